Source: an optimization exercise on an open RTL-to-GDS flow (aim: small area). Production flows keep margins and buffers that such runs may drop. In this exercise RTL edits were held to simulation tests only and were not proved equivalent to the original. Runs are listed by start time; runs that overlapped did not see each other's results, and the first one shown may already differ from the original design. The series may have gaps, and a smaller design here may also do less where the tests do not look. Power figures rest on the tool's default switching activity, not on a simulated workload. The flow treats the clock pin as an ideal source, which a real chip does not have.

## design/flow/config.mk

```make
export PLATFORM = sky130hd
export DESIGN_NAME = molecule_scheduler
export DESIGN_NICKNAME = molecule_scheduler
export VERILOG_FILES = /design/flow/design.v
export SDC_FILE = /design/flow/constraint.sdc
export NUM_CORES = 4
export LEC_CHECK = 0
export CAP_MARGIN = 20
export CORE_AREA = 5 5 475 475
export DIE_AREA = 0 0 480 480
export SLEW_MARGIN = 20
```

## design/flow/constraint.sdc

```tcl
create_clock -name core_clock -period 5.0 [get_ports {clk}]
set_input_delay 1.0000 -clock core_clock [delete_from_list [all_inputs] [get_ports {clk}]]
set_output_delay 1.0000 -clock core_clock [all_outputs]
set_load 0.01 [all_outputs]
```

## design/flow/design.v

```verilog
module molecule_scheduler #(
  parameter int  SLICE_W    = 256,
  parameter int  NUM_SLICES = 4,
  parameter int  TIMEOUT    = 1024,
  localparam int IDX_W      = $clog2(NUM_SLICES),
  localparam int TMR_W      = $clog2(TIMEOUT)
) (
  input  logic                          clk,
  input  logic                          reset,
  input  logic [SLICE_W*NUM_SLICES-1:0] global_challenges,
  input  logic                          challenge_valid,
  input  logic [NUM_SLICES-1:0]         slice_mask,
  output logic                          challenge_ready,
  output logic [SLICE_W-1:0]            current_molecule,
  output logic                          molecule_valid,
  input  logic                          molecule_ready,
  input  logic                          analysis_done,
  output logic [IDX_W-1:0]              slice_index,
  output logic                          batch_busy,
  output logic                          batch_done,
  output logic [NUM_SLICES-1:0]         timeout_flags
);
  typedef enum logic [2:0] {
    S_IDLE, S_SELECT, S_ISSUE, S_WAIT, S_FINISH
  } state_t;
  localparam logic [TMR_W-1:0] TMR_MAX = TMR_W'(TIMEOUT - 1);
  state_t                          state_q, state_d;
  logic [SLICE_W*NUM_SLICES-1:0]   bundle_q;
  logic [NUM_SLICES-1:0]           pending_q;
  logic [TMR_W-1:0]                timer_q;
  logic                            found;
  logic [IDX_W-1:0]                pick_idx;
  logic                            timer_end;
  assign challenge_ready = (state_q == S_IDLE);
  assign batch_busy      = (state_q != S_IDLE);
  assign timer_end       = (timer_q == TMR_MAX);
  always_comb begin
    found    = 1'b0;
    pick_idx = '0;
    for (int i = NUM_SLICES - 1; i >= 0; i--) begin
      if (pending_q[i]) begin
        found    = 1'b1;
        pick_idx = IDX_W'(i);
      end
    end
  end
  always_comb begin
    state_d = state_q;
    case (state_q)
      S_IDLE:   if (challenge_valid) state_d = S_SELECT;
      S_SELECT: state_d = found ? S_ISSUE : S_FINISH;
      S_ISSUE:  if (molecule_ready) state_d = S_WAIT;
      S_WAIT:   if (analysis_done || timer_end) state_d = S_SELECT;
      S_FINISH: state_d = S_IDLE;
      default:  state_d = S_IDLE;
    endcase
  end
  always_ff @(posedge clk or negedge reset) begin
    if (!reset) begin
      state_q <= S_IDLE;
    end else begin
      state_q <= state_d;
    end
  end
  always_ff @(posedge clk or negedge reset) begin
    if (!reset) begin
      bundle_q         <= '0;
      pending_q        <= '0;
      timer_q          <= '0;
      current_molecule <= '0;
      slice_index      <= '0;
      molecule_valid   <= 1'b0;
      batch_done       <= 1'b0;
      timeout_flags    <= '0;
    end else begin
      molecule_valid <= (state_d == S_ISSUE);
      batch_done     <= (state_d == S_FINISH);
      case (state_q)
        S_IDLE: begin
          if (challenge_valid) begin
            bundle_q      <= global_challenges;
            pending_q     <= slice_mask;
            timeout_flags <= '0;
          end
        end
        S_SELECT: begin
          if (found) begin
            current_molecule <= bundle_q[pick_idx*SLICE_W +: SLICE_W];
            slice_index      <= pick_idx;
          end
        end
        S_ISSUE: begin
          if (molecule_ready) timer_q <= '0;
        end
        S_WAIT: begin
          if (analysis_done) begin
            pending_q[slice_index] <= 1'b0;
          end else if (timer_end) begin
            pending_q[slice_index]     <= 1'b0;
            timeout_flags[slice_index] <= 1'b1;
          end else begin
            timer_q <= timer_q + 1'b1;
          end
        end
        default: ;
      endcase
    end
  end
endmodule
```

## design/flow/run.sh

```bash
#!/bin/bash
# synth_recipe.tcl (not shown) runs the flow's synth.tcl, then flattens the netlist and writes it again
# the make line also repeats each setting of config.mk as NAME=value (left out here)
make -C /OpenROAD-flow-scripts/flow DESIGN_CONFIG=/design/flow/config.mk WORK_HOME=/design/flow/orfs CLKGATE_MAP_FILE= SYNTH_SCRIPT=/design/flow/synth_recipe.tcl finish
```

==> notes.md, run 1 <==
After clock tree synthesis, the clock-pin slew on the worst setup and hold paths is 0.06 ns. The final-report max-slew violation count is 0. The gate count of the mapped netlist is 5,865. The number of hold-repair buffers added at the cts stage came out at 0.

Timing analysis after detailed placement gives a worst setup slack of 1.752 ns. The total non-filler cell area in the finished layout came out at 75,190 sq um. The final number of hold-violating endpoints came out at 0.

When the netlist entered floorplanning its net count stood at 6,899. The most used flip-flop cell after synthesis is dfrtp_1. The number of antenna-violating nets in the routed design came out at 0.

The biggest fanout along the worst timing path came out at 7. The net count of the finished layout is 8,082. The half-perimeter wire length of the detailed placement result is 169,900 microns. The initial standard-cell utilization of the core came out at 24.54%. Dividing the synthesized area by the synthesized cell count gives 9.195 sq um. By startpoint and endpoint, the worst setup path is classified as reg2out.

The largest area contributor in the netlist is dfrtp_1. For the worst setup path, the data arrival time is 2.46 ns. The initial antenna violation count came out at 81. The routed via count came out at 46,640. In this run, CTS created clock tree buffers numbering 151. The minimum hold slack came out at 0.1738 ns. The CTS H-tree depth came out at 4. Setup total negative slack on the finished layout was measured at 0 ns. The required time at the endpoint of the critical path came out at 4.00 ns. Yosys attributes the largest share of cell area to dfrtp_1 (61%), nand2_1 (23%), mux2i_1 (4.8%). The worst voltage drop across the vdd grid is 274.8 uV. The length of the first detailed-routing pass in iterations came out at 6.

The placement-stage cell area is 70,100 sq um. The area growth from synthesis to layout is 39.43%. Summing every instance area after synthesis gives 53,930 sq um. The slack of the critical path came out at 1.542 ns. For this run, design rule violations remaining after detail routing come to 0.

The pin count of the biggest net entering global routing came out at 145. Sorting the synthesized cells by how often they occur yields nand2_1 (3,337), dfrtp_1 (1,305), o211ai_1 (258). The kind of capture point of the worst setup path is a primary output. The die is 480 microns wide. At the pin with the least slew margin, the transition time is 1.088 ns. The post-CTS setup repair buffer count came out at 0.

The path class of the tightest hold or removal check is in2async. The total power came out at 46.84 mW. For the final database, setup skew stands at 0.05286 ns. The clock root buffer is clkbuf_16. The total clock sinks is 1,305.

The relative max-transition margin came out at 27.49%. The share of synthesized flip-flops with an asynchronous set or reset is 100.0%. The first-pass GRT wire length came out at 333,300 microns. After layout, the worst path uses 69.16% of the clock period. Global routing finished with a remaining overflow of 0.

The Yosys warning count came out at 1. The area of the placeable core is 219,700 sq um. The overall die height came out at 480 microns.

The post-cts gate resize count is 0. The most numerous cell in the Yosys netlist is nand2_1. In this run the power density over the cells is 623.0 nW/um^2. The number of port buffers is 1,298. STA classifies the critical path startpoint as a register. The via count of the first global-routing pass came out at 47,560. For this run, the top clock speed supported by timing is 289.2 MHz. The initial DRC count came out at 3,668.

Setup violations remaining at the end of the flow were counted as 0. Summed over all layers, the routed wires come to 231,600 microns. Counting along the longest clock path gives a buffer depth of 3. The average routed wire per standard cell is 22.81 microns. The max-cap violation count came out at 0. The die outline area is 230,400 sq um.

The share of post-route cells with drive strength above 1 came out at 4.846%. The detailed-route vias per instance came out at 4.594. The total of flip-flops plus latches after synthesis is 1,305. Summed over its instances, the top area cell type makes up 60.56% of the synthesized netlist area. Setup repair after global routing left no endpoint under its margin.

During I/O placement, the number of pins put on the boundary was 1,299. The floorplan has 172 rows. The total routing usage reported by global routing came out at 19.42%. The share of the Yosys chip area taken by registers is 60.56%. The number of flops mapped to enable cells by yosys came out at 0.

The minimum period implied by the final worst setup slack is 3.458 ns. For the worst-skew pair, the clock arrives at the later sink with an insertion delay of 0.78 ns. The number of different library cells used by synthesis comes to 40. TritonCTS built the clock tree. The flow ran to the end and the layout has no timing, DRC or antenna violations.

For this design the static power due to leakage is 35.45 nW. The placer congestion estimate came out at 0.9215.
## cell type report
cell class	instances	area, sq um
clock inverter	51	668.1
inverter	9	33.78
tap	2958	3701
clock buffer	214	4337
fill	22530	144500
timing repair buffer	1403	14240
sequential	1305	32660
antenna	35	87.58
multi-input combinational	4178	19470
## critical path, cell delays in order (launching register included)
cell             delay, ns
dfrtp_1               0.44
nor3_1                0.21
buf_4                 0.21
clkdlybuf4s50_1       0.83
## cell usage in the layout (no fill, tap or decap), types with 6 or more instances in the layout
cell,n
a22oi_1,257
buf_12,35
buf_4,70
bufinv_16,7
clkbuf_1,32
clkbuf_16,152
clkbuf_8,30
clkdlybuf4s50_1,1297
clkinv_2,25
dfrtp_1,1305
diode_2,35
inv_1,9
mux2i_1,257
nand2_1,3335
nand3_1,6
nor2_1,10
o211ai_1,258
## registers in the layout, summed over array words and instances (netlist names)
register          cells
bundle_q           1024
current_molecule    256
timer_q              10
pending_q             4
timeout_flags         4
state_q               3
slice_index           2
batch_done            1
molecule_valid        1
## final timing paths
path	slack, ns	cells past startpoint	startpoint	end
max	1.54	3	state_q[1]	challenge_ready
min	0.17	1	reset	bundle_q[636]
max reg2reg	2.20	5	state_q[1]	current_molecule[140]
min reg2reg	0.47	2	bundle_q[101]	current_molecule[101]
max in group asynchronous	3.52	2	reset	bundle_q[135]
min in group core_clock	0.47	2	bundle_q[101]	current_molecule[101]
## metal layers
metal	part of all wire (%)	track usage [%]
met2	47	31.90
met1	40	24.26
met4	3.5	6.659
met3	8.7	5.952
met5	0.17	0
## report_power, final
part | total (mW) | internal (mW) | leakage [nW] | switching (mW)
combinational | 17.1 | 6.94 | 16.6 | 10.1
sequential | 18.6 | 15.4 | 16.4 | 3.11
clock | 11.2 | 6.46 | 2.47 | 4.74
total | 46.8 | 28.8 | 35.4 | 18.0
## cell families (layout without fill, tap and decap cells)
group                    Yosys count  after routing  share of synthesized area (%)
buffers and inverters            382           1677                          3.427
adder cells (fa/ha/maj)            1              1                        0.02320
AND/OR/NAND/NOR                 3378           3378                          23.66
flip-flops                      1305           1305                          60.56
other                              0             35                              0
multiplexers                     258            258                          4.791
AO/OA/AOI/OAI                    541            541                          7.543
## through the flow
stage          cells  utilization (%)
6_report       10150            34.22
5_1_grt        10140            34.21
4_1_cts        10120            34.18
3_5_place_dp    9853            31.90
3_3_place_gp    9853            31.90
2_1_floorplan   5865                -
==> run 2, diff against run 1 <==
==> design/flow/design.v (replaced) <==
module molecule_scheduler #(
  parameter int  SLICE_W    = 256,
  parameter int  NUM_SLICES = 4,
  parameter int  TIMEOUT    = 1024,
  localparam int IDX_W      = $clog2(NUM_SLICES),
  localparam int TMR_W      = $clog2(TIMEOUT)
) (
  input  logic                          clk,
  input  logic                          reset,
  input  logic [SLICE_W*NUM_SLICES-1:0] global_challenges,
  input  logic                          challenge_valid,
  input  logic [NUM_SLICES-1:0]         slice_mask,
  output logic                          challenge_ready,
  output logic [SLICE_W-1:0]            current_molecule,
  output logic                          molecule_valid,
  input  logic                          molecule_ready,
  input  logic                          analysis_done,
  output logic [IDX_W-1:0]              slice_index,
  output logic                          batch_busy,
  output logic                          batch_done,
  output logic [NUM_SLICES-1:0]         timeout_flags
);
  localparam logic [TMR_W-1:0] TMR_MAX = TMR_W'(TIMEOUT - 1);
  logic                          sel_q, iss_q, wait_q, fin_q;
  logic                          idle;
  logic [SLICE_W*NUM_SLICES-1:0] bundle_q;
  logic [NUM_SLICES-1:0]         pending_q;
  logic [TMR_W-1:0]              timer_q;
  logic [NUM_SLICES-1:0]         cur;       
  logic                          found;
  logic                          timer_end;
  logic                          wait_end;
  assign idle            = ~(sel_q | iss_q | wait_q | fin_q);
  assign challenge_ready = idle;
  assign batch_busy      = ~idle;
  assign molecule_valid  = iss_q;
  assign batch_done      = fin_q;
  assign timer_end = (timer_q == TMR_MAX);
  assign wait_end  = wait_q & (analysis_done | timer_end);
  always_comb begin
    found = 1'b0;
    cur   = '0;
    for (int i = 0; i < NUM_SLICES; i++) begin
      if (pending_q[i] && !found) begin
        found  = 1'b1;
        cur[i] = 1'b1;
      end
    end
  end
  always_comb begin
    slice_index = '0;
    for (int i = 0; i < NUM_SLICES; i++)
      if (cur[i]) slice_index = IDX_W'(i);
  end
  always_comb begin
    current_molecule = '1;
    for (int i = 0; i < NUM_SLICES; i++)
      current_molecule = current_molecule
                       & (bundle_q[i*SLICE_W +: SLICE_W] | {SLICE_W{~cur[i]}});
  end
  always_ff @(posedge clk or negedge reset) begin
    if (!reset) begin
      sel_q  <= 1'b0;
      iss_q  <= 1'b0;
      wait_q <= 1'b0;
      fin_q  <= 1'b0;
    end else begin
      sel_q  <= (idle & challenge_valid) | wait_end;
      iss_q  <= (sel_q & found) | (iss_q & ~molecule_ready);
      wait_q <= (iss_q & molecule_ready) | (wait_q & ~wait_end);
      fin_q  <= sel_q & ~found;
    end
  end
  always_ff @(posedge clk or negedge reset) begin
    if (!reset) begin
      timeout_flags <= '0;
    end else if (idle & challenge_valid) begin
      timeout_flags <= '0;
    end else if (wait_q & ~analysis_done & timer_end) begin
      timeout_flags <= timeout_flags | cur;
    end
  end
  always_ff @(posedge clk) begin
    if (idle) bundle_q <= global_challenges;
  end
  always_ff @(posedge clk) begin
    if (idle) pending_q <= slice_mask;
    else if (wait_end) pending_q <= pending_q & ~cur;
  end
  always_ff @(posedge clk) begin
    timer_q <= wait_q ? timer_q + 1'b1 : '0;
  end
endmodule
==> run 2 against run 1 <==
Compared with the run above:
- combinational power is essentially flat
- critical path type unchanged
- sequential share of layout area grew 7.3 points
- maximum frequency shrank 27%
- power shrank 10%
- clock power shrank 15%
- clock skew shrank 0.011 ns
- global-route usage shrank 2.5 points
==> notes.md, run 2 <==
The length of the first detailed-routing pass in iterations is 7 (+1). The register-to-register setup slack is 1.69 ns (-0.51 ns). The run finished with no timing, DRC or antenna violations. The relative max-transition margin came to 27.34% (-0.15 points).

The post-cts gate resize count is 0 (unchanged). The post-CTS setup repair buffer count is 0 (unchanged). The power density normalized to cell area came to 681.5 nW/um^2 (+9.4%). The setup TNS is 0 ns (unchanged).

The buffer depth of the longest clock path came out at 3 (unchanged). The required time at the endpoint of the critical path is 4.00 ns (about the same). The layout overhead on the synthesized area is 50.62%.

The area of the placeable core came to 219,700 sq um (unchanged). STA classifies the critical path endpoint as a primary output. The critical path arrival was 3.75 ns (+1.29 ns).

The number of antenna-violating nets in the routed design came out at 0 (unchanged). The worst voltage drop across the vdd grid is 831.7 uV (+200%). The biggest fanout along the worst timing path came to 50 (+43). The number of top-level pins is 1,299 (unchanged).

The global-route congestion overflow total is 0 (unchanged). The final cycle utilization of the critical path came out at 95.07% (+26 points). The largest area contributor in the netlist is edfxtp_1. The filler cell count in the final layout was 22,080 (-2.0%). The number of placement rows is 172 (unchanged). The utilization after layout is 28.05% (-6.2 points). The total power is 42.00 mW (-10%). By instance count, the leading cell after synthesis is edfxtp_1. The library cell used most frequently in the layout, excluding fill and tap cells, is clkdlybuf4s50_1. The initial DRC count is 2,379 (-35%).

The pin count of the biggest net entering global routing is 151 (+4.1%). The path class of the tightest hold or removal check is reg2reg. Ranked by total cell area, the synthesized netlist is headed by edfxtp_1 (75%), o221ai_2 (7.5%), a2bb2oi_2 (7.3%).

The horizontal die dimension came to 480 microns (unchanged). The end point of the critical path is current_molecule[215]. The clock latency of the later-clocked register in the worst-skew pair was 0.76 ns (-0.02 ns). The average routed wire per standard cell was 31.54 microns (+38%). The Yosys warning count is 1 (unchanged). The placement-stage cell area is 57,250 sq um (-18%). The share of synthesized flip-flops with an asynchronous set or reset is 0.7648% (-99 points). In the synthesized netlist, the cells that appear most often are edfxtp_1 (1,028), nand2_1 (263), o221ai_2 (205).

The routed via count was 26,820 (-43%). The number of unique standard cell types used by synthesis was 46 (+15%). In the final layout, the registers with the most flip-flops are bundle_q (1024), timer_q (10). The final count of negative-setup-slack endpoints came to 0 (unchanged). The total clock sinks is 1,046 (-20%).

The share of post-route cells with drive strength above 1 is 19.47% (+15 points). The total non-filler cell area in the finished layout came out at 61,630 sq um (-18%). The number of flip-flops under the largest register name is 1,024 (unchanged). bundle_q holds more flip-flops than any other register.

The first-pass GRT wire length is 261,800 microns (-21%). The overall die height came out at 480 microns (unchanged). The total CTS buffers came to 132 (-13%). The gate count of the mapped netlist came out at 2,031 (-65%). The final number of hold-violating endpoints was 0 (unchanged). The final-report max-slew violation count is 0 (unchanged).

The source of the critical timing path is pending_q[1]. The leakage component of the power came out at 19.67 nW (-45%). The slew at the pin closest to its max-slew limit came out at 1.090 ns (+0.002279 ns). The number of cells on the worst reg-to-reg path is 4 (-1). The fmax came to 210.4 MHz (-27%). The area share of the largest cell type after synthesis came to 75.44% (+15 points).

The worst setup path is launched from a register. The number of flops mapped to enable cells by yosys was 1,028 (+1,028). The total routing usage reported by global routing is 16.93% (-2.5 points). The total of flip-flops plus latches after synthesis was 1,046 (-20%). The CTS H-tree depth is 4 (unchanged). The final routed DRC violation total is 0 (unchanged). The clock root buffer is clkbuf_16. The share of synthesized area occupied by flip-flops and latches came out at 76.42% (+16 points).

The average size of a mapped cell came out at 20.15 sq um (+120%). The critical path is of the reg2out type. The number of hold-repair buffers added at the cts stage is 0 (unchanged).

In the synthesized netlist the dominant register cell turns out to be edfxtp_1. The number of port buffers is 1,298 (unchanged). The placer congestion estimate is 0.9597 (+4.1%). The max-cap violation count is 0 (unchanged). The initial standard-cell utilization of the core came out at 18.62% (-5.9 points).

The die outline area was 230,400 sq um (unchanged). The minimum period implied by the final worst setup slack came to 4.753 ns (+1.296 ns). The via count of the first global-routing pass is 27,310 (-43%). The net count after synthesis was 3,065 (-56%).

The clock-pin slew reported for the worst setup and hold paths after clock tree synthesis is 0.05 ns (about the same). The half-perimeter wire length of the detailed placement result is 161,000 microns (-5.2%). The final-stage net count is 4,427 (-45%). The clock skew after layout is 0.04222 ns (-0.01064 ns). Setup repair after global routing left no endpoint under its margin. The detailed-route vias per instance is 4.136 (-10%).

The mapped cell area is 40,920 sq um (-24%). In this run the critical register-to-register path is captured at bundle_q[102]. Counting instances, the worst hold path has a depth of 1. The initial antenna violation count came to 169 (+110%). The total routed wirelength is 204,500 microns (-12%).

In this run the critical register-to-register path is launched from iss_q. In the layout the commonest cells are clkdlybuf4s50_1 (1,290), edfxtp_1 (1,028), nand2_1 (263). TritonCTS built the clock tree.
-- run 2: cell types whose count changed after synthesis, moves of 51 or more --
| cell | previous run | this run |
|---|---|---|
| a22oi_1 | 257 | 0 |
| a2bb2oi_1 | 0 | 56 |
| a2bb2oi_2 | 0 | 200 |
| buf_2 | 181 | 59 |
| clkbuf_1 | 156 | 31 |
| dfrtp_1 | 1305 | 8 |
| edfxtp_1 | 0 | 1028 |
| mux2i_1 | 257 | 0 |
| nand2_1 | 3337 | 263 |
| o211ai_1 | 258 | 0 |
| o221ai_1 | 0 | 51 |
| o221ai_2 | 0 | 205 |
-- run 2: area by class of cell --
type,count,area [sq um],share of cell area (%)
Multi-Input combinational cell,835,8447,13.71
Clock inverter,73,852.1,1.383
Tap cell,2958,3701,6.005
Timing Repair Buffer,1371,13800,22.38
Inverter,7,41.29,0.06699
Sequential cell,1046,31270,50.74
Clock buffer,160,3440,5.581
Antenna cell,34,85.08,0.1380
-- run 2: worst min-delay path by stage --
stage	to	slack [ns]	startpoint
after global placement	timer_q[0]	0.43	timer_q[0]
after floorplan	timer_q[0]	0.42	timer_q[0]
after global routing	sel_q	0.49	reset
final	timer_q[0]	0.46	timer_q[0]
after CTS	timeout_flags[1]	0.46	reset
after detailed placement	timer_q[0]	0.45	timer_q[0]
-- run 2: layer usage --
layer	global-route usage (%)	part of all wire, %	vias up
met5	0	0.38	-
met4	4.309	2.3	120
met3	9.461	13	383
met2	26.36	45	1575
met1	20.22	39	13470
li1	-	-	11260
-- run 2: where the power goes --
part	switching (mW)	internal, mW	leakage, nW
combinational	9.58	7.23	7.73
clock	4.12	5.41	2.06
sequential	1.84	13.8	9.88
total	15.5	26.5	19.7
-- run 2: kinds of logic (layout without fill, tap and decap cells) --
group,count (synthesis),count (layout),share of synthesized area (%)
DFF,1046,1046,76.42
buffers and inverters,150,1611,2.990
AOI/OAI and AO/OA,538,538,17.56
and+or+nand+nor,293,293,2.936
adders and majority gates,1,1,0.03057
xor gates and xnor gates,3,3,0.06423
other,0,34,0
-- run 2: critical path, cell delays in order, from the launching register on --
cell	delay (ns)
edfxtp_1	0.57
inv_8	0.47
buf_4	0.41
o221ai_1	0.24
a2bb2oi_1	0.48
clkdlybuf4s50_1	0.64
-- run 2: stage by stage --
stage          setup WS, ns  hold slack (ns)  std cells
6_report             0.2466           0.4550       6484
5_1_grt              0.1084           0.4930       6457
4_1_cts              0.1139           0.4556       6450
3_3_place_gp          1.003           0.4306       6217
2_1_floorplan        0.1721           0.4175       2031
3_5_place_dp         0.9794           0.4471       6217
==> run 3, diff against run 2 <==
==> design/flow/flow/run.sh (new file) <==
#!/bin/bash
set -euo pipefail
bash standard.sh "BUFFER_PORTS_ARGS=-buffer_cell sky130_fd_sc_hd__buf_1" finish > make_finish.log 2>&1
==> design/flow/standard.sh (new file) <==
#!/bin/bash
# synth_recipe.tcl (not shown) runs the flow's synth.tcl, then flattens the netlist and writes it again
# the make line also repeats each setting of config.mk as NAME=value (left out here)
make -C /OpenROAD-flow-scripts/flow DESIGN_CONFIG=/design/flow/config.mk WORK_HOME=/design/flow/orfs CLKGATE_MAP_FILE= SYNTH_SCRIPT=/design/flow/synth_recipe.tcl "${@:-finish}"
--- a/design/flow/config.mk
+++ b/design/flow/config.mk
@@ -5,7 +5,8 @@
 export SDC_FILE = /design/flow/constraint.sdc
 export NUM_CORES = 4
 export LEC_CHECK = 0
+export ABC_AREA = 1
 export CAP_MARGIN = 20
-export CORE_AREA = 5 5 475 475
-export DIE_AREA = 0 0 480 480
+export CORE_AREA = 4 4 276 276
+export DIE_AREA = 0 0 280 280
 export SLEW_MARGIN = 20
removed: design/flow/run.sh
==> run 3 against run 2 <==
Compared with the run above:
- the flow now stops in I/O pin placement
- synthesized cell count grew 13%
- area after synthesis shrank 7.8%
==> notes.md, run 3 <==
The net count after synthesis is 3,324 (+8.5%). The Yosys warning count was 1 (unchanged). By area the synthesized netlist is led by edfxtp_1 (82%), nor2_1 (5.2%), o22ai_1 (4.2%). The mapped cell area came out at 37,740 sq um (-7.8%). The share of synthesized area occupied by flip-flops and latches is 82.86% (+6.4 points). The number of placement rows is 99 (-42%). The initial standard-cell utilization of the core is 51.55% (+33 points).

The average size of a mapped cell came out at 16.48 sq um (-18%). The first error in the log reads "[ERROR PPL-0024] Number of IO pins (1299) exceeds maximum number of available positions (1010). Increase the die perimeter from 1120.00um to 1766.64um". The gate count of the mapped netlist is 2,290 (+13%). The number of unique standard cell types used by synthesis is 29 (-37%).

The total of flip-flops plus latches after synthesis came out at 1,046 (unchanged). The share of synthesized flip-flops with an asynchronous set or reset came out at 0.7648% (unchanged). Among all flip-flop cells after synthesis, the most frequent one is edfxtp_1. The flow stopped in I/O pin placement.

The largest area contributor in the netlist is edfxtp_1. The horizontal die dimension came out at 280 microns (-42%). The number of flops mapped to enable cells by yosys came out at 1,028 (unchanged). The most numerous cell in the Yosys netlist is edfxtp_1. The overall die height came out at 280 microns (-42%). The area share of the largest cell type after synthesis was 81.80% (+6.4 points). The flow did not finish. By count the netlist is led by edfxtp_1 (1,028), nor2_1 (526), o22ai_1 (256).
-- run 3: changes by cell type after synthesis, sizes merged, moves of 3 or more --
cell,change
nor2,+523
a2bb2oi,-256
o221ai,-256
o22ai,+256
nor3,+255
nand2,-228
clkbuf,-23
inv,+12
nand3,+11
buf,-7
a22o,-3
or3,-3
-- run 3: cell families after synthesis --
logic type | count (synthesis) | share of synthesized area [%]
AOI/OAI and AO/OA | 272 | 4.473
adders and majority gates | 1 | 0.03315
buffers and inverters | 131 | 2.129
DFF | 1046 | 82.86
and+or+nand+nor | 840 | 10.50
==> run 4, diff against run 3 <==
--- a/design/flow/design.v
+++ b/design/flow/design.v
@@ -23,9 +23,12 @@
   localparam logic [TMR_W-1:0] TMR_MAX = TMR_W'(TIMEOUT - 1);
   logic                          sel_q, iss_q, wait_q, fin_q;
   logic                          idle;
+  logic                          busy_q;    
   logic [SLICE_W*NUM_SLICES-1:0] bundle_q;
   logic [NUM_SLICES-1:0]         pending_q;
   logic [TMR_W-1:0]              timer_q;
+  logic [NUM_SLICES-1:0]         low;       
+  logic [NUM_SLICES-1:0]         nsel_q;    
   logic [NUM_SLICES-1:0]         cur;       
   logic                          found;
   logic                          timer_end;
@@ -39,14 +42,18 @@
   assign wait_end  = wait_q & (analysis_done | timer_end);
   always_comb begin
     found = 1'b0;
-    cur   = '0;
+    low   = '0;
     for (int i = 0; i < NUM_SLICES; i++) begin
       if (pending_q[i] && !found) begin
         found  = 1'b1;
-        cur[i] = 1'b1;
+        low[i] = 1'b1;
       end
     end
   end
+  always_ff @(posedge clk) begin
+    nsel_q <= ~low;
+  end
+  assign cur = ~nsel_q;
   always_comb begin
     slice_index = '0;
     for (int i = 0; i < NUM_SLICES; i++)
@@ -56,7 +63,7 @@
     current_molecule = '1;
     for (int i = 0; i < NUM_SLICES; i++)
       current_molecule = current_molecule
-                       & (bundle_q[i*SLICE_W +: SLICE_W] | {SLICE_W{~cur[i]}});
+                       & (bundle_q[i*SLICE_W +: SLICE_W] | {SLICE_W{nsel_q[i]}});
   end
   always_ff @(posedge clk or negedge reset) begin
     if (!reset) begin
@@ -73,6 +80,13 @@
   end
   always_ff @(posedge clk or negedge reset) begin
     if (!reset) begin
+      busy_q <= 1'b0;
+    end else begin
+      busy_q <= ~fin_q & ~(idle & ~challenge_valid);
+    end
+  end
+  always_ff @(posedge clk or negedge reset) begin
+    if (!reset) begin
       timeout_flags <= '0;
     end else if (idle & challenge_valid) begin
       timeout_flags <= '0;
@@ -81,11 +95,12 @@
     end
   end
   always_ff @(posedge clk) begin
-    if (idle) bundle_q <= global_challenges;
+    bundle_q <= (global_challenges & {(SLICE_W*NUM_SLICES){idle}})
+              | (bundle_q & {(SLICE_W*NUM_SLICES){busy_q}});
   end
   always_ff @(posedge clk) begin
     if (idle) pending_q <= slice_mask;
-    else if (wait_end) pending_q <= pending_q & ~cur;
+    else if (wait_end) pending_q <= pending_q & nsel_q;
   end
   always_ff @(posedge clk) begin
     timer_q <= wait_q ? timer_q + 1'b1 : '0;
==> design/flow/flow/run.sh (replaced) <==
#!/bin/bash
set -euo pipefail
bash standard.sh \
  "BUFFER_PORTS_ARGS=-buffer_cell sky130_fd_sc_hd__buf_1" \
  "PLACE_PINS_ARGS=-min_distance 1 -min_distance_in_tracks" \
  finish > make_finish.log 2>&1
--- a/design/flow/config.mk
+++ b/design/flow/config.mk
@@ -5,8 +5,9 @@
 export SDC_FILE = /design/flow/constraint.sdc
 export NUM_CORES = 4
 export LEC_CHECK = 0
-export ABC_AREA = 1
 export CAP_MARGIN = 20
 export CORE_AREA = 4 4 276 276
+export CTS_CLUSTER_DIAMETER = 60
+export CTS_CLUSTER_SIZE = 25
 export DIE_AREA = 0 0 280 280
 export SLEW_MARGIN = 20
==> run 4 against run 3 <==
Compared with the run above:
- now clean on timing, DRC and antenna
- synthesized cell count is 43% higher
- area after synthesis is 2.8% lower
==> notes.md, run 4 <==
The largest registers in the layout are bundle_q (1024), timer_q (10). In the synthesized netlist, the cells that appear most often are dfxtp_1 (1,038), a22o_1 (1,025), o22ai_1 (513). After the last flow step, the layout net total stands at 5,363. The average size of a mapped cell is 11.24 sq um (-32%). The initial DRC count is 3,250. The area of the placeable core is 73,210 sq um.

The clock period could shrink to 3.846 ns. The number of flops mapped to enable cells by yosys is 4 (-99.6%). The share of synthesized area occupied by flip-flops and latches is 57.57% (-25 points). By startpoint and endpoint, the worst setup path is classified as reg2out. The library cell used most frequently in the layout, excluding fill and tap cells, is buf_1. For the pin with the worst max-slew slack, the measured transition is 1.063 ns. The clock root buffer is clkbuf_16. The share of total power consumed by net switching came out at 39.07%. The placer congestion estimate came out at 0.9927.

The total routing usage reported by global routing came out at 35.42%. The total routed wirelength is 148,400 microns. The total clock sinks came out at 1,051.

The number of flip-flops under the largest register name came out at 1,024. The net count after synthesis is 4,300 (+29%). The overall die height came out at 280 microns (unchanged).

The final-report max-slew violation count came to 0. The initial antenna violation count was 216. The horizontal die dimension is 280 microns (unchanged).

The most common cell in the synthesized netlist is dfxtp_1. The post-route netlist has 3.988% of its cells at a drive strength greater than 1. The relative max-transition margin came out at 29.13%. The via count of the first global-routing pass is 31,020. The leakage component of the power came out at 16.88 nW. Combinational logic burns 42.0% of the power. The required time at the endpoint of the critical path is 4.00 ns. The number of unique standard cell types used by synthesis is 35 (+21%). At the end of the flow the core is filled with cells to 60.53%. The initial standard-cell utilization of the core came out at 50.13% (-1.4 points). The buffer depth of the longest clock path came out at 3. The number of antenna-violating nets in the routed design came out at 0. The first-pass GRT wire length came out at 208,800 microns. The number of hold-repair buffers added at the cts stage came out at 0. The total of flip-flops plus latches after synthesis was 1,051 (+0.48%).

STA puts the critical path data arrival time at 2.85 ns. Among all flip-flop cells after synthesis, the most frequent one is dfxtp_1. The worst setup path is launched from a register. The final routed DRC violation total is 0. The analysis attributes to net switching a power of 15.39 mW. The largest register by flop count is bundle_q. Of the total power, the clock network draws 16.8%. Power spread over the standard cell area amounts to 888.7 nW/um^2. The worst-case IR drop observed on VDD is 516.8 uV. The share of synthesized flip-flops with an asynchronous set or reset came to 0.8563% (+0.092 points). The mapped cell area came out at 36,700 sq um (-2.8%). On the final layout, the worst clock skew is 0.01996 ns. Ranked by total cell area, the synthesized netlist is headed by dfxtp_1 (57%), a22o_1 (24%), o22ai_1 (8.7%). The worst register-to-register path ends at bundle_q[327]. The final cycle utilization of the critical path came out at 76.92%. The number of cells on the worst reg-to-reg path is 4. The TritonCTS clock tree is built. The clock reaches the later pin of the worst-skew pair after 0.64 ns.

Once the clock tree was built, the resizer swapped 0 gates to a different size. The number of port buffers is 1,298. The final count of negative-setup-slack endpoints is 0. The first TritonRoute pass finished after 6 iterations.

In the routed layout, each cell is associated on average with a via count of 6.037. The internal power summed over all cells came out at 23.99 mW. The gate count of the mapped netlist is 3,266 (+43%). The worst hold path class is in2async. The max-cap violation count is 0. The final number of hold-violating endpoints is 0. The area share of the largest cell type after synthesis was 56.63% (-25 points). Entering global routing, the biggest net connects 200 pins. The setup TNS is 0 ns. In this run the register-to-register setup slack is 2.06 ns. Post-CTS timing repair inserted 0 buffers for setup.

Leaving out fill and tap cells, the most frequent cells in the layout are buf_1 (1,298), dfxtp_1 (1,034), a22o_1 (1,025). The run finished with no timing, DRC or antenna violations. Across all setup checks in the final design, the least slack found is 1.154 ns.

Setup repair after global routing left no endpoint under its margin. The average routed wire per standard cell is 26.96 microns. The fmax is 260.0 MHz. The half-perimeter wire length of the detailed placement result is 105,100 microns.

1,299 I/O pins were placed. The startpoint of the worst-slack reg-to-reg timing path is fin_q. The Yosys warning count is 1 (unchanged).

The area growth from synthesis to layout is 20.75%. The setup slack at placement came out at 1.792 ns. The total overflow left after global routing is 0.

The largest area contributor in the netlist is dfxtp_1. In this run, flip-flops and latches consume 41.1% of the power. The total CTS buffers came out at 71.

The biggest fanout along the worst timing path is 68. The die outline area is 78,400 sq um. The CTS H-tree depth came out at 3.

Clock-pin slew was measured on the worst setup and hold paths at 0.09 ns. The routed via count is 33,250. The number of placement rows came out at 99 (unchanged).

The kind of capture point of the worst setup path is a primary output.
## run 4: worst max path at each step
stage / startpoint / endpoint / depth (start not counted)
final: nsel_q[1] / current_molecule[215] / 4
after global routing: nsel_q[1] / current_molecule[215] / 4
after CTS: nsel_q[3] / current_molecule[140] / 4
after detailed placement: nsel_q[3] / current_molecule[140] / 4
after global placement: nsel_q[1] / current_molecule[215] / 4
after floorplan: fin_q / challenge_ready / 5
## run 4: stage by stage
| step | power (mW) | hold slack [ns] | std cells | cell area [sq um] |
|---|---|---|---|---|
| after floorplan | 27.68 | 0.4175 | 3266 | 36700 |
| after global placement | 32.33 | 0.4265 | 5214 | 41300 |
| after CTS | 39.13 | 0.2959 | 5346 | 43890 |
| after detailed placement | 32.48 | 0.4375 | 5214 | 41300 |
| after global routing | 41.48 | 0.3157 | 5467 | 44210 |
| final | 39.38 | 0.3129 | 5507 | 44310 |
## run 4: per-layer routing
| metal | global-route usage [%] | share of wire [%] | vias up | wire, microns |
|---|---|---|---|---|
| li1 | - | - | 15130 | - |
| met4 | 27.97 | 7.7 | 120 | 11500 |
| met5 | 0.6105 | 0.52 | - | 776 |
| met1 | 42.26 | 38 | 15660 | 56380 |
| met3 | 20.55 | 13 | 514 | 19950 |
| met2 | 45.84 | 40 | 1821 | 59830 |
## run 4: cells by family (layout without fill, tap and decap cells)
logic type / after synthesis / in the layout / synth area share (%)
adder cells (fa/ha/maj): 1 / 1 / 0.03409
XOR/XNOR: 3 / 3 / 0.07162
AND/OR/NAND/NOR: 301 / 301 / 3.250
other: 0 / 160 / 0
buffers and inverters: 353 / 1475 / 5.541
flip-flops: 1051 / 1051 / 57.57
AO/OA/AOI/OAI: 1557 / 1557 / 33.53
## run 4: layout make-up
type,count,area (sq um)
repair buffers,1336,5395
diodes,160,400.4
clock inverters,48,609.3
fillers,6692,28900
inverters,7,42.54
well taps,959,1200
clock buffers,84,1981
flip-flops and latches,1051,21140
multi-input cells,1862,13540
## run 4: power by group through the flow
stage          sequential [mW]  clock [mW]  combinational [mW]
4_1_cts                   16.2        6.73                16.2
6_report                  16.2        6.63                16.6
5_1_grt                   16.7        7.02                17.7
3_5_place_dp              16.3           0                16.2
2_1_floorplan             15.0           0                12.7
3_3_place_gp              16.3           0                16.0
## run 4: worst max-delay path, cell delays in order, from the launching register on
cell,delay [ns]
dfxtp_4,1.04
buf_12,0.41
o22ai_1,0.15
nor2_1,0.39
buf_1,0.21
==> run 5, diff against run 4 <==
==> design/flow/flow/run.sh (replaced) <==
#!/bin/bash
set -euo pipefail
bash standard.sh \
  "BUFFER_PORTS_ARGS=-buffer_cell sky130_fd_sc_hd__buf_1" \
  "PLACE_PINS_ARGS=-min_distance 1 -min_distance_in_tracks -corner_avoidance 6" \
  finish > make_finish.log 2>&1
--- a/design/flow/config.mk
+++ b/design/flow/config.mk
@@ -6,8 +6,9 @@
 export NUM_CORES = 4
 export LEC_CHECK = 0
 export CAP_MARGIN = 20
-export CORE_AREA = 4 4 276 276
+export CORE_AREA = 4 4 258 258
 export CTS_CLUSTER_DIAMETER = 60
 export CTS_CLUSTER_SIZE = 25
-export DIE_AREA = 0 0 280 280
+export DIE_AREA = 0 0 262 262
+export PLACE_DENSITY = 0.72
 export SLEW_MARGIN = 20
==> run 5 against run 4 <==
Compared with the run above:
- core utilization rose by 8.0 points
- hold slack worse by 0.015 ns
- largest power group unchanged
- combinational power is essentially flat
- sequential power is essentially flat
- final cell count is 3.0% lower
- clock skew grew 0.018 ns
- power is 2.8% lower
- highest routed layer unchanged
==> notes.md, run 5 <==
The register-to-register setup slack was 2.09 ns (+0.03 ns). The total CTS buffers is 56 (-21%). The power density normalized to cell area came out at 880.6 nW/um^2 (-0.91%).

The fraction of the mapped netlist area in simple logic gates is 3.249% (unchanged). The number of cells on the worst reg-to-reg path is 4 (unchanged). The global-route congestion overflow total came out at 0 (unchanged). The final count of negative-setup-slack endpoints is 0 (unchanged). The fmax came out at 265.1 MHz (+1.9%). dfxtp_1 takes more of the synthesized area than any other cell. The total routing usage reported by global routing is 39.16% (+3.7 points). The number of flip-flops under the largest register name came out at 1,024 (unchanged). The maximum cell stage delay along the critical path is 0.91 ns (-0.13 ns). The detailed-route vias per instance came out at 6.333 (+4.9%). Ranked by total cell area, the synthesized netlist is headed by dfxtp_1 (57%), a22o_1 (24%), o22ai_1 (8.7%). The setup TNS is 0 ns (unchanged). The final-stage net count came out at 5,346 (-0.32%). The via count of the first global-routing pass came out at 30,770 (-0.80%).

The number of top-level pins came out at 1,299 (unchanged). The area share of the largest cell type after synthesis came to 56.63% (unchanged). The area of the placeable core came out at 63,430 sq um (-13%). The CTS H-tree depth came out at 2 (-1). The number of hold-repair buffers added at the cts stage came out at 0 (unchanged). The die outline area came to 68,640 sq um (-12%). The total clock sinks is 1,051 (unchanged).

The placer congestion estimate came out at 1.010 (+1.7%). The count of buffer and inverter cells on the critical path was 2 (unchanged). The number of placement rows is 92 (-7.1%).

The Yosys warning count came to 1 (unchanged). Setup repair after global routing left no endpoint under its margin. The commonest cells after synthesis are dfxtp_1 (1,038), a22o_1 (1,025), o22ai_1 (513). The number of flops mapped to enable cells by yosys is 4 (unchanged). The number of antenna-violating nets in the routed design is 0 (unchanged). The post-CTS setup repair buffer count came out at 0 (unchanged). The final cell count without fillers was 5,341 (-3.0%). The horizontal die dimension was 262 microns (-6.4%). The endpoint identified for the worst register-to-register timing path is bundle_q[630]. The worst hold path class is in2async. The share of synthesized area spent on multiplexers came out at 0% (unchanged). The critical path arrival is 2.77 ns (-0.08 ns). The worst setup path is captured at a primary output. The biggest fanout along the worst timing path is 56 (-18%). The share of post-route cells with drive strength above 1 came out at 3.148% (-0.84 points). The top cell types in the final layout, fill and taps aside, are buf_1 (1,298), dfxtp_1 (1,034), a22o_1 (1,025). The clock-pin slew reported for the worst setup and hold paths after clock tree synthesis is 0.10 ns (about the same). The clock skew after layout came to 0.03817 ns (+0.01821 ns). The half-perimeter wire length of the detailed placement result came to 101,300 microns (-3.6%). The post-synthesis share of cell area spent on xor and xnor gates was 0.07160% (unchanged). The final cycle utilization of the critical path was 75.45% (-1.5 points). The max-cap violation count is 0 (unchanged).

The slowest cell on the critical path is dfxtp_4. The final-report max-slew violation count is 0 (unchanged). The slew at the pin closest to its max-slew limit came out at 1.051 ns (-0.01218 ns).

bundle_q holds more flip-flops than any other register. The final routed DRC violation total came out at 0 (unchanged). The post-cts gate resize count is 0 (unchanged). The total of flip-flops plus latches after synthesis is 1,051 (unchanged). The setup slack at placement is 1.967 ns (+0.1757 ns). Broken down by cell family, the worst path's largest delay share belongs to flip-flops. The total power came out at 38.28 mW (-2.8%). The clock root buffer is clkbuf_16. The critical path goes through buf_4 > o22ai_1 > nor2_1 > buf_1. The routed via count came to 33,830 (+1.7%). The relative max-transition margin came out at 29.94% (+0.81 points). The leading cell type in the layout, fill and taps excluded is buf_1. The slack of the critical path is 1.228 ns (+0.07336 ns).

The buffer depth of the longest clock path was 3 (unchanged). The complex-gate fraction of the synthesized area came out at 33.53% (unchanged). The initial antenna violation count came out at 169 (-22%). The share of synthesized area occupied by flip-flops and latches came out at 57.57% (unchanged). The gate count of the mapped netlist is 3,266 (unchanged). The mapped cell area came out at 36,700 sq um (unchanged).

The utilization after layout is 68.53% (+8.0 points). STA classifies the critical path startpoint as a register. The cell total after placement came out at 5,100 (-2.2%). The run finished with no timing, DRC or antenna violations. The average routed wire per standard cell is 27.19 microns (+0.88%). The leakage component of the power is 16.55 nW (-2.0%).

The pin count of the biggest net entering global routing is 205 (+2.5%). The length of the first detailed-routing pass in iterations is 6 (unchanged). The filler cell count in the final layout is 5,263 (-21%). The most used flip-flop cell after synthesis is dfxtp_1.

The final number of hold-violating endpoints came out at 0 (unchanged). The worst voltage drop across the vdd grid came out at 665.7 uV (+29%). The total routed wirelength is 145,200 microns (-2.2%). The overall die height came to 262 microns (-6.4%). The adder and majority gate portion of the synthesized area is 0.03410% (unchanged). The net count after synthesis came out at 4,300 (unchanged).

The clock latency of the later-clocked register in the worst-skew pair is 0.67 ns (+0.03 ns). The first-pass GRT wire length is 202,300 microns (-3.1%). The startpoint of the worst-slack reg-to-reg timing path is fin_q.

The kind of critical path is reg2out. The share of synthesized flip-flops with an asynchronous set or reset is 0.8563% (unchanged). By area, the combinational part of the netlist is dominated by compound AO/OA/AOI/OAI gates. Among all cell types in the netlist, the one instantiated most often is dfxtp_1. The number of unique standard cell types used by synthesis was 35 (unchanged). The area growth from synthesis to layout is 18.44%. The number of port buffers came out at 1,298 (unchanged). The initial standard-cell utilization of the core is 57.86% (+7.7 points). The required time at the endpoint of the critical path was 4.00 ns (about the same). The average size of a mapped cell came out at 11.24 sq um (unchanged). The minimum period implied by the final worst setup slack is 3.772 ns (-0.07336 ns).

The initial DRC count came to 3,797 (+17%). TritonCTS built the clock tree. The largest registers in the layout are bundle_q (1024), timer_q (10).
## run 5: cell counts after synthesis
No cell type changed its count.
## run 5: layout make-up
class | count | area [sq um] | area share (%)
Clock inverter | 32 | 396.6 | 0.9126
Sequential cell | 1051 | 21140 | 48.65
Inverter | 7 | 42.54 | 0.09788
Clock buffer | 66 | 1521 | 3.501
Multi-Input combinational cell | 1862 | 13540 | 31.15
Timing Repair Buffer | 1334 | 5405 | 12.44
Tap cell | 846 | 1059 | 2.435
Antenna cell | 143 | 357.8 | 0.8233
## run 5: layer usage
layer / track usage, % / vias up / routed length (microns)
li1: - / 15050 / -
met1: 44.82 / 15890 / 51610
met2: 54.29 / 2160 / 60090
met3: 22.36 / 640 / 20860
met4: 28.57 / 92 / 12040
met5: 1.068 / - / 625
## run 5: cell families (layout without fill, tap and decap cells)
logic type,after synthesis,count (layout)
AO/OA/AOI/OAI,1557,1557
AND/OR/NAND/NOR,301,301
buffers and inverters,353,1439
other,0,143
XOR/XNOR,3,3
adder cells (fa/ha/maj),1,1
flip-flops,1051,1051
## run 5: where the power goes
| part | internal, mW | leakage (nW) | total (mW) | switching, mW |
|---|---|---|---|---|
| sequential | 13.1 | 8.91 | 16.1 | 2.95 |
| combinational | 7.49 | 6.71 | 16.7 | 9.24 |
| clock | 2.52 | 0.935 | 5.46 | 2.95 |
| total | 23.1 | 16.6 | 38.3 | 15.1 |
## run 5: worst reg2reg max path, stage by stage (launching register included)
cell	delay (ns)
dfrtp_1	0.41
or4_1	0.82
inv_16	0.48
buf_12	0.64
a22o_1	0.51
## run 5: how the worst max path moves through the flow
stage / from / slack (ns) / endpoint / cells past startpoint
final: nsel_q[3] / 1.23 / current_molecule[22] / 4
after global routing: nsel_q[1] / 1.15 / current_molecule[130] / 4
after CTS: nsel_q[1] / 1.25 / current_molecule[219] / 4
after detailed placement: nsel_q[1] / 1.97 / current_molecule[219] / 4
after global placement: nsel_q[1] / 1.98 / current_molecule[219] / 4
after floorplan: fin_q / 2.46 / challenge_ready / 5
## run 5: through the flow
step / area [sq um] / hold WS [ns]
2_1_floorplan: 36700 / 0.4175
3_3_place_gp: 41190 / 0.4282
3_5_place_dp: 41190 / 0.4381
4_1_cts: 43110 / 0.2711
5_1_grt: 43340 / 0.3074
6_report: 43460 / 0.2979
==> run 6, diff against run 5 <==
==> design/flow/config.mk (replaced) <==
export PLATFORM = sky130hd
export DESIGN_NAME = molecule_scheduler
export DESIGN_NICKNAME = molecule_scheduler
export VERILOG_FILES = /design/flow/design.v
export SDC_FILE = /design/flow/constraint.sdc
export NUM_CORES = 4
export LEC_CHECK = 0
export CAP_MARGIN = 10
export CORE_AREA = 4 4 276 276
export CTS_CLUSTER_DIAMETER = 60
export CTS_CLUSTER_SIZE = 30
export DIE_AREA = 0 0 280 280
export SLEW_MARGIN = 10
==> run 6 against run 5 <==
Compared with the run above:
- hold slack worse by 0.00053 ns
- area after synthesis stayed put
- clock skew is 0.018 ns lower
- routed wire length is 0.68% higher
- final cell count is 3.1% higher
- count of clock-buffer cells in the layout is 10 higher
- sequential power hardly changed
- first-iteration DRC count is 12% lower
- via count is 2.2% lower
- power is 2.3% higher
- critical path type unchanged
- largest cell class unchanged
==> notes.md, run 6 <==
The mapped cell area came out at 36,700 sq um (unchanged). The max-cap violation count came out at 0 (unchanged). The post-CTS setup repair buffer count came to 0 (unchanged).

The post-cts gate resize count is 0 (unchanged). The final routed DRC violation total is 0 (unchanged). In the layout the commonest cells are buf_1 (1,298), dfxtp_1 (1,034), a22o_1 (1,025). The maximum cell stage delay along the critical path came out at 0.87 ns (-0.04 ns). The average size of a mapped cell is 11.24 sq um (unchanged). Traced cell by cell, the critical path runs through buf_4 > o22ai_1 > nor2_1 > buf_1. The area of the placeable core is 73,210 sq um (+15%). The relative max-transition margin came out at 30.02% (+0.082 points). The net count after synthesis was 4,300 (unchanged). The number of flops mapped to enable cells by yosys is 4 (unchanged). The nature of the critical path startpoint is a register. The largest registers in the layout are bundle_q (1024), timer_q (10). The total CTS buffers was 70 (+25%). The proportion of power drawn by combinational gates is 42.5% (-1.2 points). The Yosys warning count came out at 1 (unchanged). The final count of negative-setup-slack endpoints came out at 0 (unchanged). The internal power summed over all cells came to 23.78 mW (+2.7%).

The area share of the largest cell type after synthesis is 56.63% (unchanged). The path class of the tightest hold or removal check is in2async. The count of buffer and inverter cells on the critical path came out at 2 (unchanged). The proportion of power drawn by flip-flops and latches came to 41.0% (-1.0 points).

The number of logic stages on the critical path including buffering is 4 (unchanged). The number of placement rows came to 99 (+7.6%). Leaving out fill and tap cells, the most frequent cell in the layout is buf_1. The horizontal die dimension came to 280 microns (+6.9%).

The share of synthesized flip-flops with an asynchronous set or reset came out at 0.8563% (unchanged). The via count of the first global-routing pass is 30,940 (+0.54%). The required time at the endpoint of the critical path came out at 4.00 ns (about the same). The length of the first detailed-routing pass in iterations came to 8 (+2).

The fmax came out at 271.1 MHz (+2.3%). The global-route congestion overflow total is 0 (unchanged). The half-perimeter wire length of the detailed placement result is 104,000 microns (+2.7%). The biggest area contributor in the post-synthesis netlist is dfxtp_1. The pin count of the biggest net entering global routing is 206 (+0.49%). TritonCTS built the clock tree. The total routed wirelength came out at 146,200 microns (+0.68%). The kind of critical path is reg2out. The largest register by flop count is bundle_q. The number of cells on the worst reg-to-reg path was 4 (unchanged). The number of antenna-violating nets in the routed design came to 0 (unchanged). By area the synthesized netlist is led by dfxtp_1 (57%), a22o_1 (24%), o22ai_1 (8.7%). The number of unique standard cell types used by synthesis is 35 (unchanged). The net switching power of the design is 15.39 mW (+1.7%). The final-report max-slew violation count was 0 (unchanged). The minimum period implied by the final worst setup slack is 3.688 ns (-0.08395 ns). The clock latency of the later-clocked register in the worst-skew pair is 0.65 ns (-0.02 ns). The share of post-route cells with drive strength above 1 is 4.097% (+0.95 points).

The average routed wire per standard cell came out at 26.54 microns (-2.4%). The routed via count came out at 33,070 (-2.2%). The die outline area is 78,400 sq um (+14%).

The critical path arrival came out at 2.69 ns (-0.08 ns). The number of top-level pins is 1,299 (unchanged). The clock network fraction of design power came out at 16.5% (+2.2 points). Among all flip-flop cells after synthesis, the most frequent one is dfxtp_1. The share of total power consumed by net switching is 39.30% (-0.25 points). The placement-stage cell area is 41,370 sq um (+0.45%). The CTS H-tree depth was 3 (+1). The first-pass GRT wire length came out at 206,600 microns (+2.1%). The final-stage net count came to 5,371 (+0.47%). The family with the most delay on the worst path is flip-flops. The total clock sinks is 1,051 (unchanged).

The biggest fanout along the worst timing path is 53 (-5.4%). The number of hold-repair buffers added at the cts stage is 0 (unchanged). The final cycle utilization of the critical path came to 73.77% (-1.7 points).

The total power is 39.17 mW (+2.3%). The overall die height is 280 microns (+6.9%). The total of flip-flops plus latches after synthesis is 1,051 (unchanged).

The placer congestion estimate came out at 0.9547 (-5.4%). The run finished with no timing, DRC or antenna violations. From synthesis to final layout, the design area changed by 20.63%. The final number of hold-violating endpoints is 0 (unchanged). The share of synthesized area occupied by flip-flops and latches came out at 57.57% (unchanged).

The setup TNS is 0 ns (unchanged). The most numerous cell in the Yosys netlist is dfxtp_1. The total routing usage reported by global routing came out at 34.96% (-4.2 points). The clock-pin slew reported for the worst setup and hold paths after clock tree synthesis came out at 0.09 ns (about the same). The initial antenna violation count is 194 (+15%).

The initial DRC count came out at 3,330 (-12%). The total non-filler cell area in the finished layout came out at 44,270 sq um (+1.8%). The slew at the pin closest to its max-slew limit came to 1.050 ns (-0.001227 ns). The power density normalized to cell area is 884.8 nW/um^2 (+0.48%).

The detailed-route vias per instance came to 6.003 (-5.2%). The buffer depth of the longest clock path is 3 (unchanged). The clock root buffer is clkbuf_16. The leakage component of the power came out at 16.87 nW (+1.9%). The number of port buffers is 1,298 (unchanged). For this design, the slowest cell found on the critical path is dfxtp_4. Setup repair after global routing left no endpoint under its margin. The initial standard-cell utilization of the core is 50.13% (-7.7 points). The gate count of the mapped netlist is 3,266 (unchanged). The clock skew after layout is 0.02067 ns (-0.01750 ns). The worst setup path is captured at a primary output. The number of flip-flops under the largest register name is 1,024 (unchanged). The worst voltage drop across the vdd grid is 538.4 uV (-19%). The commonest cells after synthesis are dfxtp_1 (1,038), a22o_1 (1,025), o22ai_1 (513).
[run 6: changes by cell type in the layout (fill, tap and decap cells not counted), sizes merged]
cell	previous run	this run
buf	1334	1345
clkbuf	66	76
clkinv	12	14
clkinvlp	3	5
diode	143	157
inv	19	35
[run 6: metal layers]
| metal | track usage, % | vias to the layer above | wire length [microns] |
|---|---|---|---|
| met3 | 19.49 | 527 | 19320 |
| met1 | 41.36 | 15600 | 55660 |
| met4 | 26.45 | 114 | 11430 |
| met2 | 46.83 | 1705 | 59120 |
| li1 | - | 15130 | - |
| met5 | 0.4274 | - | 696 |
[run 6: kinds of logic (layout without fill, tap and decap cells)]
family                     Yosys count  in the layout  share of synthesized area, %
buffers and inverters              353           1480                         5.541
xor gates and xnor gates             3              3                       0.07162
adders and majority gates            1              1                       0.03409
other                                0            157                             0
and+or+nand+nor                    301            301                         3.250
AOI/OAI and AO/OA                 1557           1557                         33.53
DFF                               1051           1051                         57.57
[run 6: layout make-up]
cell class | instances | area [sq um]
flip-flops and latches | 1051 | 21140
clock inverters | 52 | 641.9
inverters | 7 | 42.54
well taps | 959 | 1200
multi-input cells | 1862 | 13540
fillers | 6543 | 28940
diodes | 157 | 392.9
clock buffers | 76 | 1858
repair buffers | 1345 | 5450
[run 6: worst register-to-register path, delay by kind of cell (launching register included)]
family	cells	cell delay (ns)
simple gates	1	0.80
flops	1	0.40
compound gates	1	0.55
buf+inv	2	1.19
[run 6: worst paths after layout]
kind | end | startpoint | slack [ns]
max | current_molecule[169] | nsel_q[1] | 1.31
max reg2reg | bundle_q[179] | fin_q | 2.00
min in group core_clock | timer_q[0] | timer_q[0] | 0.45
min reg2reg | timer_q[0] | timer_q[0] | 0.45
min | sel_q | reset | 0.30
max in group asynchronous | busy_q | reset | 4.32
[run 6: metrics by stage]
stage               util, %  std cells  worst slack, ns  hold WS, ns
floorplan                 -       3266            2.464       0.4175
global placement      56.52       5224            2.039       0.4348
detailed placement    56.52       5224            1.998       0.4430
CTS                   59.93       5352            1.282       0.2684
global route          60.29       5457            1.222       0.2985
finish                60.47       5509            1.312       0.2973
[run 6: power groups by stage]
stage	Clock [mW]	Sequential [mW]	Combinational (mW)
floorplan	0	15.0	12.7
global route	6.86	16.6	17.9
CTS	6.55	16.0	16.4
finish	6.47	16.1	16.6
global placement	0	16.1	16.1
detailed placement	0	16.1	16.4
==> run 7, diff against run 6 <==
==> design/flow/config.mk (replaced) <==
export PLATFORM = sky130hd
export DESIGN_NAME = molecule_scheduler
export DESIGN_NICKNAME = molecule_scheduler
export VERILOG_FILES = /design/flow/design.v
export SDC_FILE = /design/flow/constraint.sdc
export NUM_CORES = 4
export LEC_CHECK = 0
export CAP_MARGIN = 20
export CORE_AREA = 4 4 242 242
export CTS_CLUSTER_DIAMETER = 60
export CTS_CLUSTER_SIZE = 25
export DIE_AREA = 0 0 246 246
export PLACE_DENSITY = 0.8
export SLEW_MARGIN = 20
==> run 7 against run 6 <==
Compared with the run above:
- the flow now stops in global routing
- synthesized cell count did not move
- area after synthesis did not move
==> notes.md, run 7 <==
The tool reported: "[ERROR GRT-0116] Global routing finished with congestion. Check the congestion regions in the DRC Viewer". The mapped cell area came out at 36,700 sq um (unchanged). The number of flops mapped to enable cells by yosys is 4 (unchanged).

The initial standard-cell utilization of the core came out at 65.96% (+16 points). The placer congestion estimate is 1.099 (+15%). The number of hold-repair buffers added at the cts stage is 0 (unchanged).

The overall die height is 246 microns (-12%). The flow did not finish. The number of top-level pins is 1,299 (unchanged). The post-CTS setup repair buffer count came out at 0 (unchanged). The pin count of the biggest net entering global routing is 241. The buffer depth of the longest clock path came out at 3 (unchanged). In this run the clock root is driven by a clkbuf_16.

The number of placement rows is 86 (-13%). The share of synthesized flip-flops with an asynchronous set or reset came out at 0.8563% (unchanged). The CTS H-tree depth is 2 (-1). The number of unique standard cell types used by synthesis came out at 35 (unchanged).

In the post-synthesis netlist, the biggest area contributors are dfxtp_1 (57%), a22o_1 (24%), o22ai_1 (8.7%). The number of port buffers is 1,298 (unchanged). In the post-synthesis netlist, the cell with the most instances is dfxtp_1.

The post-cts gate resize count came to 0 (unchanged). The total clock sinks is 1,051 (unchanged). The via count of the first global-routing pass came out at 33,260. The average size of a mapped cell came out at 11.24 sq um (unchanged). The biggest area contributor in the post-synthesis netlist is dfxtp_1. The total routing usage reported by global routing came out at 47.97%. The area share of the largest cell type after synthesis was 56.63% (unchanged). The total of flip-flops plus latches after synthesis came to 1,051 (unchanged). The gate count of the mapped netlist came out at 3,266 (unchanged). The global-route congestion overflow total came out at 7.

By count the netlist is led by dfxtp_1 (1,038), a22o_1 (1,025), o22ai_1 (513). The horizontal die dimension came out at 246 microns (-12%). The half-perimeter wire length of the detailed placement result came to 103,100 microns (-0.82%). The setup slack at placement is 1.980 ns (-0.01777 ns).

The share of synthesized area occupied by flip-flops and latches came out at 57.57% (unchanged). The first-pass GRT wire length is 214,900 microns. The commonest register cell after synthesis is dfxtp_1. The Yosys warning count came out at 1 (unchanged). The stopping stage is global routing. The net count after synthesis was 4,300 (unchanged). The total CTS buffers came out at 53 (-24%).
==> run 7: cell counts after synthesis <==
No cell type changed its count.
==> run 7: layer usage <==
layer | GRT overflow | track usage [%]
met5 | 0 | 3.676
met4 | 1 | 41.75
met3 | 0 | 30.82
met2 | 6 | 65.18
met1 | 0 | 50.73
==> run 7: cell families after synthesis <==
logic type                 synth area share (%)
AOI/OAI and AO/OA                         33.53
DFF                                       57.57
buffers and inverters                     5.541
and+or+nand+nor                           3.250
xor gates and xnor gates                0.07162
adders and majority gates               0.03409
==> run 7: worst max path at each step <==
stage,slack (ns),end,start,depth (start not counted)
2_1_floorplan,2.46,challenge_ready,fin_q,5
3_3_place_gp,1.98,current_molecule[171],nsel_q[0],4
3_5_place_dp,1.98,current_molecule[170],nsel_q[0],4
4_1_cts,1.27,current_molecule[170],nsel_q[0],4
==> run 7: stage by stage <==
step                area (sq um)  std cells
floorplan                  36700       3266
global placement           41020       4999
detailed placement         41020       4999
CTS                        42600       5079
==> run 7: power groups by stage <==
stage / Clock (mW) / Sequential (mW) / Combinational [mW]
after floorplan: 0 / 15.0 / 12.7
after global placement: 0 / 16.2 / 15.7
after detailed placement: 0 / 16.2 / 16.1
after CTS: 4.87 / 16.1 / 16.1
==> run 8, diff against run 7 <==
--- a/design/flow/config.mk
+++ b/design/flow/config.mk
@@ -6,9 +6,9 @@
 export NUM_CORES = 4
 export LEC_CHECK = 0
 export CAP_MARGIN = 20
-export CORE_AREA = 4 4 242 242
+export CORE_AREA = 4 4 250 250
 export CTS_CLUSTER_DIAMETER = 60
 export CTS_CLUSTER_SIZE = 25
-export DIE_AREA = 0 0 246 246
-export PLACE_DENSITY = 0.8
+export DIE_AREA = 0 0 254 254
+export PLACE_DENSITY = 0.75
 export SLEW_MARGIN = 20
==> run 8 against run 7 <==
Compared with the run above:
- the run now finishes clean
- synthesized cell count stayed put
- area after synthesis stayed put
==> notes.md, run 8 <==
The final layout contains routed wiring with a total length of 145,700 microns. The half-perimeter wire length of the detailed placement result came out at 101,100 microns (-2.0%). The most common cell in the synthesized netlist is dfxtp_1. The clock skew after layout is 0.01958 ns.

The share of synthesized flip-flops with an asynchronous set or reset came to 0.8563% (unchanged). TritonCTS built the clock tree. The final cycle utilization of the critical path came out at 79.07%.

The number of unique standard cell types used by synthesis is 35 (unchanged). The final number of hold-violating endpoints was 0. The post-cts gate resize count came out at 0 (unchanged). The cell sitting at the root of the clock tree is a clkbuf_16. The number of top-level pins was 1,299 (unchanged). The count of buffer and inverter cells on the critical path came out at 2.

The share of post-route cells with drive strength above 1 is 2.903%. The final count of negative-setup-slack endpoints is 0. The critical path arrival is 2.95 ns. The gate count of the mapped netlist is 3,266 (unchanged). The leakage component of the power came out at 16.51 nW.

The first-pass GRT wire length is 203,500 microns. The family with the most delay on the worst path is flip-flops. The number of flops mapped to enable cells by yosys came out at 4 (unchanged). The share of synthesized area occupied by flip-flops and latches came to 57.57% (unchanged). The max-cap violation count came out at 0. The utilization after layout is 72.88%.

The filler cell count in the final layout is 4,636. At the pin with the least slew margin, the transition time is 1.102 ns. The horizontal die dimension came to 254 microns (+3.3%). The number of hold-repair buffers added at the cts stage is 0 (unchanged).

The post-CTS setup repair buffer count is 0 (unchanged). The total clock sinks came out at 1,051 (unchanged). STA classifies the critical path startpoint as a register. Traced cell by cell, the critical path runs through buf_4 > o22ai_1 > nor2_1 > buf_1. The initial antenna violation count is 185. After clock tree synthesis, the clock-pin slew on the worst setup and hold paths is 0.10 ns. The number of placement rows was 89 (+3.5%). The average size of a mapped cell is 11.24 sq um (unchanged).

The clock reaches the later pin of the worst-skew pair after 0.65 ns. The buffer depth of the longest clock path was 3 (unchanged). The first detailed-routing pass ran for 6 iterations.

The area of the placeable core is 59,460 sq um. For this run, the total global-route usage over all layers was measured as 41.98%. The flow ran to the end and the layout has no timing, DRC or antenna violations.

The pin count of the biggest net entering global routing came out at 232. The total of flip-flops plus latches after synthesis came out at 1,051 (unchanged). The final-stage net count is 5,339. The global-route congestion overflow total is 0. The overall die height is 254 microns (+3.3%). The biggest fanout along the worst timing path came out at 63.

The routed via count came out at 34,250. The area growth from synthesis to layout is 18.11%. In this run the worst hold path is classified as in2async. The fmax is 252.9 MHz. The final routed DRC violation total came out at 0. After synthesis, the most frequently instantiated cells are dfxtp_1 (1,038), a22o_1 (1,025), o22ai_1 (513).

The top cell types in the final layout, fill and taps aside, are buf_1 (1,298), dfxtp_1 (1,034), a22o_1 (1,025). The power density normalized to cell area came out at 883.0 nW/um^2. The worst voltage drop across the vdd grid is 723.5 uV. The placer congestion estimate is 1.059 (-3.6%).

The largest registers in the layout are bundle_q (1024), timer_q (10). The relative max-transition margin came out at 26.56%. The largest register by flop count is bundle_q.

In the post-synthesis netlist, the biggest area contributors are dfxtp_1 (57%), a22o_1 (24%), o22ai_1 (8.7%). The Yosys warning count came out at 1 (unchanged). The via count of the first global-routing pass came out at 30,960. For this design, the slowest cell found on the critical path is dfxtp_4. The setup TNS came out at 0 ns. The initial standard-cell utilization of the core is 61.71% (-4.3 points). The number of flip-flops under the largest register name came out at 1,024.

The setup path with the least slack is of type reg2out. Setup repair after global routing left no endpoint under its margin. The die outline area came out at 64,520 sq um. The area share of the largest cell type after synthesis is 56.63% (unchanged). The number of port buffers came out at 1,298 (unchanged). The number of antenna-violating nets in the routed design is 0.

The kind of capture point of the worst setup path is a primary output. For flop-to-flop paths, the worst setup slack is 2.15 ns. The commonest register cell after synthesis is dfxtp_1. The average routed wire per standard cell came out at 27.64 microns. The first routing iteration left 4,444 violations.

Counting I/O delays and the setup requirement, the final critical path takes 3.954 ns. The net count after synthesis is 4,300 (unchanged). The CTS H-tree depth came out at 2 (unchanged).

The final-report max-slew violation count is 0. The required time at the endpoint of the critical path came out at 4.00 ns. The detailed-route vias per instance came out at 6.500. In this design, the stage delay of the slowest critical-path cell is 0.99 ns. The mapped cell area came out at 36,700 sq um (unchanged).

Leaving out fill and tap cells, the most frequent cell in the layout is buf_1. The total CTS buffers came out at 55 (+3.8%). The largest area contributor in the netlist is dfxtp_1.
==> run 8: cell counts after synthesis <==
No cell type changed its count.
==> run 8: layout make-up <==
cell class	count	area, sq um	area share, %
Tap cell	773	967.2	2.232
Inverter	7	42.54	0.09816
Multi-Input combinational cell	1862	13540	31.23
Clock buffer	65	1496	3.453
Timing Repair Buffer	1328	5335	12.31
Clock inverter	28	426.7	0.9845
Antenna cell	156	390.4	0.9007
Sequential cell	1051	21140	48.79
==> run 8: power breakdown <==
group	total [mW]	internal, mW	leakage, nW	switching (mW)
registers	16.1	13.1	8.91	2.96
logic	16.7	7.47	6.67	9.22
clock network	5.48	2.57	0.932	2.91
==> run 8: final timing paths <==
check,from,cells after the start,end
max,nsel_q[1],4,current_molecule[130]
min in group core_clock,timer_q[0],1,timer_q[0]
min reg2reg,timer_q[0],1,timer_q[0]
max in group asynchronous,reset,1,busy_q
min,reset,1,timeout_flags[3]
max reg2reg,fin_q,4,bundle_q[38]
==> run 8: cells by family after synthesis <==
family                   Yosys count  synth area share [%]
adder cells (fa/ha/maj)            1               0.03409
flip-flops                      1051                 57.57
buffers and inverters            353                 5.541
XOR/XNOR                           3               0.07162
AND/OR/NAND/NOR                  301                 3.250
AO/OA/AOI/OAI                   1557                 33.53
==> run 8: layer usage <==
| metal | track usage [%] | up-vias | routed length [microns] |
|---|---|---|---|
| li1 | - | 15020 | - |
| met1 | 48.69 | 16100 | 50820 |
| met2 | 56.10 | 2324 | 59410 |
| met3 | 24.36 | 708 | 21980 |
| met4 | 32.73 | 98 | 12780 |
| met5 | 1.955 | - | 665 |
==> run 8: stage by stage <==
step | power (mW) | area, sq um | setup slack [ns] | hold slack, ns | instances
floorplan | 27.68 | 36700 | 2.464 | 0.4175 | 3266
global placement | 31.91 | 41030 | 1.875 | 0.4299 | 5021
detailed placement | 32.24 | 41030 | 1.832 | 0.4384 | 5021
CTS | 37.66 | 42950 | 1.128 | 0.2545 | 5114
global route | 40.10 | 43220 | 1.036 | 0.2908 | 5221
finish | 38.27 | 43340 | 1.047 | 0.2645 | 5270
==> run 9, diff against run 8 <==
==> design/flow/flow/run.sh (replaced) <==
#!/bin/bash
set -euo pipefail
bash standard.sh \
  "BUFFER_PORTS_ARGS=-buffer_cell sky130_fd_sc_hd__buf_1" \
  "PLACE_PINS_ARGS=-min_distance 1 -min_distance_in_tracks -corner_avoidance 6" \
  "CTS_ARGS=-sink_clustering_enable -repair_clock_nets -sink_clustering_size 25 -sink_clustering_max_diameter 80 -dont_use_dummy_load" \
  finish > make_finish.log 2>&1
==> design/flow/config.mk (replaced) <==
export PLATFORM = sky130hd
export DESIGN_NAME = molecule_scheduler
export DESIGN_NICKNAME = molecule_scheduler
export VERILOG_FILES = /design/flow/design.v
export SDC_FILE = /design/flow/constraint.sdc
export NUM_CORES = 4
export LEC_CHECK = 0
export CAP_MARGIN = 20
export CORE_AREA = 4 4 258 258
export DIE_AREA = 0 0 262 262
export PLACE_DENSITY = 0.72
export SLEW_MARGIN = 20
==> run 9 against run 8 <==
Compared with the run above:
- power decreased by 3.2%
- final cell count increased by 0.55%
- sequential share of layout area increased by 0.65 points
- cell area decreased by 1.3%
- first-iteration DRC count decreased by 10%
- combinational power about the same
- still clean on timing, DRC and antenna
- clock skew increased by 0.0035 ns
- global-route usage decreased by 3.4 points
- die area increased by 6.4%
- setup slack improved by 0.22 ns
==> notes.md, run 9 <==
For this run, the leading register cell type out of synthesis is dfxtp_1. The total routed wirelength came out at 144,100 microns (-1.1%). The detailed-route vias per instance is 6.342 (-2.4%).

The share of post-route cells with drive strength above 1 came out at 2.115% (-0.79 points). The final count of negative-setup-slack endpoints is 0 (unchanged). The initial antenna violation count came out at 179 (-3.2%).

The final-stage net count is 5,338 (-0.019%). STA classifies the critical path endpoint as a primary output. The first-pass GRT wire length came out at 199,400 microns (-2.0%). The overall die height came to 262 microns (+3.1%).

The final routed DRC violation total came out at 0 (unchanged). The critical path arrival is 2.73 ns (-0.22 ns). The minimum period implied by the final worst setup slack came out at 3.731 ns (-0.2221 ns).

Counting instances in the post-synthesis netlist gives the leading cell types as dfxtp_1 (1,038), a22o_1 (1,025), o22ai_1 (513). The fmax came out at 268.0 MHz (+6.0%). The total routing usage reported by global routing came to 38.57% (-3.4 points). The initial DRC count is 3,982 (-10%).

The number of top-level pins is 1,299 (unchanged). The max-cap violation count came out at 0 (unchanged). The post-cts gate resize count is 0 (unchanged). The leakage component of the power was 16.21 nW (-1.8%).

Setup repair after global routing left no endpoint under its margin. The pin count of the biggest net entering global routing is 205 (-12%). The gate count of the mapped netlist came out at 3,266 (unchanged). The routed via count is 33,600 (-1.9%).

In the final layout, the registers with the most flip-flops are bundle_q (1024), timer_q (10). The area growth from synthesis to layout is 16.54%. The number of flip-flops under the largest register name is 1,024 (unchanged). The final cycle utilization of the critical path came out at 74.63% (-4.4 points). The global-route congestion overflow total is 0 (unchanged). The filler cell count in the final layout was 5,367 (+16%). The average size of a mapped cell is 11.24 sq um (unchanged). The initial standard-cell utilization of the core is 57.86% (-3.9 points). The clock latency of the later-clocked register in the worst-skew pair came out at 0.62 ns (-0.03 ns). The slack of the critical path was 1.269 ns (+0.2221 ns). The worst hold path class is in2async. The number of cells on the worst reg-to-reg path came out at 4 (unchanged). The via count of the first global-routing pass is 30,470 (-1.6%). The slew at the pin closest to its max-slew limit came to 1.028 ns (-0.07322 ns). The synthesized design spends more area on one cell type than any other, namely dfxtp_1. Leaving out fill and tap cells, the most frequent cells in the layout are buf_1 (1,298), dfxtp_1 (1,034), a22o_1 (1,025). TritonCTS built the clock tree.

The biggest fanout along the worst timing path is 56 (-11%). The post-CTS setup repair buffer count came out at 0 (unchanged). The half-perimeter wire length of the detailed placement result is 101,300 microns (+0.17%).

The worst voltage drop across the vdd grid is 596.7 uV (-18%). In this run the critical register-to-register path is captured at bundle_q[913]. The number of flops mapped to enable cells by yosys is 4 (unchanged). The total of flip-flops plus latches after synthesis is 1,051 (unchanged). The register-to-register setup slack came out at 2.11 ns (-0.04 ns). The share of synthesized flip-flops with an asynchronous set or reset was 0.8563% (unchanged). The share of synthesized area occupied by flip-flops and latches came out at 57.57% (unchanged).

The power density normalized to cell area came out at 866.6 nW/um^2 (-1.9%). The root buffer cell chosen for the clock tree is clkbuf_16. The required time at the endpoint of the critical path is 4.00 ns (about the same). The buffer depth of the longest clock path is 3 (unchanged). The area share of the largest cell type after synthesis is 56.63% (unchanged). The relative max-transition margin is 31.44% (+4.9 points). The total clock sinks is 1,051 (unchanged). The total CTS buffers is 48 (-13%). The number of hold-repair buffers added at the cts stage came to 0 (unchanged). The most numerous cell in the Yosys netlist is dfxtp_1. The number of unique standard cell types used by synthesis came to 35 (unchanged). The maximum cell stage delay along the critical path is 0.94 ns (-0.05 ns). The largest register by flop count is bundle_q.

The placer congestion estimate came to 1.010 (-4.7%). The leading cell type in the layout, fill and taps excluded is buf_1. The horizontal die dimension came to 262 microns (+3.1%). The net count after synthesis is 4,300 (unchanged). The length of the first detailed-routing pass in iterations is 7 (+1).

The Yosys warning count is 1 (unchanged). The run finished with no timing, DRC or antenna violations. The clock skew after layout came out at 0.02304 ns (+0.003458 ns). By area the synthesized netlist is led by dfxtp_1 (57%), a22o_1 (24%), o22ai_1 (8.7%). The slowest cell on the critical path is dfxtp_4. The number of placement rows is 92 (+3.4%). In this run the critical register-to-register path is launched from fin_q. The final-report max-slew violation count came out at 0 (unchanged). The die outline area is 68,640 sq um (+6.4%). The number of port buffers came to 1,298 (unchanged). The critical path in this run is classified as reg2out. The mapped cell area is 36,700 sq um (unchanged). The final number of hold-violating endpoints came out at 0 (unchanged). The setup TNS is 0 ns (unchanged). STA classifies the critical path startpoint as a register. The area of the placeable core is 63,430 sq um (+6.7%). The CTS H-tree depth was 2 (unchanged). The average routed wire per standard cell is 27.20 microns (-1.6%). The setup slack at placement came out at 1.967 ns (+0.1350 ns). The number of antenna-violating nets in the routed design is 0 (unchanged). The clock-pin slew reported for the worst setup and hold paths after clock tree synthesis came to 0.10 ns (about the same). The signal on the critical path passes through buf_4 > o22ai_1 > nor2_1 > buf_1.
[run 9: cell counts after synthesis]
No cell type changed its count.
[run 9: cell type report]
type                       instances  area (sq um)  area share (%)
clock buffer                      48          1201           2.809
multi-input combinational       1862         13540           31.65
timing repair buffer            1334          5405           12.64
tap                              846          1059           2.475
sequential                      1051         21140           49.44
antenna                          151         377.9          0.8836
inverter                           7         42.54         0.09947
[run 9: worst max path at each step]
| stage | endpoint | slack (ns) | depth (start not counted) | from |
|---|---|---|---|---|
| floorplan | challenge_ready | 2.46 | 5 | fin_q |
| global placement | current_molecule[219] | 1.98 | 4 | nsel_q[1] |
| detailed placement | current_molecule[219] | 1.97 | 4 | nsel_q[1] |
| CTS | current_molecule[219] | 1.28 | 4 | nsel_q[1] |
| global route | current_molecule[22] | 1.22 | 4 | nsel_q[3] |
| finish | current_molecule[219] | 1.27 | 4 | nsel_q[1] |
[run 9: logic make-up after synthesis]
group                      Yosys count  share of synthesized area, %
xor gates and xnor gates             3                       0.07162
buffers and inverters              353                         5.541
AOI/OAI and AO/OA                 1557                         33.53
adders and majority gates            1                       0.03409
and+or+nand+nor                    301                         3.250
DFF                               1051                         57.57
[run 9: power by group]
group          internal [mW]  switching, mW
sequential              13.1           2.94
clock                   1.72           2.59
combinational           7.49           9.19
[run 9: critical path: cells and delay by family (launching register included)]
kind | cells | cell delay, ns
compound gates | 1 | 0.15
buf+inv | 2 | 0.66
flops | 1 | 0.94
simple gates | 1 | 0.32
[run 9: metrics by stage]
| step | cell area (sq um) | hold WS (ns) | power [mW] | std cells | utilization (%) |
|---|---|---|---|---|---|
| floorplan | 36700 | 0.4175 | 27.68 | 3266 | - |
| global placement | 41190 | 0.4282 | 32.10 | 5100 | 64.94 |
| detailed placement | 41190 | 0.4381 | 32.39 | 5100 | 64.94 |
| CTS | 42390 | 0.2942 | 36.66 | 5148 | 66.83 |
| global route | 42650 | 0.3321 | 38.99 | 5254 | 67.25 |
| finish | 42770 | 0.3147 | 37.06 | 5299 | 67.43 |
[run 9: metal layers]
layer / track usage (%) / part of all wire [%] / wire (microns)
met1: 44.15 / 35 / 50980
met2: 52.81 / 42 / 59920
met3: 21.66 / 15 / 20900
met4: 30.03 / 8.1 / 11680
met5: 1.282 / 0.44 / 639
==> run 10, diff against run 9 <==
--- a/design/flow/config.mk
+++ b/design/flow/config.mk
@@ -6,7 +6,7 @@
 export NUM_CORES = 4
 export LEC_CHECK = 0
 export CAP_MARGIN = 20
-export CORE_AREA = 4 4 258 258
-export DIE_AREA = 0 0 262 262
-export PLACE_DENSITY = 0.72
+export CORE_AREA = 4 4 250 250
+export DIE_AREA = 0 0 254 254
+export PLACE_DENSITY = 0.75
 export SLEW_MARGIN = 20
==> run 10 against run 9 <==
Compared with the run above:
- non-clock buffer count down 6
- combinational power about the same
- critical path depth did not move
- hold slack got worse by 0.0062 ns
- clock power about the same
- via count grew 1.3%
- global-route usage grew 3.2 points
- highest routed layer unchanged
==> notes.md, run 10 <==
The area share of the largest cell type after synthesis is 56.63% (unchanged). The share of synthesized area occupied by flip-flops and latches is 57.57% (unchanged). The average size of a mapped cell is 11.24 sq um (unchanged).

The initial antenna violation count came to 176 (-1.7%). The largest register by flop count is bundle_q. Setup repair after global routing left no endpoint under its margin. The max-cap violation count was 0 (unchanged). The critical path is of the reg2out type.

The number of top-level pins is 1,299 (unchanged). The pin count of the biggest net entering global routing was 232 (+13%). The cell total after placement came out at 5,021 (-1.5%). The final number of hold-violating endpoints came out at 0 (unchanged). Yosys instantiated no cell more often than dfxtp_1. The net count after synthesis is 4,300 (unchanged). The maximum cell stage delay along the critical path was 0.99 ns (+0.05 ns).

The total CTS buffers was 48 (unchanged). The half-perimeter wire length of the detailed placement result is 101,100 microns (-0.17%). The Yosys warning count was 1 (unchanged). The CTS H-tree depth came to 2 (unchanged). The number of flops mapped to enable cells by yosys was 4 (unchanged). The clock skew after layout came to 0.03699 ns (+0.01395 ns). The library cells used most frequently in the layout, excluding fill and tap cells, are buf_1 (1,298), dfxtp_1 (1,034), a22o_1 (1,025). The worst voltage drop across the vdd grid came to 648.3 uV (+8.6%). The placer congestion estimate came out at 1.059 (+4.9%). The number of hold-repair buffers added at the cts stage is 0 (unchanged). The detailed-route vias per instance came out at 6.516 (+2.8%).

The initial standard-cell utilization of the core is 61.71% (+3.9 points). In the final layout, the registers with the most flip-flops are bundle_q (1024), timer_q (10). The minimum period implied by the final worst setup slack is 3.900 ns (+0.1682 ns). The slew at the pin closest to its max-slew limit is 1.099 ns (+0.07061 ns). The global-route congestion overflow total is 0 (unchanged). The commonest register cell after synthesis is dfxtp_1. The leading cell type in the layout, fill and taps excluded is buf_1.

The worst setup path is launched from a register. The clock root buffer is clkbuf_16. The tightest min-delay check is of the in2async type. The routed via count came to 34,040 (+1.3%).

By area the synthesized netlist is led by dfxtp_1 (57%), a22o_1 (24%), o22ai_1 (8.7%). The clock latency of the later-clocked register in the worst-skew pair is 0.63 ns (about the same). The clock-pin slew reported for the worst setup and hold paths after clock tree synthesis is 0.10 ns (about the same). The share of synthesized flip-flops with an asynchronous set or reset came out at 0.8563% (unchanged). The total power was 37.05 mW (about the same). The layout overhead on the synthesized area is 16.12%.

The final cycle utilization of the critical path came out at 77.99% (+3.4 points). The signal on the critical path passes through buf_4 > o22ai_1 > nor2_1 > buf_1. The mapped cell area came out at 36,700 sq um (unchanged). The final routed DRC violation total was 0 (unchanged). The commonest cells after synthesis are dfxtp_1 (1,038), a22o_1 (1,025), o22ai_1 (513).

The via count of the first global-routing pass came out at 30,780 (+1.0%). The total routing usage reported by global routing is 41.81% (+3.2 points). The TritonCTS clock tree is built.

The area of the placeable core came out at 59,460 sq um (-6.2%). The total routed wirelength is 144,800 microns (+0.48%). The number of port buffers is 1,298 (unchanged). The horizontal die dimension came to 254 microns (-3.1%). The startpoint of the worst-slack reg-to-reg timing path is fin_q. The slowest stage of the critical path belongs to the cell dfxtp_4.

The total of flip-flops plus latches after synthesis came to 1,051 (unchanged). The number of unique standard cell types used by synthesis is 35 (unchanged). Of all cell types, the one taking the most synthesized area is dfxtp_1. The average routed wire per standard cell is 27.73 microns (+1.9%). The biggest fanout along the worst timing path came out at 63 (+13%). The final cell count without fillers is 5,223 (-1.4%).

The first-pass GRT wire length is 203,200 microns (+1.9%). STA classifies the critical path endpoint as a primary output. The die outline area is 64,520 sq um (-6.0%). The relative max-transition margin is 26.73% (-4.7 points). The length of the first detailed-routing pass in iterations came out at 9 (+2). The required time at the endpoint of the critical path is 4.00 ns (about the same). The critical path arrival is 2.90 ns (+0.17 ns). The source of the critical timing path is nsel_q[1]. The post-cts gate resize count is 0 (unchanged). The initial DRC count came out at 4,646 (+17%). The fmax came to 256.4 MHz (-4.3%). The total clock sinks is 1,051 (unchanged). The share of post-route cells with drive strength above 1 is 1.979% (-0.14 points). The number of placement rows was 89 (-3.3%).

The setup TNS came to 0 ns (unchanged). The number of antenna-violating nets in the routed design is 0 (unchanged). The run finished with no timing, DRC or antenna violations.

The number of flip-flops under the largest register name was 1,024 (unchanged). The gate count of the mapped netlist came out at 3,266 (unchanged). The overall die height is 254 microns (-3.1%).

The post-CTS setup repair buffer count came to 0 (unchanged). The buffer depth of the longest clock path is 3 (unchanged). The leakage component of the power came out at 16.17 nW (-0.24%).

The final-report max-slew violation count was 0 (unchanged). The final-stage net count came out at 5,332 (-0.11%). The final count of negative-setup-slack endpoints is 0 (unchanged). The power density normalized to cell area came out at 869.4 nW/um^2 (+0.32%).
[run 10: cell count changes in the layout (fill, tap and decap cells not counted), sizes merged]
| cell | change |
|---|---|
| buf | -6 |
| diode | +3 |
[run 10: cells by family (layout without fill, tap and decap cells)]
| logic type | after synthesis | in the layout | share of synthesized area [%] |
|---|---|---|---|
| DFF | 1051 | 1051 | 57.57 |
| AOI/OAI and AO/OA | 1557 | 1557 | 33.53 |
| and+or+nand+nor | 301 | 301 | 3.250 |
| other | 0 | 154 | 0 |
| xor gates and xnor gates | 3 | 3 | 0.07162 |
| buffers and inverters | 353 | 1383 | 5.541 |
| adders and majority gates | 1 | 1 | 0.03409 |
[run 10: final cells by class]
type                       count  area, sq um
clock buffer                  48         1201
antenna                      154        385.4
fill                        4767        16850
sequential                  1051        21140
inverter                       7        42.54
multi-input combinational   1862        13540
timing repair buffer        1328         5335
tap                          773        967.2
[run 10: stage by stage]
step / instance area, sq um / hold WS, ns / utilization, % / setup WS (ns)
after CTS: 42230 / 0.2905 / 71.01 / 1.177
after global routing: 42470 / 0.3209 / 71.42 / 1.084
after detailed placement: 41030 / 0.4384 / 68.99 / 1.832
after floorplan: 36700 / 0.4175 / - / 2.464
final: 42610 / 0.3084 / 71.66 / 1.100
after global placement: 41030 / 0.4299 / 68.99 / 1.875
[run 10: report_power, final]
group,internal (mW),total (mW),leakage [nW],switching (mW)
Sequential,13.1,16.1,8.91,2.94
Combinational,7.46,16.7,6.67,9.22
Clock,1.72,4.29,0.592,2.57
Total,22.3,37.0,16.2,14.7
[run 10: routing by layer]
layer | track usage [%] | up-vias | routed length [microns]
met5 | 2.707 | - | 601
met4 | 32.54 | 90 | 12330
met3 | 24.50 | 697 | 21720
met2 | 55.54 | 2368 | 59240
met1 | 48.55 | 15900 | 50920
li1 | - | 14980 | -
[run 10: final timing paths]
kind                                              end  slack (ns)  cells after the start
worst max-delay path            current_molecule[130]        1.10                      4
worst min-delay path                 timeout_flags[1]        0.31                      1
worst max register to register          bundle_q[805]        2.15                      4
worst min register to register             timer_q[0]        0.45                      1
min in group core_clock                    timer_q[0]        0.45                      1
max in group asynchronous                      busy_q        4.30                      1
[run 10: worst max-delay path: cells and delay by family (launching register included)]
family / cells / cell delay, ns
buffers and inverters: 2 / 0.78
AND/OR/NAND/NOR: 1 / 0.29
AO/OA/AOI/OAI: 1 / 0.19
flip-flops: 1 / 0.99
==> run 11, diff against run 10 <==
==> design/flow/flow/run.sh (replaced) <==
#!/bin/bash
set -euo pipefail
bash standard.sh \
  "BUFFER_PORTS_ARGS=-buffer_cell sky130_fd_sc_hd__buf_1" \
  "PLACE_PINS_ARGS=-min_distance 1 -min_distance_in_tracks -corner_avoidance 6" \
  "CTS_ARGS=-sink_clustering_enable -repair_clock_nets -sink_clustering_size 30 -sink_clustering_max_diameter 100 -dont_use_dummy_load" \
  finish > make_finish.log 2>&1
--- a/design/flow/config.mk
+++ b/design/flow/config.mk
@@ -6,7 +6,7 @@
 export NUM_CORES = 4
 export LEC_CHECK = 0
 export CAP_MARGIN = 20
-export CORE_AREA = 4 4 250 250
-export DIE_AREA = 0 0 254 254
-export PLACE_DENSITY = 0.75
+export CORE_AREA = 4 4 258 258
+export DIE_AREA = 0 0 262 262
+export PLACE_DENSITY = 0.72
 export SLEW_MARGIN = 20
==> run 11 against run 10 <==
Compared with the run above:
- cell area is essentially flat
- routed wire length down 0.65%
- non-clock buffer count grew 6
- sequential power hardly changed
- largest cell class unchanged
- via count fell by 1.9%
- maximum frequency grew 3.4%
- sequential cell count is the same
- global-route usage down 3.1 points
- area after synthesis unchanged
- critical endpoint is now current_molecule[136]
==> notes.md, run 11 <==
The run finished with no timing, DRC or antenna violations. The clock skew after layout is 0.07638 ns (+0.03939 ns). The clock network fraction of design power came out at 10.9% (-0.7 points). The length of the first detailed-routing pass in iterations came to 6 (-3).

The area of the placeable core came out at 63,430 sq um (+6.7%). The final number of hold-violating endpoints is 0 (unchanged). The share of synthesized flip-flops with an asynchronous set or reset is 0.8563% (unchanged). The total routing usage reported by global routing is 38.67% (-3.1 points). The clock-pin slew reported for the worst setup and hold paths after clock tree synthesis came out at 0.11 ns (about the same). Among cell families on the critical path, the largest total delay comes from flip-flops. The kind of critical path is reg2out. The worst setup path is captured at a primary output. The CTS H-tree depth is 2 (unchanged).

The number of placement rows was 92 (+3.4%). The share of synthesized area occupied by flip-flops and latches is 57.57% (unchanged). STA classifies the critical path startpoint as a register. The average routed wire per standard cell is 27.17 microns (-2.0%).

The buffer depth of the longest clock path came to 3 (unchanged). The number of antenna-violating nets in the routed design is 0 (unchanged). The number of top-level pins came out at 1,299 (unchanged). The number of port buffers came out at 1,298 (unchanged). The biggest area contributor in the post-synthesis netlist is dfxtp_1. The cell sitting at the root of the clock tree is a clkbuf_16.

The net switching power of the design is 14.65 mW (-0.53%). The area of the multi-input gates came to 13,540 sq um (unchanged). The proportion of power drawn by combinational gates is 45.4% (+0.4 points).

The post-CTS setup repair buffer count came out at 0 (unchanged). The total clock sinks is 1,051 (unchanged). The final-stage net count is 5,331 (-0.019%). The die outline area was 68,640 sq um (+6.4%). For this run, the leading register cell type out of synthesis is dfxtp_1.

The routed length on met3 was 20,620 microns (-5.0%). For this design, the slowest cell found on the critical path is dfxtp_4. The via count of the first global-routing pass is 30,310 (-1.5%).

The final count of negative-setup-slack endpoints is 0 (unchanged). The largest registers in the layout are bundle_q (1024), timer_q (10). The worst register-to-register path begins at fin_q.

The initial DRC count came out at 3,589 (-23%). Sorting the synthesized cells by how often they occur yields dfxtp_1 (1,038), a22o_1 (1,025), o22ai_1 (513). The top routing layer in use is met5. The placement-stage cell area came out at 41,190 sq um (+0.39%). The mapped cell area came out at 36,700 sq um (unchanged). The number of hold-repair buffers added at the cts stage came to 0 (unchanged). The tightest min-delay check is of the in2async type. The internal power summed over all cells is 22.10 mW (-0.98%). The count of buffer and inverter cells on the critical path came out at 2 (unchanged). The filler cell count in the final layout is 5,372 (+13%). The layout overhead on the synthesized area is 16.09% (about the same).

The gate count of the mapped netlist came to 3,266 (unchanged). The pin count of the biggest net entering global routing was 205 (-12%). The first-pass GRT wire length came to 199,200 microns (-2.0%). The share of total power consumed by net switching came out at 39.87% (+0.11 points). The post-cts gate resize count came out at 0 (unchanged). The met1 wire length is 51,460 microns (+1.1%). The initial standard-cell utilization of the core is 57.86% (-3.9 points). The slack of the critical path is 1.228 ns (+0.1277 ns). Traced cell by cell, the critical path runs through buf_12 > o22ai_1 > nor2_1 > buf_1. The relative max-transition margin is 31.18% (+4.4 points). The horizontal die dimension is 262 microns (+3.1%). The number of unique standard cell types used by synthesis came out at 35 (unchanged).

The final-report max-slew violation count came out at 0 (unchanged). The critical path arrival is 2.77 ns (-0.13 ns). The half-perimeter wire length of the detailed placement result was 101,300 microns (+0.17%). The most numerous cell in the Yosys netlist is dfxtp_1.

The number of cells on the worst reg-to-reg path is 4 (unchanged). The total CTS buffers was 41 (-15%). The power density normalized to cell area is 862.7 nW/um^2 (-0.77%). Setup repair after global routing left no endpoint under its margin. TritonCTS built the clock tree. The area share of the largest cell type after synthesis is 56.63% (unchanged). The register-to-register setup slack came out at 2.07 ns (-0.08 ns).

The average size of a mapped cell came to 11.24 sq um (unchanged). The maximum cell stage delay along the critical path is 0.94 ns (-0.05 ns). The placer congestion estimate is 1.010 (-4.7%). The number of flops mapped to enable cells by yosys came out at 4 (unchanged). The initial antenna violation count came to 186 (+5.7%). The met2 layer wire length in the routed design is 58,610 microns (-1.1%). The total non-filler cell area in the finished layout came out at 42,600 sq um (about the same). The total of flip-flops plus latches after synthesis is 1,051 (unchanged). The leading cell type in the layout, fill and taps excluded is buf_1.

The routed via count is 33,370 (-1.9%). The clock latency of the later-clocked register in the worst-skew pair is 0.61 ns (-0.02 ns). The number of flip-flops under the largest register name came out at 1,024 (unchanged). The setup slack at placement came to 1.967 ns (+0.1350 ns). The global-route congestion overflow total is 0 (unchanged). The share of post-route cells with drive strength above 1 came out at 1.956% (-0.023 points). The top cell types in the final layout, fill and taps aside, are buf_1 (1,298), dfxtp_1 (1,034), a22o_1 (1,025). The worst voltage drop across the vdd grid came to 693.9 uV (+7.0%). The proportion of power drawn by flip-flops and latches is 43.7% (+0.3 points).

The required time at the endpoint of the critical path came out at 4.00 ns (about the same). The Yosys warning count came to 1 (unchanged). The total routed wirelength is 143,900 microns (-0.65%). The detailed-route vias per instance is 6.303 (-3.3%). The fmax came out at 265.1 MHz (+3.4%). The biggest fanout along the worst timing path is 72 (+14%). The final routed DRC violation total is 0 (unchanged). The setup TNS was 0 ns (unchanged).

The largest register by flop count is bundle_q. The leakage component of the power is 16.12 nW (-0.29%). The slew at the pin closest to its max-slew limit was 1.032 ns (-0.06672 ns). The net count after synthesis is 4,300 (unchanged). Sorting the synthesized cells by area gives the leading types as dfxtp_1 (57%), a22o_1 (24%), o22ai_1 (8.7%).

The max-cap violation count is 0 (unchanged). The minimum period implied by the final worst setup slack came out at 3.772 ns (-0.1277 ns). The total area of sequential cells came out at 21,140 sq um (unchanged). The overall die height was 262 microns (+3.1%). The final cycle utilization of the critical path is 75.44% (-2.6 points). In this run the critical register-to-register path is captured at bundle_q[363].
-- run 11: cell counts after synthesis --
No cell type changed its count.
-- run 11: logic make-up (layout without fill, tap and decap cells) --
family                     count (synthesis)  in the layout  share of synthesized area [%]
AOI/OAI and AO/OA                       1557           1557                          33.53
DFF                                     1051           1051                          57.57
buffers and inverters                    353           1382                          5.541
and+or+nand+nor                          301            301                          3.250
xor gates and xnor gates                   3              3                        0.07162
adders and majority gates                  1              1                        0.03409
other                                      0            154                              0
-- run 11: how the worst max path moves through the flow --
| stage | end | depth (start not counted) | from |
|---|---|---|---|
| floorplan | challenge_ready | 5 | fin_q |
| global placement | current_molecule[219] | 4 | nsel_q[1] |
| detailed placement | current_molecule[219] | 4 | nsel_q[1] |
| CTS | current_molecule[219] | 4 | nsel_q[1] |
| global route | current_molecule[72] | 4 | nsel_q[1] |
| finish | current_molecule[136] | 4 | nsel_q[1] |
-- run 11: power groups by stage --
stage	clock, mW	combinational (mW)	sequential, mW
6_report	4.02	16.7	16.1
5_1_grt	4.32	17.9	16.5
4_1_cts	4.05	16.3	16.0
3_3_place_gp	0	16.0	16.1
2_1_floorplan	0	12.7	15.0
3_5_place_dp	0	16.3	16.1
-- run 11: cell type report --
cell class | instances | share of cell area (%)
Antenna cell | 154 | 0.9047
Tap cell | 846 | 2.485
Timing Repair Buffer | 1334 | 12.69
Clock buffer | 41 | 2.408
Multi-Input combinational cell | 1862 | 31.78
Sequential cell | 1051 | 49.64
Inverter | 7 | 0.09986
-- run 11: layer usage --
layer,vias to the layer above,global-route usage [%]
met5,-,0.7835
met4,100,31.29
met3,609,22.55
met2,2124,51.90
met1,15580,44.15
li1,14970,-
-- run 11: metrics by stage --
stage	hold WS, ns	power (mW)	cells	util, %
final	0.3189	36.75	5295	67.16
after global routing	0.3223	38.72	5250	66.98
after CTS	0.3011	36.35	5141	66.55
after detailed placement	0.4381	32.39	5100	64.94
after global placement	0.4282	32.10	5100	64.94
after floorplan	0.4175	27.68	3266	-
-- run 11: worst register-to-register path: stages (launching register included) --
cell	delay, ns
dfrtp_1	0.42
or4_1	0.82
inv_16	0.48
buf_12	0.69
a22o_1	0.45
==> run 12, diff against run 11 <==
--- a/design/flow/config.mk
+++ b/design/flow/config.mk
@@ -6,7 +6,7 @@
 export NUM_CORES = 4
 export LEC_CHECK = 0
 export CAP_MARGIN = 20
-export CORE_AREA = 4 4 258 258
-export DIE_AREA = 0 0 262 262
-export PLACE_DENSITY = 0.72
+export CORE_AREA = 4 4 250 250
+export DIE_AREA = 0 0 254 254
+export PLACE_DENSITY = 0.75
 export SLEW_MARGIN = 20
==> run 12 against run 11 <==
Compared with the run above:
- critical path type unchanged
- sequential cell count stayed put
- still clean
- count of clock-buffer cells in the layout unchanged
- clock power about the same
- core utilization increased by 4.2 points
- first-iteration DRC count increased by 23%
- largest cell class unchanged
- hold slack worse by 0.016 ns
==> notes.md, run 12 <==
The run finished with no timing, DRC or antenna violations. The initial standard-cell utilization of the core is 61.71% (+3.9 points). The TritonCTS clock tree is built.

The length of the first detailed-routing pass in iterations came out at 6 (unchanged). The initial antenna violation count is 176 (-5.4%). The total CTS buffers came out at 41 (unchanged). The CTS H-tree depth was 2 (unchanged).

The final cycle utilization of the critical path is 78.03% (+2.6 points). Relative to the synthesized area, the layout overhead comes to 15.64%. The final routed DRC violation total came to 0 (unchanged). The total clock sinks came out at 1,051 (unchanged). Among cell families on the critical path, the largest total delay comes from flip-flops. The area of the placeable core is 59,460 sq um (-6.2%). The first-pass GRT wire length was 202,200 microns (+1.5%). The total of flip-flops plus latches after synthesis came out at 1,051 (unchanged). The detailed-route vias per instance came out at 6.473 (+2.7%).

The largest register by flop count is bundle_q. The Yosys warning count came out at 1 (unchanged). The required time at the endpoint of the critical path is 4.00 ns (about the same). The net count after synthesis came out at 4,300 (unchanged). The relative max-transition margin was 20.15% (-11 points). The horizontal die dimension is 254 microns (-3.1%).

The die outline area is 64,520 sq um (-6.0%). The total routed wirelength is 143,900 microns (about the same). The largest registers in the layout are bundle_q (1024), timer_q (10). Leaving out fill and tap cells, the most frequent cells in the layout are buf_1 (1,298), dfxtp_1 (1,034), a22o_1 (1,025). The clock skew after layout is 0.07364 ns (-0.002744 ns).

The average size of a mapped cell came out at 11.24 sq um (unchanged). The final number of hold-violating endpoints is 0 (unchanged). The clock-pin slew reported for the worst setup and hold paths after clock tree synthesis came out at 0.11 ns (about the same). The nature of the critical path startpoint is a register. The area share of the largest cell type after synthesis was 56.63% (unchanged).

The biggest fanout along the worst timing path was 63 (-13%). The slowest cell on the critical path is dfxtp_4. The number of placement rows came out at 89 (-3.3%). The worst setup path is captured at a primary output. The worst voltage drop across the vdd grid is 748.3 uV (+7.8%).

The pin count of the biggest net entering global routing came out at 232 (+13%). After synthesis, the most frequently instantiated cells are dfxtp_1 (1,038), a22o_1 (1,025), o22ai_1 (513). The share of post-route cells with drive strength above 1 is 1.819% (-0.14 points). The final count of negative-setup-slack endpoints is 0 (unchanged). The number of hold-repair buffers added at the cts stage came out at 0 (unchanged).

Setup repair after global routing left no endpoint under its margin. The number of flip-flops under the largest register name is 1,024 (unchanged). For this run, the leading register cell type out of synthesis is dfxtp_1. The initial DRC count came to 4,422 (+23%). The number of port buffers came out at 1,298 (unchanged). The slew at the pin closest to its max-slew limit is 1.198 ns (+0.1655 ns). The half-perimeter wire length of the detailed placement result is 101,100 microns (-0.17%). The power density normalized to cell area came out at 865.7 nW/um^2 (+0.34%). The clock latency of the later-clocked register in the worst-skew pair is 0.61 ns (about the same). Among all cell types in the netlist, the one instantiated most often is dfxtp_1. The worst hold path class is in2async. The minimum period implied by the final worst setup slack came out at 3.902 ns (+0.1299 ns).

The root buffer cell chosen for the clock tree is clkbuf_16. The via count of the first global-routing pass was 30,580 (+0.91%). The total routing usage reported by global routing came out at 41.62% (+2.9 points). The number of top-level pins came out at 1,299 (unchanged). The mapped cell area came out at 36,700 sq um (unchanged).

The max-cap violation count is 0 (unchanged). The post-cts gate resize count was 0 (unchanged). The overall die height is 254 microns (-3.1%). The buffer depth of the longest clock path is 3 (unchanged). The signal on the critical path passes through buf_4 > o22ai_1 > nor2_1 > buf_1. The share of synthesized area occupied by flip-flops and latches is 57.57% (unchanged). The leakage component of the power is 16.08 nW (-0.24%). The global-route congestion overflow total is 0 (unchanged). The total non-filler cell area in the finished layout came out at 42,430 sq um (-0.38%).

The cell total after placement is 5,021 (-1.5%). The average routed wire per standard cell came out at 27.60 microns (+1.6%). The final cell count without fillers is 5,215 (-1.5%).

The number of unique standard cell types used by synthesis came out at 35 (unchanged). Leaving out fill and tap cells, the most frequent cell in the layout is buf_1. The critical path arrival was 2.90 ns (+0.13 ns). In the post-synthesis netlist, the biggest area contributors are dfxtp_1 (57%), a22o_1 (24%), o22ai_1 (8.7%). The total power came out at 36.73 mW (about the same). The number of antenna-violating nets in the routed design was 0 (unchanged). The routed via count is 33,760 (+1.2%). The maximum cell stage delay along the critical path came to 0.99 ns (+0.05 ns). The setup TNS came out at 0 ns (unchanged). The post-CTS setup repair buffer count is 0 (unchanged). The placement-stage cell area came out at 41,030 sq um (-0.39%). The fmax is 256.3 MHz (-3.3%). The final-stage net count is 5,325 (-0.11%). The number of flops mapped to enable cells by yosys was 4 (unchanged).

The worst setup path is of the reg2out kind. The gate count of the mapped netlist is 3,266 (unchanged). Summed over all instances, the cell type with the most area after synthesis is dfxtp_1. The placer congestion estimate came out at 1.059 (+4.9%). The final-report max-slew violation count is 0 (unchanged).

The count of buffer and inverter cells on the critical path came out at 2 (unchanged). The share of synthesized flip-flops with an asynchronous set or reset was 0.8563% (unchanged).
## run 12: cell counts after synthesis
No cell type changed its count.
## run 12: through the flow
| stage | worst slack (ns) | hold WS [ns] | util [%] |
|---|---|---|---|
| 2_1_floorplan | 2.464 | 0.4175 | - |
| 3_3_place_gp | 1.875 | 0.4299 | 68.99 |
| 3_5_place_dp | 1.832 | 0.4384 | 68.99 |
| 4_1_cts | 1.155 | 0.2930 | 70.72 |
| 5_1_grt | 1.074 | 0.3264 | 71.13 |
| 6_report | 1.098 | 0.3025 | 71.36 |
## run 12: final cells by class
| type | instances | area, sq um |
|---|---|---|
| fillers | 4778 | 17030 |
| repair buffers | 1328 | 5335 |
| multi-input cells | 1862 | 13540 |
| diodes | 153 | 382.9 |
| well taps | 773 | 967.2 |
| clock buffers | 41 | 1026 |
| flip-flops and latches | 1051 | 21140 |
| inverters | 7 | 42.54 |
## run 12: path summary, 6_finish.rpt
kind	from	endpoint	slack, ns	depth (start not counted)
min reg2reg	timer_q[0]	timer_q[0]	0.47	1
min in group core_clock	timer_q[0]	timer_q[0]	0.47	1
max in group asynchronous	reset	busy_q	4.33	1
max	nsel_q[1]	current_molecule[130]	1.10	4
min	reset	timeout_flags[0]	0.30	1
max reg2reg	fin_q	bundle_q[100]	2.09	4
## run 12: worst reg2reg max path: stages (launching register included)
cell and delay [ns]:
dfrtp_1 0.43, or4_1 0.82, inv_16 0.37, buf_12 0.62
a22o_1 0.62
## run 12: logic make-up (layout without fill, tap and decap cells)
| family | after synthesis | after routing | share of synthesized area, % |
|---|---|---|---|
| AOI/OAI and AO/OA | 1557 | 1557 | 33.53 |
| and+or+nand+nor | 301 | 301 | 3.250 |
| adders and majority gates | 1 | 1 | 0.03409 |
| other | 0 | 153 | 0 |
| DFF | 1051 | 1051 | 57.57 |
| xor gates and xnor gates | 3 | 3 | 0.07162 |
| buffers and inverters | 353 | 1376 | 5.541 |
## run 12: layer usage
metal  share of wire, %  routed length (microns)  up-vias  GRT usage [%]
li1                   -                        -    14930              -
met1                 35                    50870    15840          48.68
met2                 41                    58620     2237          55.75
met3                 15                    21490      667          23.85
met4                8.6                    12340       82          31.76
met5               0.43                      612        -          1.278
## run 12: where the power goes
part / switching, mW / total, mW / leakage (nW) / internal (mW)
clock network: 2.51 / 4.00 / 0.506 / 1.49
registers: 2.94 / 16.1 / 8.91 / 13.1
logic: 9.21 / 16.7 / 6.67 / 7.46

re-timing with driven ports:
Ports are ideal in the flow. The routed layouts listed here were re-timed in OpenROAD. Step 1: set_driving_cell puts a clkbuf_16 on clk and a buf_2 on each other input, an assumption about the parent block. Step 2 adds t to the input delays and takes it off the output delays; t is the mean of the earliest and latest rising clock arrival at the registers after step 1. Input paths then give back, and output paths get back, about the clock's delay inside the block. Slacks: no drivers / after step 1 / after step 2; pairs: no drivers / after step 1.
run	t (ns)	setup slack, ns	cell pins on the clock port's net
run 1	0.857	1.542 / 1.447 / 1.697	1
run 2	0.814	0.247 / 0.174 / 0.987	1
run 4	0.696	1.154 / 1.088 / 1.784	1
run 5	0.712	1.228 / 1.161 / 1.873	1
run 6	0.702	1.312 / 1.241 / 1.943	1
run 8	0.711	1.047 / 0.981 / 1.692	1
run 9	0.681	1.269 / 1.202 / 1.883	1
run 10	0.673	1.100 / 1.036 / 1.709	1
run 11	0.647	1.228 / 1.159 / 1.806	1
run 12	0.647	1.098 / 1.031 / 1.678	1
After both steps setup and hold are still met in every run listed.
